What follows belongs to an exercise in optimizing a design on an open flow for small area and a short achievable clock period; a production flow would make more cautious choices. Only simulation tests tie the RTL to the original design; equivalence was not proved. Runs are listed by start time; runs that overlapped did not see each other's results, and the first one shown may already differ from the original design. The series may have gaps, and a smaller design here may also do less where the tests do not look.

**flow/config.mk**
```make
export PLATFORM = sky130hd
export DESIGN_NAME = prog_delay_line
export DESIGN_NICKNAME = prog_delay_line
export VERILOG_FILES = /design/flow/design.v
export SDC_FILE = /design/flow/constraint.sdc
export NUM_CORES = 4
export LEC_CHECK = 0
export CAP_MARGIN = 20
export CORE_MARGIN = 2
export CORE_UTILIZATION = 40
export SLEW_MARGIN = 20
```
**flow/constraint.sdc**
```tcl
create_clock -name core_clock -period 6.0 [get_ports {clk}]
set_input_delay 1.2000 -clock core_clock [delete_from_list [all_inputs] [get_ports {clk}]]
set_output_delay 1.2000 -clock core_clock [all_outputs]
set_load 0.01 [all_outputs]
```
**flow/design.v**
```verilog
module prog_delay_line #(
  parameter  int WIDTH = 8,
  parameter  int DEPTH = 256,
  localparam int AW    = $clog2(DEPTH)
) (
  input  logic             clk,
  input  logic             rst,
  input  logic             shift_enable,
  input  logic [WIDTH-1:0] data_in,
  input  logic             cfg_load,
  input  logic [AW:0]      delay_cfg,
  input  logic             flush,
  output logic [WIDTH-1:0] data_out,
  output logic             out_valid,
  output logic [AW:0]      cur_delay
);
  logic [WIDTH-1:0] mem [DEPTH];
  logic [AW-1:0]    wr_ptr_q, wr_ptr_d;
  logic [AW:0]      fill_q, fill_d;
  logic [AW:0]      cur_delay_q, cur_delay_d;
  logic [WIDTH-1:0] data_out_q, data_out_d;
  logic             out_valid_q, out_valid_d;
  logic [AW:0]      cfg_clamped;
  logic [AW:0]      d_eff;
  logic             flush_any;
  logic [AW:0]      fill_base;
  logic [AW:0]      fill_inc;
  logic [AW-1:0]    rd_off;
  logic [AW-1:0]    rd_idx;
  logic [WIDTH-1:0] rd_data;
  always_comb begin
    cfg_clamped = delay_cfg;
    if (delay_cfg == '0) begin
      cfg_clamped = (AW+1)'(1);
    end else if (delay_cfg > (AW+1)'(DEPTH)) begin
      cfg_clamped = (AW+1)'(DEPTH);
    end
  end
  assign d_eff     = cfg_load ? cfg_clamped : cur_delay_q;
  assign flush_any = cfg_load | flush;
  assign fill_base = flush_any ? '0 : fill_q;
  assign fill_inc  = (fill_base == (AW+1)'(DEPTH)) ? fill_base : fill_base + (AW+1)'(1);
  assign rd_off  = d_eff[AW-1:0] - AW'(1);
  assign rd_idx  = wr_ptr_q - rd_off;
  assign rd_data = mem[rd_idx];
  always_comb begin
    wr_ptr_d    = wr_ptr_q;
    fill_d      = fill_q;
    cur_delay_d = d_eff;
    data_out_d  = data_out_q;
    out_valid_d = out_valid_q;
    if (flush_any) begin
      fill_d      = '0;
      data_out_d  = '0;
      out_valid_d = 1'b0;
    end
    if (shift_enable) begin
      wr_ptr_d = wr_ptr_q + AW'(1);
      fill_d   = fill_inc;
      if (fill_inc >= d_eff) begin
        out_valid_d = 1'b1;
        data_out_d  = (d_eff == (AW+1)'(1)) ? data_in : rd_data;
      end else begin
        out_valid_d = 1'b0;
        data_out_d  = '0;
      end
    end
  end
  always_ff @(posedge clk) begin
    if (rst) begin
      wr_ptr_q    <= '0;
      fill_q      <= '0;
      cur_delay_q <= (AW+1)'(DEPTH);
      data_out_q  <= '0;
      out_valid_q <= 1'b0;
    end else begin
      wr_ptr_q    <= wr_ptr_d;
      fill_q      <= fill_d;
      cur_delay_q <= cur_delay_d;
      data_out_q  <= data_out_d;
      out_valid_q <= out_valid_d;
    end
  end
  always_ff @(posedge clk) begin
    if (shift_enable && !rst) begin
      mem[wr_ptr_q] <= data_in;
    end
  end
  assign data_out  = data_out_q;
  assign out_valid = out_valid_q;
  assign cur_delay = cur_delay_q;
endmodule
```
**flow/run.sh**
```bash
#!/bin/bash
# synth_recipe.tcl (not shown) runs the flow's synth.tcl, then flattens the netlist and writes it again
# the make line also repeats each setting of config.mk as NAME=value (left out here)
make -C /OpenROAD-flow-scripts/flow DESIGN_CONFIG=/design/flow/config.mk WORK_HOME=/design/flow/orfs CLKGATE_MAP_FILE= SYNTH_SCRIPT=/design/flow/synth_recipe.tcl finish
```
==> impl_metrics.py, run 1 <==
metrics = {
    "run_status": {
        "outcome": "no timing/DRC/antenna violations",
    },
    "sta": {
        "setup_viol": 0,
        "rsz0062_at_grt": "false",
        "max_freq_mhz": 181.0,
        "hold_viol_final": 0,
        "slew_headroom_pct": 22.38,
        "finalMaxSlewViolations": 0,
        "worst_pin_slew_ns": 1.160,
        "clock_skew_ns": 0.04617,
        "fin_crit_sh_pct": 92.09,
        "tns_ns": 0,
        "min_period_ns": 5.525,
    },
    "die": {
        "die-area_mm2": 0.2098,
        "dieHeight_um": 458.0,
        "start_util_pct": 40.26,
        "die_x_um": 458.0,
        "ios": 40,
        "coreArea_mm2": 0.2048,
        "row_count": 166,
    },
    "synthesis": {
        "synth_cell_type_count": 81,
        "yosysWarningCount": 1,
        "netlist_area_mm2": 0.08246,
        "yosysSeqAreaShare_pct": 75.43,
        "synth-seq-cells": 2083,
        "synthArstFlopShare_pct": 0,
        "synth_fp_nets": 4117,
        "synth_edf_count": 2048,
        "avgSynthCellArea_um2": 20.28,
        "netlist_instances": 4065,
        "synth_ff_type": "edfxtp_1",
    },
    "route": {
        "vias_per_cell": 5.908,
        "vias": 42760,
        "postRouteWirelength_um": 225500,
        "remaining_drc_errors": 0,
        "drt_iter0_drc": 5642,
        "firstDrtPassIters": 5,
        "post_drt_wl_per_cell_um": 31.16,
        "postRouteAntennaNets": 0,
    },
    "placed_design": {
        "gp_congestion": 0.8669,
        "port_buffers": 39,
        "dpl.hpwl_um": 143600,
    },
    "cts": {
        "clock_sinks": 2083,
        "htree_num_levels": 4,
        "insertion_delay_ns": 0.86,
        "clk_pin_slew_ns": 0.06,
        "tritoncts": "built",
        "ctsHoldBuffers": 0,
        "numCtsBuffers": 207,
        "cts_setup_buffers": 0,
        "clock-root-buffer": "clkbuf_16",
        "cts_resized": 0,
        "cts_buffer_depth": 3,
    },
    "setup_path": {
        "crit_arrival_ns": 6.27,
        "critPathLaunchType": "input port",
        "critPathMaxStageDelay_ns": 1.04,
        "crit_type": "in2reg",
        "crit_chain": "clkdlybuf4s50_1 -> mux2i_1 -> inv_1 -> ha_1 -> inv_1 -> ha_4 -> inv_1 -> fa_4 -> nor2b_4 -> a221oi_1 -> o32ai_1 -> o32a_1 -> nor2_1 -> or4_1 -> o41a_1",
        "slowest_stage": "fa_4",
        "crit_path_max_fanout": 11,
        "cp_common_cell": "inv_1",
        "critPathRequiredTime_ns": 6.74,
        "cp_num_buf_inv": 4,
        "crit_family": "adder cells",
        "endpoint_kind": "register",
    },
    "final_layout": {
        "final_common_cell": "edfxtp_1",
        "nets": 4426,
        "n_fill_cell": 17070,
        "layout_common_cells": "2,048 x edfxtp_1, 478 x mux4_2, 317 x nor2_1",
        "drive_gt1_share_pct": 24.76,
        "area_delta_synth_final_pct": 14.82,
    },
    "grt": {
        "grt_pass1_vias": 42350,
        "met1_usage_pct": 30.59,
        "grt_use_total_pct": 21.35,
        "overflow": 0,
        "grt_first_pass_wirelength_um": 321000,
        "use_met3_pct": 4.125,
        "busiest_layer": "met2",
        "antenna_found_initial": 6,
        "use_met2_pct": 33.32,
        "grt_max_degree": 144,
    },
    "worst_hold_path": {
        "holdCritPathClass": "reg2reg",
    },
    "job": {
        "cap_violations": 0,
    },
}
[sequential cells by signal, indices dropped and copies added (netlist names)]
name and count:
out_valid_q 1, data_out_q 8, fill_q 9, wr_ptr_q 8, mem 2048, cur_delay_q 9
[cells by family (layout without fill, tap and decap cells)]
kind of cell               after synthesis  in the layout  synth area share (%)
DFF                                   2083           2083                 75.43
muxes                                  673            673                 15.44
and+or+nand+nor                        655            655                 3.473
AOI/OAI and AO/OA                      333            333                 2.910
buffers and inverters                  261            743                 1.889
adders and majority gates               30             30                0.4643
xor gates and xnor gates                30             30                0.3915
other                                    0              2                     0
[cell type report]
type	instances	area [um^2]	share of cell area, %
multi-input combinational	1721	18810	19.87
timing repair buffer	348	3420	3.612
inverter	13	48.80	0.05154
clock inverter	125	1398	1.476
sequential	2083	62200	65.70
antenna	2	5.005	0.005286
tap	2688	3363	3.552
clock buffer	257	5429	5.734
[worst min-delay path: cells and delay by family, from the launching register on]
kind             cells  cell delay, ns
flip-flops           1            0.38
XOR/XNOR             1            0.08
AND/OR/NAND/NOR      1            0.07
[layer usage]
metal,wire (um),up-vias
met5,13,-
met4,6532,2
met3,19230,337
met2,106000,1937
met1,93770,23050
li1,-,17430
[worst paths after layout]
path                                          startpoint                          to  slack, ns  depth (start not counted)
worst min register to register      fill_q[8]$_SDFF_PP0_        fill_q[8]$_SDFF_PP0_       0.57                          2
worst min-delay path                fill_q[8]$_SDFF_PP0_        fill_q[8]$_SDFF_PP0_       0.57                          2
worst max register to register  wr_ptr_q[1]$_SDFFE_PP0P_  data_out_q[4]$_SDFFE_PP0P_       1.03                         13
worst max-delay path                            cfg_load  data_out_q[4]$_SDFFE_PP0P_       0.47                         15
[cells in the mapped netlist, drive strengths merged, types with 13 or more instances]
master	n	share of area (%)
nor2	321	1.5
nand2	142	0.66
a22oi	31	0.28
dfxtp	35	0.85
a221oi	53	0.58
nand4	24	0.18
mux4	478	13
xnor2	13	0.18
buf	155	1.4
a221o	14	0.17
clkbuf	93	0.42
xor2	17	0.21
nor2b	24	0.19
a211oi	30	0.27
mux2i	195	2.4
nor3	29	0.18
edfxtp	2048	75
o211ai	16	0.15
ha	29	0.44
o22ai	23	0.17
a21oi	56	0.34
nand3	68	0.41
o21ai	41	0.25
[stage by stage]
step / cells / area [um^2] / setup slack, ns / hold slack [ns] / utilization (%)
final: 7237 / 94680 / 0.4746 / 0.5671 / 46.23
after global routing: 7235 / 94670 / 0.2439 / 0.6113 / 46.23
after CTS: 7235 / 94670 / 0.5643 / 0.5761 / 46.23
after detailed placement: 6853 / 87840 / -0.3292 / 0.5603 / 42.89
after global placement: 6852 / 87830 / -0.3184 / 0.5518 / 42.89
after floorplan: 4065 / 82460 / 0.9118 / 0.5119 / -
Power of run 1 is not shown: the default activity estimate is doubtful for this run.
==> inputs of run 2 (changes only) <==
==> flow/design.v (replaced) <==
module prog_delay_line #(
  parameter  int WIDTH = 8,
  parameter  int DEPTH = 256,
  localparam int AW    = $clog2(DEPTH)
) (
  input  logic             clk,
  input  logic             rst,
  input  logic             shift_enable,
  input  logic [WIDTH-1:0] data_in,
  input  logic             cfg_load,
  input  logic [AW:0]      delay_cfg,
  input  logic             flush,
  output logic [WIDTH-1:0] data_out,
  output logic             out_valid,
  output logic [AW:0]      cur_delay
);
  logic [WIDTH-1:0] tap [DEPTH-1];
  logic [AW:0]      cur_delay_q;
  logic [AW:0]      need_q, need_d;    
  logic [WIDTH-1:0] data_out_q, data_out_d;
  logic             out_valid_q, out_valid_d;
  logic [AW:0]      cfg_clamped;
  logic [AW:0]      d_eff;
  logic [AW:0]      need_base;
  logic             hit;
  logic             d_is_1;
  logic [WIDTH-1:0] rd_data;
  always_comb begin
    cfg_clamped = delay_cfg;
    if (delay_cfg == '0) begin
      cfg_clamped = (AW+1)'(1);
    end else if (delay_cfg > (AW+1)'(DEPTH)) begin
      cfg_clamped = (AW+1)'(DEPTH);
    end
  end
  assign d_eff = cfg_load ? cfg_clamped : cur_delay_q;
  assign d_is_1    = cfg_load ? (delay_cfg[AW:1] == '0) : (cur_delay_q == (AW+1)'(1));
  assign need_base = cfg_load ? cfg_clamped : (flush ? cur_delay_q : need_q);
  assign hit       = cfg_load ? d_is_1 : (flush ? (cur_delay_q == (AW+1)'(1)) : (need_q[AW:1] == '0));
  logic [WIDTH-1:0] rd_arr [DEPTH];
  always_comb begin
    rd_arr[0] = tap[DEPTH-2];
    rd_arr[1] = tap[DEPTH-2];
    for (int i = 2; i < DEPTH; i++) rd_arr[i] = tap[i-2];
  end
  logic [WIDTH-1:0] l1 [DEPTH/4];
  logic [WIDTH-1:0] l2 [DEPTH/16];
  logic [WIDTH-1:0] l3 [DEPTH/64];
  always_comb begin
    for (int i = 0; i < DEPTH/4; i++)  l1[i] = rd_arr[4*i + int'(cur_delay_q[1:0])];
    for (int i = 0; i < DEPTH/16; i++) l2[i] = l1[4*i + int'(cur_delay_q[3:2])];
    for (int i = 0; i < DEPTH/64; i++) l3[i] = l2[4*i + int'(cur_delay_q[5:4])];
    rd_data = l3[int'(cur_delay_q[7:6])];
  end
  always_comb begin
    need_d      = need_base;
    data_out_d  = data_out_q;
    out_valid_d = out_valid_q;
    if (cfg_load | flush) begin
      data_out_d  = '0;
      out_valid_d = 1'b0;
    end
    if (shift_enable) begin
      need_d = (need_base == '0) ? '0 : need_base - (AW+1)'(1);
      if (hit) begin
        out_valid_d = 1'b1;
        data_out_d  = d_is_1 ? data_in : rd_data;
      end else begin
        out_valid_d = 1'b0;
        data_out_d  = '0;
      end
    end
  end
  always_ff @(posedge clk) begin
    if (rst) begin
      need_q      <= (AW+1)'(DEPTH);
      cur_delay_q <= (AW+1)'(DEPTH);
      data_out_q  <= '0;
      out_valid_q <= 1'b0;
    end else begin
      need_q      <= need_d;
      cur_delay_q <= d_eff;
      data_out_q  <= data_out_d;
      out_valid_q <= out_valid_d;
    end
  end
  always_ff @(posedge clk) begin
    if (shift_enable) begin
      tap[0] <= data_in;
      for (int k = 1; k < DEPTH-1; k++) tap[k] <= tap[k-1];
    end
  end
  assign data_out  = data_out_q;
  assign out_valid = out_valid_q;
  assign cur_delay = cur_delay_q;
endmodule
--- a/flow/config.mk
+++ b/flow/config.mk
@@ -8,4 +8,5 @@
 export CAP_MARGIN = 20
 export CORE_MARGIN = 2
 export CORE_UTILIZATION = 40
+export SETUP_SLACK_MARGIN = 3.0
 export SLEW_MARGIN = 20
==> impl_metrics.py, run 2 <==
metrics = {
    "run_status": {
        "outcome": "no timing/DRC/antenna violations",
    },
    "die": {
        "die_x_um": 449.5,
        "coreArea_mm2": 0.1972,
        "ios": 40,
        "start_util_pct": 40.25,
        "die-area_mm2": 0.2020,
        "row_count": 163,
        "dieHeight_um": 449.5,
    },
    "grt": {
        "grt_use_total_pct": 16.42,
        "met1_usage_pct": 24.50,
        "grt_pass1_vias": 37120,
        "grt_max_degree": 184,
        "overflow": 0,
        "grt_first_pass_wirelength_um": 250800,
        "antenna_found_initial": 6,
        "use_met3_pct": 2.884,
        "use_met2_pct": 24.93,
        "busiest_layer": "met2",
    },
    "final_layout": {
        "largest_reg_flops": 2040,
        "nets": 3661,
        "area_delta_synth_final_pct": 14.54,
        "final_area_mm2": 0.09093,
        "layout_common_cells": "2,040 x edfxtp_1, 501 x mux4_2, 205 x clkbuf_16",
        "top_register": "tap",
        "final_common_cell": "edfxtp_1",
        "n_fill_cell": 16130,
        "fin_util_pct": 46.10,
        "drive_gt1_share_pct": 26.88,
        "reg_top3": "tap x2040, cur_delay_q x9, need_q x9",
    },
    "synthesis": {
        "synth_edf_count": 2040,
        "synth_top_area_share_pct": 77.17,
        "synth_ff_type": "edfxtp_1",
        "synth_cell_type_count": 69,
        "yosysMostFrequentCell": "edfxtp_1",
        "yosysWarningCount": 6,
        "netlist_instances": 3421,
        "synth_area_leaders": "edfxtp_1 77%, mux4_2 14%, mux2i_1 1.4%",
        "synth_top_area_cell": "edfxtp_1",
        "ys_top_cells_by_count": "2,040 x edfxtp_1, 501 x mux4_2, 111 x mux2i_1",
        "yosysSeqAreaShare_pct": 77.85,
        "netlist_area_mm2": 0.07938,
        "synth-seq-cells": 2067,
        "synthArstFlopShare_pct": 0,
        "synth_fp_nets": 3444,
        "avgSynthCellArea_um2": 23.20,
    },
    "sta": {
        "max_freq_mhz": 338.8,
        "setup_viol": 0,
        "setup_slack_ns": 3.048,
        "rsz0062_at_grt": "true",
        "hold_viol_final": 0,
        "slew_headroom_pct": 28.52,
        "worst_pin_slew_ns": 1.072,
        "min_period_ns": 2.952,
        "fin_crit_sh_pct": 49.20,
        "tns_ns": 0,
        "clock_skew_ns": 0.06708,
        "finalMaxSlewViolations": 0,
    },
    "cts": {
        "clock-root-buffer": "clkbuf_16",
        "clock_sinks": 2067,
        "tritoncts": "built",
        "clk_pin_slew_ns": 0.07,
        "cts_buffer_depth": 3,
        "numCtsBuffers": 203,
        "insertion_delay_ns": 0.86,
        "ctsHoldBuffers": 0,
        "htree_num_levels": 4,
    },
    "placed_design": {
        "dpl_cell_area_mm2": 0.08285,
        "place_ws_ns": 2.156,
        "port_buffers": 39,
        "dpl.hpwl_um": 91690,
        "gp_congestion": 0.7672,
    },
    "setup_path": {
        "crit_type": "reg2reg",
        "crit_arrival_ns": 3.69,
        "endpoint_kind": "register",
        "reg2reg_slack_ns": 3.05,
        "critPathLaunchType": "register",
        "crit_path_max_fanout": 4,
        "critPathRequiredTime_ns": 6.74,
    },
    "route": {
        "drt_iter0_drc": 4556,
        "vias_per_cell": 5.698,
        "post_drt_wl_per_cell_um": 26.36,
        "postRouteWirelength_um": 169900,
        "vias": 36740,
        "postRouteAntennaNets": 0,
        "remaining_drc_errors": 0,
        "firstDrtPassIters": 5,
    },
    "job": {
        "cap_violations": 0,
    },
    "worst_hold_path": {
        "holdCritPathClass": "reg2reg",
    },
}
## run 2: cell count changes in the layout (fill, tap and decap cells not counted), sizes merged, moves of 19 or more
| cell | previous run | this run |
|---|---|---|
| buf | 309 | 134 |
| mux4 | 478 | 515 |
| mux2i | 195 | 111 |
| nand2 | 142 | 45 |
| o21ai | 41 | 22 |
| nand3 | 68 | 19 |
| ha | 29 | 1 |
| nor2 | 321 | 48 |
| bufbuf | 0 | 19 |
| a22oi | 31 | 59 |
| mux2 | 0 | 28 |
| o22ai | 23 | 55 |
| a221oi | 53 | 7 |
## run 2: cell type report
class	count	area, um^2	share of cell area (%)
Sequential cell	2067	61840	68.02
Tap cell	2640	3303	3.633
Antenna cell	1	2.502	0.002752
Multi-Input combinational cell	1167	16600	18.26
Timing Repair Buffer	193	2809	3.089
Clock inverter	105	929.6	1.022
Clock buffer	268	5414	5.954
Inverter	6	22.52	0.02477
## run 2: metrics by stage
step / std cells / hold slack [ns]
after detailed placement: 6001 / 0.4270
after CTS: 6434 / 0.3937
after global placement: 5999 / 0.4222
after global routing: 6447 / 0.4080
final: 6447 / 0.3882
after floorplan: 3421 / 0.4172
## run 2: metal layers
metal | vias up | routed length [um]
li1 | 15200 | -
met1 | 20090 | 77220
met2 | 1209 | 78620
met3 | 232 | 10120
met4 | 0 | 3966
met5 | - | 0
## run 2: cells by family after synthesis
kind of cell / after synthesis / share of synthesized area [%]
AND/OR/NAND/NOR: 225 / 1.537
buffers and inverters: 188 / 1.598
AO/OA/AOI/OAI: 280 / 2.460
flip-flops: 2067 / 77.85
multiplexers: 654 / 16.47
adder cells (fa/ha/maj): 1 / 0.01576
XOR/XNOR: 6 / 0.06620
## run 2: final timing paths
| check | depth (start not counted) | endpoint | start |
|---|---|---|---|
| setup / recovery | 9 | data_out_q[2]$_SDFFE_PP0P_ | cur_delay_q[0]$_SDFFE_PP0P_ |
| setup reg to reg | 9 | data_out_q[2]$_SDFFE_PP0P_ | cur_delay_q[0]$_SDFFE_PP0P_ |
| hold / removal | 0 | tap[221][6]$_DFFE_PP_ | tap[220][6]$_DFFE_PP_ |
| hold reg to reg | 0 | tap[221][6]$_DFFE_PP_ | tap[220][6]$_DFFE_PP_ |
## run 2: repair_timing
action	in CTS	in global routing
setup buffers	39	10
cloned	21	2
gates resized for setup	124	41
endpoints found under the setup margin	26	10
pin swaps	3	5
## run 2: worst max-delay path, stage by stage, from the launching register on
cell	delay, ns
dfxtp_4	0.44
buf_12	0.17
clkbuf_16	0.19
buf_4	0.17
mux4_2	0.50
a2111oi_1	0.54
nor4_2	0.17
a41oi_4	0.36
a2bb2oi_1	0.12
a21o_1	0.19
Power of run 2 is not shown: the default activity estimate is doubtful for this run.
==> inputs of run 3 (changes only) <==
--- a/flow/design.v
+++ b/flow/design.v
@@ -14,13 +14,17 @@
   output logic             out_valid,
   output logic [AW:0]      cur_delay
 );
-  logic [WIDTH-1:0] tap [DEPTH-1];
+  localparam int G  = 16;           
+  localparam int NR = DEPTH / G;    
+  logic [WIDTH-1:0] chain [DEPTH];
   logic [AW:0]      cur_delay_q;
   logic [AW:0]      need_q, need_d;    
   logic [WIDTH-1:0] data_out_q, data_out_d;
   logic             out_valid_q, out_valid_d;
   logic [AW:0]      cfg_clamped;
   logic [AW:0]      d_eff;
+  logic [AW-1:0]    e_eff;             
+  logic [3:0]       ins_row;
   logic [AW:0]      need_base;
   logic             hit;
   logic             d_is_1;
@@ -34,24 +38,16 @@
     end
   end
   assign d_eff = cfg_load ? cfg_clamped : cur_delay_q;
+  assign e_eff   = d_eff[AW-1:0] - AW'(2);
+  assign ins_row = ~e_eff[AW-1:4];
+  logic [WIDTH-1:0] rd_arr [G];
+  always_comb begin
+    for (int m = 0; m < G; m++) rd_arr[m] = chain[DEPTH - G + ((m + G - 2) % G)];
+  end
+  assign rd_data = rd_arr[cur_delay_q[3:0]];
   assign d_is_1    = cfg_load ? (delay_cfg[AW:1] == '0) : (cur_delay_q == (AW+1)'(1));
   assign need_base = cfg_load ? cfg_clamped : (flush ? cur_delay_q : need_q);
   assign hit       = cfg_load ? d_is_1 : (flush ? (cur_delay_q == (AW+1)'(1)) : (need_q[AW:1] == '0));
-  logic [WIDTH-1:0] rd_arr [DEPTH];
-  always_comb begin
-    rd_arr[0] = tap[DEPTH-2];
-    rd_arr[1] = tap[DEPTH-2];
-    for (int i = 2; i < DEPTH; i++) rd_arr[i] = tap[i-2];
-  end
-  logic [WIDTH-1:0] l1 [DEPTH/4];
-  logic [WIDTH-1:0] l2 [DEPTH/16];
-  logic [WIDTH-1:0] l3 [DEPTH/64];
-  always_comb begin
-    for (int i = 0; i < DEPTH/4; i++)  l1[i] = rd_arr[4*i + int'(cur_delay_q[1:0])];
-    for (int i = 0; i < DEPTH/16; i++) l2[i] = l1[4*i + int'(cur_delay_q[3:2])];
-    for (int i = 0; i < DEPTH/64; i++) l3[i] = l2[4*i + int'(cur_delay_q[5:4])];
-    rd_data = l3[int'(cur_delay_q[7:6])];
-  end
   always_comb begin
     need_d      = need_base;
     data_out_d  = data_out_q;
@@ -86,8 +82,11 @@
   end
   always_ff @(posedge clk) begin
     if (shift_enable) begin
-      tap[0] <= data_in;
-      for (int k = 1; k < DEPTH-1; k++) tap[k] <= tap[k-1];
+      chain[0] <= data_in;
+      for (int s = 1; s < DEPTH; s++) begin
+        if (s % G == 0 && ins_row == 4'(s / G)) chain[s] <= data_in;
+        else                                    chain[s] <= chain[s-1];
+      end
     end
   end
   assign data_out  = data_out_q;
--- a/flow/config.mk
+++ b/flow/config.mk
@@ -8,5 +8,5 @@
 export CAP_MARGIN = 20
 export CORE_MARGIN = 2
 export CORE_UTILIZATION = 40
-export SETUP_SLACK_MARGIN = 3.0
+export SETUP_SLACK_MARGIN = 3.3
 export SLEW_MARGIN = 20
==> impl_metrics.py, run 3 <==
metrics = {
    "grt": {
        "grt_use_total_pct": 11.39,
        "grt_first_pass_wirelength_um": 146900,
        "grt_pass1_vias": 24220,
        "overflow": 0,
        "grt_max_degree": 214,
        "antenna_found_initial": 5,
    },
    "synthesis": {
        "synth-seq-cells": 2075,
        "netlist_instances": 2567,
        "ys_top_cells_by_count": "2,048 x edfxtp_1, 110 x mux2_2, 37 x nor2_1",
        "synth_edf_count": 2048,
        "synth_top_area_share_pct": 93.19,
        "synth_top_area_cell": "edfxtp_1",
        "netlist_area_mm2": 0.06599,
        "synth_fp_nets": 2590,
        "synth_area_leaders": "edfxtp_1 93%, mux2_2 1.9%, dfxtp_1 0.82%",
        "yosysWarningCount": 3,
        "avgSynthCellArea_um2": 25.71,
        "synth_cell_type_count": 82,
        "yosysMostFrequentCell": "edfxtp_1",
        "synth_ff_type": "edfxtp_1",
        "synthArstFlopShare_pct": 0,
        "yosysSeqAreaShare_pct": 94.01,
    },
    "die": {
        "start_util_pct": 40.13,
        "die-area_mm2": 0.1682,
        "coreArea_mm2": 0.1644,
        "die_x_um": 410.2,
        "row_count": 149,
        "dieHeight_um": 410.2,
        "ios": 40,
    },
    "setup_path": {
        "crit_type": "in2reg",
        "critPathLaunchType": "input port",
        "r2r-start": "cur_delay_q[1]$_SDFF_PP0_",
        "critPathMaxStageDelay_ns": 0.61,
        "crit_chain": "clkdlybuf4s50_1 -> nand3b_1 -> o21ai_2 -> nor2_4 -> a41oi_4 -> buf_12 -> mux2_2",
        "critPathRequiredTime_ns": 6.52,
        "crit_arrival_ns": 3.24,
        "endpoint_kind": "register",
        "cp_num_buf_inv": 2,
        "slowest_stage": "clkdlybuf4s50_1",
        "crit_path_max_fanout": 8,
        "crit_family": "buffers and inverters",
        "crit_path_start": "delay_cfg[7]",
    },
    "cts": {
        "htree_num_levels": 4,
        "tritoncts": "built",
        "numCtsBuffers": 186,
        "clock-root-buffer": "clkbuf_16",
        "clk_pin_slew_ns": 0.06,
        "insertion_delay_ns": 0.79,
        "cts_buffer_depth": 3,
        "clock_sinks": 2075,
    },
    "sta": {
        "slew_headroom_pct": 25.50,
        "rsz0062_at_grt": "true",
        "clock_skew_ns": 0.02464,
        "min_period_ns": 2.714,
        "max_freq_mhz": 368.5,
        "finalMaxSlewViolations": 0,
        "tns_ns": 0,
        "worst_pin_slew_ns": 1.117,
        "setup_viol": 0,
        "hold_viol_final": 0,
        "fin_crit_sh_pct": 45.23,
    },
    "final_layout": {
        "diodes": 0,
        "nets": 2819,
        "largest_reg_flops": 2048,
        "reg_top3": "chain x2048, cur_delay_q x9, need_q x9",
        "final_common_cell": "edfxtp_1",
        "drive_gt1_share_pct": 17.38,
        "n_fill_cell": 13280,
        "layout_common_cells": "2,048 x edfxtp_1, 187 x clkbuf_16, 106 x mux2_2",
        "top_register": "chain",
        "area_delta_synth_final_pct": 14.79,
    },
    "route": {
        "vias": 24360,
        "post_drt_wl_per_cell_um": 18.74,
        "remaining_drc_errors": 0,
        "firstDrtPassIters": 7,
        "drt_iter0_drc": 2609,
        "vias_per_cell": 4.737,
        "postRouteAntennaNets": 0,
        "postRouteWirelength_um": 96350,
    },
    "run_status": {
        "outcome": "no timing/DRC/antenna violations",
    },
    "worst_hold_path": {
        "min_from": "chain[117][3]$_DFFE_PP_",
        "holdCritPathClass": "reg2reg",
    },
    "job": {
        "cap_violations": 0,
    },
    "placed_design": {
        "port_buffers": 39,
        "dpl.hpwl_um": 48440,
        "gp_congestion": 0.8375,
    },
}
[run 3: repair_timing]
action,in CTS,in global routing
hold buffers,0,0
cloned,1,1
setup buffers,9,3
endpoints found under the setup margin,156,207
gates resized for setup,91,22
pin swaps,5,4
[run 3: kinds of logic after synthesis]
kind of cell / synth area share (%)
xor+xnor: 0.1043
flops: 94.01
buf+inv: 0.3526
fa+ha+maj: 0.01896
mux: 2.687
simple gates: 1.380
compound gates: 1.445
[run 3: final timing paths]
path                                endpoint  depth (start not counted)  slack [ns]
hold reg to reg      chain[118][3]$_DFFE_PP_                          0        0.40
hold / removal       chain[118][3]$_DFFE_PP_                          0        0.40
setup reg to reg  data_out_q[2]$_SDFFE_PP0P_                          7        3.40
setup / recovery     chain[128][6]$_DFFE_PP_                          7        3.29
[run 3: stage by stage]
stage          utilization (%)  cells  setup WS, ns  hold WS (ns)  cell area (um^2)
6_report                 46.07   5141         3.286        0.3991             75750
5_1_grt                  46.07   5141         3.191        0.4101             75750
4_1_cts                  45.97   5136         3.301        0.4062             75580
3_5_place_dp             42.14   4782         1.401        0.4045             69300
3_3_place_gp             42.14   4782         1.462        0.4006             69300
2_1_floorplan                -   2567         3.102        0.4003             66100
[run 3: per-layer routing]
layer	global-route usage (%)	share of wire [%]	up-vias
met4	4.513	2.9	0
met5	0	0	-
met3	2.977	6.1	199
met1	16.90	47	12640
met2	16.06	44	623
li1	-	-	10890
[run 3: layout make-up]
cell class / count / area, um^2 / area share (%)
flip-flops and latches: 2075 / 62080 / 81.95
clock buffers: 219 / 4778 / 6.308
multi-input cells: 443 / 3904 / 5.153
well taps: 2189 / 2739 / 3.616
clock inverters: 125 / 1333 / 1.759
repair buffers: 80 / 877.1 / 1.158
inverters: 10 / 41.29 / 0.05451
Power of run 3 is not shown: the default activity estimate is doubtful for this run.
==> inputs of run 4 (changes only) <==
--- a/flow/design.v
+++ b/flow/design.v
@@ -16,7 +16,7 @@
 );
   localparam int G  = 16;           
   localparam int NR = DEPTH / G;    
-  logic [WIDTH-1:0] chain [DEPTH];
+  logic [WIDTH-1:0] chain [DEPTH-1];
   logic [AW:0]      cur_delay_q;
   logic [AW:0]      need_q, need_d;    
   logic [WIDTH-1:0] data_out_q, data_out_d;
@@ -38,11 +38,11 @@
     end
   end
   assign d_eff = cfg_load ? cfg_clamped : cur_delay_q;
-  assign e_eff   = d_eff[AW-1:0] - AW'(2);
+  assign e_eff   = d_eff[AW-1:0] - AW'(1);
   assign ins_row = ~e_eff[AW-1:4];
   logic [WIDTH-1:0] rd_arr [G];
   always_comb begin
-    for (int m = 0; m < G; m++) rd_arr[m] = chain[DEPTH - G + ((m + G - 2) % G)];
+    for (int m = 0; m < G; m++) rd_arr[m] = chain[DEPTH - 1 - G + ((m + G - 1) % G)];
   end
   assign rd_data = rd_arr[cur_delay_q[3:0]];
   assign d_is_1    = cfg_load ? (delay_cfg[AW:1] == '0) : (cur_delay_q == (AW+1)'(1));
@@ -83,7 +83,7 @@
   always_ff @(posedge clk) begin
     if (shift_enable) begin
       chain[0] <= data_in;
-      for (int s = 1; s < DEPTH; s++) begin
+      for (int s = 1; s < DEPTH-1; s++) begin
         if (s % G == 0 && ins_row == 4'(s / G)) chain[s] <= data_in;
         else                                    chain[s] <= chain[s-1];
       end
--- a/flow/config.mk
+++ b/flow/config.mk
@@ -8,5 +8,7 @@
 export CAP_MARGIN = 20
 export CORE_MARGIN = 2
 export CORE_UTILIZATION = 40
-export SETUP_SLACK_MARGIN = 3.3
+export CTS_CLUSTER_DIAMETER = 100
+export CTS_CLUSTER_SIZE = 30
+export SETUP_SLACK_MARGIN = 3.4
 export SLEW_MARGIN = 20
==> impl_metrics.py, run 4 <==
metrics = {
    "final_layout": {
        "final_area_mm2": 0.07229,
        "layout_common_cells": "2,040 x edfxtp_1, 106 x mux2_2, 82 x clkbuf_16",
        "final_common_cell": "edfxtp_1",
        "finalNonFillerCells": 4921,
        "drive_gt1_share_pct": 15.01,
        "reg_top3": "chain x2040, cur_delay_q x9, need_q x9",
        "top_register": "chain",
        "largest_reg_flops": 2040,
        "area_delta_synth_final_pct": 10.21,
        "n_fill_cell": 13320,
        "nets": 2746,
    },
    "sta": {
        "fin_crit_sh_pct": 45.44,
        "min_period_ns": 2.726,
        "finalMaxSlewViolations": 0,
        "clock_skew_ns": 0.02962,
        "worst_pin_slew_ns": 1.069,
        "rsz0062_at_grt": "true",
        "hold_viol_final": 0,
        "max_freq_mhz": 366.8,
        "tns_ns": 0,
        "slew_headroom_pct": 28.70,
        "setup_viol": 0,
    },
    "route": {
        "postRouteWirelength_um": 93300,
        "postRouteAntennaNets": 0,
        "remaining_drc_errors": 0,
        "vias": 23500,
        "post_drt_wl_per_cell_um": 18.96,
        "vias_per_cell": 4.775,
        "drt_iter0_drc": 2862,
        "firstDrtPassIters": 5,
    },
    "cts": {
        "htree_num_levels": 3,
        "clk_pin_slew_ns": 0.11,
        "clock-root-buffer": "clkbuf_16",
        "insertion_delay_ns": 0.70,
        "cts_buffer_depth": 3,
        "clock_sinks": 2067,
        "tritoncts": "built",
        "numCtsBuffers": 79,
    },
    "setup_path": {
        "crit_path_max_fanout": 8,
        "crit_type": "in2reg",
        "endpoint_kind": "register",
        "critPathMaxStageDelay_ns": 0.40,
        "critPathLaunchType": "input port",
        "crit_chain": "buf_6 -> or3_4 -> o21ai_4 -> o211ai_4 -> xnor2_4 -> buf_12 -> nor3b_4 -> buf_12 -> mux2_4",
        "cp_num_buf_inv": 3,
        "crit_family": "simple AND/OR/NAND/NOR gates",
        "slowest_stage": "or3_4",
        "critPathRequiredTime_ns": 6.45,
        "crit_arrival_ns": 3.17,
        "cp_common_cell": "buf_12",
    },
    "die": {
        "dieHeight_um": 409.0,
        "row_count": 148,
        "die-area_mm2": 0.1672,
        "die_x_um": 409.0,
        "ios": 40,
        "start_util_pct": 40.30,
        "coreArea_mm2": 0.1628,
    },
    "synthesis": {
        "yosysSeqAreaShare_pct": 94.21,
        "synth_top_area_share_pct": 93.39,
        "yosysWarningCount": 3,
        "synth_area_leaders": "edfxtp_1 93%, mux2_2 2.1%, dfxtp_1 0.82%",
        "synth_ff_type": "edfxtp_1",
        "synth_edf_count": 2040,
        "ys_top_cells_by_count": "2,040 x edfxtp_1, 121 x mux2_2, 33 x nand2_1",
        "synth_cell_type_count": 69,
        "avgSynthCellArea_um2": 25.63,
        "netlist_instances": 2559,
        "synth-seq-cells": 2067,
        "synth_fp_nets": 2582,
        "synth_top_area_cell": "edfxtp_1",
        "netlist_area_mm2": 0.06559,
        "yosysMostFrequentCell": "edfxtp_1",
        "synthArstFlopShare_pct": 0,
    },
    "placed_design": {
        "dp_cells": 4764,
        "port_buffers": 39,
        "dpl_cell_area_mm2": 0.06909,
        "dpl.hpwl_um": 46700,
        "gp_congestion": 0.8121,
    },
    "grt": {
        "grt_max_degree": 184,
        "met1_usage_pct": 16.51,
        "overflow": 0,
        "grt_use_total_pct": 10.97,
        "use_met3_pct": 2.055,
        "busiest_layer": "met1",
        "use_met2_pct": 16.13,
        "antenna_found_initial": 8,
        "grt_first_pass_wirelength_um": 142200,
        "grt_pass1_vias": 23040,
    },
    "job": {
        "cap_violations": 0,
    },
    "worst_hold_path": {
        "holdCritPathClass": "reg2reg",
    },
    "run_status": {
        "outcome": "no timing/DRC/antenna violations",
    },
}
-- run 4: cell count changes after synthesis, sizes merged, moves of 5 or more --
cell / change
a22oi: -7
and3: -5
buf: -9
clkbuf: +11
edfxtp: -8
nand2: -6
nand2b: +8
nand3: +7
nor2: -10
nor3: -6
-- run 4: area by class of cell --
type                       count  area, um^2  share of cell area, %
clock buffer                  95        2090                  2.890
timing repair buffer         124        1484                  2.053
sequential                  2067       61840                  85.53
multi-input combinational    441        4041                  5.590
inverter                      10       37.54                0.05192
antenna                        2       5.005               0.006923
tap                         2175        2721                  3.764
clock inverter                 7       78.83                 0.1090
-- run 4: what timing repair did --
item                                    in CTS  in global routing
endpoints found under the setup margin     177                235
setup buffers                               36                  8
gates cloned                                 8                  1
hold buffers                                 0                  0
gates resized for setup                    178                 22
pin swaps                                   11                  5
-- run 4: worst paths after layout --
path / start / end / slack (ns) / cells after the start
min: chain[88][0]$_DFFE_PP_ / chain[89][0]$_DFFE_PP_ / 0.40 / 0
max reg2reg: cur_delay_q[1]$_SDFF_PP0_ / data_out_q[0]$_SDFFE_PP0P_ / 3.42 / 7
max: delay_cfg[1] / chain[208][4]$_DFFE_PP_ / 3.27 / 9
min reg2reg: chain[88][0]$_DFFE_PP_ / chain[89][0]$_DFFE_PP_ / 0.40 / 0
-- run 4: layer usage --
| layer | share of wire [%] | vias up | routed length, um |
|---|---|---|---|
| li1 | - | 10570 | - |
| met1 | 47 | 12260 | 44220 |
| met2 | 45 | 517 | 41870 |
| met3 | 4.8 | 153 | 4447 |
| met4 | 3.0 | 0 | 2760 |
| met5 | 0 | - | 0 |
-- run 4: cells by family (layout without fill, tap and decap cells) --
family          after synthesis  in the layout  share of synthesized area (%)
other cells                   0              2                              0
flops                      2067           2067                          94.21
mux                         155            155                          2.709
xor+xnor                      6              6                        0.09158
compound gates              124            124                          1.402
simple gates                155            155                          1.257
buf+inv                      51            236                         0.3071
fa+ha+maj                     1              1                        0.01907
-- run 4: per-stage QoR --
| step | setup WS, ns | hold slack, ns | util (%) |
|---|---|---|---|
| floorplan | 2.840 | 0.4003 | - |
| global route | 3.296 | 0.4015 | 44.41 |
| global placement | 1.253 | 0.4004 | 42.44 |
| detailed placement | 1.078 | 0.4045 | 42.44 |
| finish | 3.274 | 0.3972 | 44.41 |
| CTS | 3.345 | 0.3929 | 44.33 |
Power of run 4 is not shown: the default activity estimate is doubtful for this run.
==> inputs of run 5 (changes only) <==
--- a/flow/config.mk
+++ b/flow/config.mk
@@ -7,8 +7,9 @@
 export LEC_CHECK = 0
 export CAP_MARGIN = 20
 export CORE_MARGIN = 2
-export CORE_UTILIZATION = 40
-export CTS_CLUSTER_DIAMETER = 100
-export CTS_CLUSTER_SIZE = 30
+export CORE_UTILIZATION = 65
+export CTS_BUF_LIST = sky130_fd_sc_hd__clkbuf_8
+export CTS_CLUSTER_SIZE = 20
+export PLACE_DENSITY = 0.75
 export SETUP_SLACK_MARGIN = 3.4
 export SLEW_MARGIN = 20
==> impl_metrics.py, run 5 <==
metrics = {
    "cts": {
        "clk_pin_slew_ns": 0.08,
        "clock_sinks": 2067,
        "insertion_delay_ns": 0.98,
        "clock-root-buffer": "clkbuf_8",
        "cts_buffer_depth": 4,
        "numCtsBuffers": 317,
        "tritoncts": "built",
        "ctsHoldBuffers": 0,
        "htree_num_levels": 5,
    },
    "worst_hold_path": {
        "holdCritPathClass": "reg2reg",
    },
    "setup_path": {
        "critPathLaunchType": "register",
        "critPathRequiredTime_ns": 4.80,
        "endpoint_kind": "output port",
        "crit_path_max_fanout": 2,
        "crit_type": "reg2out",
        "crit_arrival_ns": 1.48,
    },
    "grt": {
        "antenna_found_initial": 10,
        "grt_max_degree": 213,
        "grt_first_pass_wirelength_um": 150000,
        "grt_pass1_vias": 25510,
        "grt_use_total_pct": 19.67,
        "overflow": 0,
    },
    "final_layout": {
        "largest_reg_flops": 2040,
        "top_register": "chain",
        "final_common_cell": "edfxtp_1",
        "layout_common_cells": "2,040 x edfxtp_1, 322 x clkbuf_8, 93 x mux2_2",
        "reg_top3": "chain x2040, cur_delay_q x9, need_q x9",
        "drive_gt1_share_pct": 22.14,
        "area_delta_synth_final_pct": 13.97,
        "nets": 2989,
    },
    "synthesis": {
        "yosysSeqAreaShare_pct": 94.21,
        "yosysMostFrequentCell": "edfxtp_1",
        "synth-seq-cells": 2067,
        "yosysWarningCount": 3,
        "netlist_area_mm2": 0.06559,
        "synth_area_leaders": "edfxtp_1 93%, mux2_2 2.1%, dfxtp_1 0.82%",
        "ys_top_cells_by_count": "2,040 x edfxtp_1, 121 x mux2_2, 33 x nand2_1",
        "netlist_instances": 2559,
        "synth_edf_count": 2040,
        "synthArstFlopShare_pct": 0,
        "avgSynthCellArea_um2": 25.63,
        "synth_top_area_share_pct": 93.39,
        "synth_ff_type": "edfxtp_1",
        "synth_fp_nets": 2582,
        "synth_top_area_cell": "edfxtp_1",
        "synth_cell_type_count": 69,
    },
    "die": {
        "row_count": 116,
        "coreArea_mm2": 0.1000,
        "start_util_pct": 65.59,
        "ios": 40,
        "die_x_um": 321.7,
        "dieHeight_um": 321.7,
        "die-area_mm2": 0.1035,
    },
    "route": {
        "firstDrtPassIters": 7,
        "vias_per_cell": 5.610,
        "postRouteWirelength_um": 102100,
        "remaining_drc_errors": 0,
        "post_drt_wl_per_cell_um": 22.77,
        "drt_iter0_drc": 2529,
        "vias": 25140,
        "postRouteAntennaNets": 0,
    },
    "sta": {
        "setup_slack_ns": 3.317,
        "tns_ns": 0,
        "rsz0062_at_grt": "true",
        "slew_headroom_pct": 25.55,
        "min_period_ns": 2.683,
        "hold_viol_final": 0,
        "setup_viol": 0,
        "fin_crit_sh_pct": 44.72,
        "clock_skew_ns": 0.1009,
        "hold_slack_ns": 0.3410,
        "worst_pin_slew_ns": 1.117,
        "max_freq_mhz": 372.7,
        "finalMaxSlewViolations": 0,
    },
    "placed_design": {
        "gp_congestion": 0.8301,
        "port_buffers": 39,
        "dpl.hpwl_um": 47010,
        "place_ws_ns": 1.605,
    },
    "job": {
        "cap_violations": 0,
    },
    "run_status": {
        "outcome": "no timing/DRC/antenna violations",
    },
}
## run 5: cell count changes in the layout (fill, tap and decap cells not counted), moves of 10 or more
cell	before	now
clkinv_2	1	27
clkbuf_8	1	322
clkinvlp_4	0	10
mux2_4	24	36
clkinv_1	0	80
buf_6	8	29
mux2_2	106	93
inv_1	7	89
clkbuf_1	13	0
clkbuf_16	82	1
## run 5: cell type report
cell class | count | area [um^2]
Timing Repair Buffer | 129 | 1597
Inverter | 10 | 40.04
Clock buffer | 322 | 4432
Clock inverter | 211 | 1074
Antenna cell | 4 | 10.01
Tap cell | 1298 | 1624
Sequential cell | 2067 | 61840
Multi-Input combinational cell | 441 | 4139
Fill cell | 4895 | 25240
## run 5: kinds of logic (layout without fill, tap and decap cells)
kind of cell | after synthesis | in the layout | share of synthesized area (%)
buffers and inverters | 51 | 672 | 0.3071
adders and majority gates | 1 | 1 | 0.01907
DFF | 2067 | 2067 | 94.21
and+or+nand+nor | 155 | 155 | 1.257
AOI/OAI and AO/OA | 124 | 124 | 1.402
muxes | 155 | 155 | 2.709
xor gates and xnor gates | 6 | 6 | 0.09158
other | 0 | 4 | 0
## run 5: metrics by stage
| stage | std cells | utilization (%) | area [um^2] |
|---|---|---|---|
| final | 4482 | 74.76 | 74760 |
| after global routing | 4480 | 74.75 | 74750 |
| after CTS | 4462 | 74.44 | 74440 |
| after detailed placement | 3885 | 67.94 | 67950 |
| after global placement | 3885 | 67.94 | 67950 |
| after floorplan | 2559 | - | 65860 |
## run 5: critical path, cell delays in order, from the launching register on
cell	delay, ns
dfxtp_4	0.35
buf_12	0.13
buf_6	0.11
## run 5: timing repair
| item | in CTS | in global routing |
|---|---|---|
| pin swaps | 10 | 11 |
| gates resized for setup | 188 | 65 |
| setup buffers | 34 | 15 |
| setup endpoints to repair | 399 | 938 |
| gates cloned | 10 | 1 |
## run 5: worst paths after layout
path                                           startpoint                 endpoint  slack (ns)  cells after the start
worst max-delay path            cur_delay_q[2]$_SDFF_PP0_             cur_delay[2]        3.32                      2
worst min-delay path               chain[13][5]$_DFFE_PP_   chain[14][5]$_DFFE_PP_        0.34                      0
worst max register to register  cur_delay_q[2]$_SDFF_PP0_  chain[208][6]$_DFFE_PP_        3.36                     11
worst min register to register     chain[13][5]$_DFFE_PP_   chain[14][5]$_DFFE_PP_        0.34                      0
## run 5: metal layers
metal	routed length [um]	share of wire [%]	vias up	global-route usage (%)
met5	0	0	-	0
met4	2808	2.8	0	7.913
met3	6076	6.0	220	4.533
met2	48500	48	815	29.10
met1	44700	44	12870	29.14
li1	-	-	11240	-
Power of run 5 is not shown: the default activity estimate is doubtful for this run.
==> inputs of run 6 (changes only) <==
--- a/flow/design.v
+++ b/flow/design.v
@@ -18,14 +18,14 @@
   localparam int NR = DEPTH / G;    
   logic [WIDTH-1:0] chain [DEPTH-1];
   logic [AW:0]      cur_delay_q;
-  logic [AW:0]      need_q, need_d;    
+  logic [AW-1:0]    fill_q, fill_d;    
   logic [WIDTH-1:0] data_out_q, data_out_d;
   logic             out_valid_q, out_valid_d;
   logic [AW:0]      cfg_clamped;
   logic [AW:0]      d_eff;
-  logic [AW-1:0]    e_eff;             
+  logic [AW-1:0]    dm1;               
   logic [3:0]       ins_row;
-  logic [AW:0]      need_base;
+  logic [AW-1:0]    fill_base;
   logic             hit;
   logic             d_is_1;
   logic [WIDTH-1:0] rd_data;
@@ -37,19 +37,19 @@
       cfg_clamped = (AW+1)'(DEPTH);
     end
   end
-  assign d_eff = cfg_load ? cfg_clamped : cur_delay_q;
-  assign e_eff   = d_eff[AW-1:0] - AW'(1);
-  assign ins_row = ~e_eff[AW-1:4];
+  assign d_eff   = cfg_load ? cfg_clamped : cur_delay_q;
+  assign dm1     = cur_delay_q[AW-1:0] - AW'(1);
+  assign ins_row = ~dm1[AW-1:4];
   logic [WIDTH-1:0] rd_arr [G];
   always_comb begin
     for (int m = 0; m < G; m++) rd_arr[m] = chain[DEPTH - 1 - G + ((m + G - 1) % G)];
   end
   assign rd_data = rd_arr[cur_delay_q[3:0]];
+  assign fill_base = (cfg_load | flush) ? '0 : fill_q;
   assign d_is_1    = cfg_load ? (delay_cfg[AW:1] == '0) : (cur_delay_q == (AW+1)'(1));
-  assign need_base = cfg_load ? cfg_clamped : (flush ? cur_delay_q : need_q);
-  assign hit       = cfg_load ? d_is_1 : (flush ? (cur_delay_q == (AW+1)'(1)) : (need_q[AW:1] == '0));
+  assign hit       = (cfg_load | flush) ? d_is_1 : ((AW+1)'(fill_q) + (AW+1)'(1) >= cur_delay_q);
   always_comb begin
-    need_d      = need_base;
+    fill_d      = fill_base;
     data_out_d  = data_out_q;
     out_valid_d = out_valid_q;
     if (cfg_load | flush) begin
@@ -57,7 +57,7 @@
       out_valid_d = 1'b0;
     end
     if (shift_enable) begin
-      need_d = (need_base == '0) ? '0 : need_base - (AW+1)'(1);
+      fill_d = (fill_base == '1) ? fill_base : fill_base + AW'(1);
       if (hit) begin
         out_valid_d = 1'b1;
         data_out_d  = d_is_1 ? data_in : rd_data;
@@ -69,12 +69,12 @@
   end
   always_ff @(posedge clk) begin
     if (rst) begin
-      need_q      <= (AW+1)'(DEPTH);
+      fill_q      <= '0;
       cur_delay_q <= (AW+1)'(DEPTH);
       data_out_q  <= '0;
       out_valid_q <= 1'b0;
     end else begin
-      need_q      <= need_d;
+      fill_q      <= fill_d;
       cur_delay_q <= d_eff;
       data_out_q  <= data_out_d;
       out_valid_q <= out_valid_d;
@@ -84,8 +84,8 @@
     if (shift_enable) begin
       chain[0] <= data_in;
       for (int s = 1; s < DEPTH-1; s++) begin
-        if (s % G == 0 && ins_row == 4'(s / G)) chain[s] <= data_in;
-        else                                    chain[s] <= chain[s-1];
+        if (s % G == 0 && (cfg_load || ins_row == 4'(s / G))) chain[s] <= data_in;
+        else                                                  chain[s] <= chain[s-1];
       end
     end
   end
==> flow/config.mk (replaced) <==
export PLATFORM = sky130hd
export DESIGN_NAME = prog_delay_line
export DESIGN_NICKNAME = prog_delay_line
export VERILOG_FILES = /design/flow/design.v
export SDC_FILE = /design/flow/constraint.sdc
export NUM_CORES = 4
export LEC_CHECK = 0
export CAP_MARGIN = 20
export CORE_MARGIN = 2
export CORE_UTILIZATION = 40
export CTS_CLUSTER_DIAMETER = 100
export CTS_CLUSTER_SIZE = 30
export SETUP_SLACK_MARGIN = 3.5
export SLEW_MARGIN = 20
==> impl_metrics.py, run 6 <==
metrics = {
    "grt": {
        "overflow": 0,
        "grt_pass1_vias": 23110,
        "antenna_found_initial": 4,
        "grt_use_total_pct": 10.80,
        "grt_max_degree": 229,
        "grt_first_pass_wirelength_um": 140800,
    },
    "synthesis": {
        "yosysSeqAreaShare_pct": 94.25,
        "synth_fp_nets": 2587,
        "synth_edf_count": 2040,
        "avgSynthCellArea_um2": 25.67,
        "netlist_instances": 2554,
        "synthArstFlopShare_pct": 0,
        "synth_cell_type_count": 61,
        "synth_ff_type": "edfxtp_1",
        "synth-seq-cells": 2066,
        "synth_top_area_share_pct": 93.45,
        "ys_top_cells_by_count": "2,040 x edfxtp_1, 132 x mux2_2, 43 x nor2_1",
        "netlist_area_mm2": 0.06555,
        "synth_top_area_cell": "edfxtp_1",
        "yosysMostFrequentCell": "edfxtp_1",
        "yosysWarningCount": 3,
        "synth_area_leaders": "edfxtp_1 93%, mux2_2 2.3%, dfxtp_1 0.79%",
    },
    "setup_path": {
        "timing.critical_path.to": "chain[160][3]$_DFFE_PP_",
        "crit_chain": "buf_12 -> buf_6 -> or4_4 -> buf_6 -> buf_6 -> o21ai_4 -> and2_4 -> a21oi_4 -> buf_12 -> mux2_4",
        "rr_worst_depth": 10,
        "critPathMaxStageDelay_ns": 0.57,
        "r2r-end": "chain[160][3]$_DFFE_PP_",
        "crit_arrival_ns": 3.05,
        "critPathRequiredTime_ns": 6.48,
        "critPathLaunchType": "register",
        "endpoint_kind": "register",
        "crit_path_start": "cur_delay_q[2]$_SDFFE_PP0P_",
        "reg2reg_slack_ns": 3.42,
        "crit_type": "reg2reg",
        "crit_path_max_fanout": 8,
        "r2r-start": "cur_delay_q[2]$_SDFFE_PP0P_",
        "slowest_stage": "or4_4",
        "cp_common_cell": "buf_6",
    },
    "final_layout": {
        "reg_top3": "chain x2040, cur_delay_q x9",
        "layout_common_cells": "2,040 x edfxtp_1, 84 x clkbuf_16, 72 x mux2_2",
        "top_register": "chain",
        "n_fill_cell": 13300,
        "largest_reg_flops": 2040,
        "nets": 2759,
        "final_common_cell": "edfxtp_1",
        "area_delta_synth_final_pct": 10.51,
        "drive_gt1_share_pct": 15.38,
    },
    "die": {
        "start_util_pct": 40.27,
        "ios": 40,
        "die_x_um": 408.8,
        "coreArea_mm2": 0.1628,
        "row_count": 148,
        "dieHeight_um": 408.8,
        "die-area_mm2": 0.1671,
    },
    "cts": {
        "clk_pin_slew_ns": 0.10,
        "clock_sinks": 2066,
        "ctsHoldBuffers": 0,
        "clock-root-buffer": "clkbuf_16",
        "cts_buffer_depth": 3,
        "htree_num_levels": 3,
        "insertion_delay_ns": 0.72,
        "numCtsBuffers": 79,
        "tritoncts": "built",
    },
    "run_status": {
        "outcome": "no timing/DRC/antenna violations",
    },
    "sta": {
        "hold_viol_final": 0,
        "setup_viol": 0,
        "rsz0062_at_grt": "true",
        "min_period_ns": 2.576,
        "hold_slack_ns": 0.4107,
        "finalMaxSlewViolations": 0,
        "tns_ns": 0,
        "clock_skew_ns": 0.02687,
        "max_freq_mhz": 388.2,
        "worst_pin_slew_ns": 1.109,
        "slew_headroom_pct": 26.08,
        "fin_crit_sh_pct": 42.94,
    },
    "route": {
        "remaining_drc_errors": 0,
        "postRouteWirelength_um": 92910,
        "firstDrtPassIters": 5,
        "post_drt_wl_per_cell_um": 18.88,
        "vias_per_cell": 4.781,
        "vias": 23520,
        "drt_iter0_drc": 2753,
        "postRouteAntennaNets": 0,
    },
    "worst_hold_path": {
        "holdCritPathClass": "reg2reg",
    },
    "job": {
        "cap_violations": 0,
    },
    "placed_design": {
        "dpl.hpwl_um": 45680,
        "port_buffers": 39,
        "gp_congestion": 0.7905,
    },
}
[run 6: cell count changes after synthesis, moves of 11 or more]
cell and change:
mux2_2 +11, mux2i_1 -17, a22oi_1 +32, o21ai_0 -15
nor2b_1 -13, nor2_1 +15
[run 6: area by class of cell]
type	instances	area (um^2)	share of cell area, %
clock inverters	12	136.4	0.1883
well taps	2175	2721	3.757
multi-input cells	436	4056	5.600
repair buffers	130	1572	2.169
inverters	13	56.30	0.07773
flip-flops and latches	2066	61840	85.38
diodes	1	2.502	0.003455
clock buffers	87	2049	2.829
[run 6: worst min-delay path by stage]
stage / endpoint / start / slack, ns / cells past startpoint
6_report: chain[52][2]$_DFFE_PP_ / chain[51][2]$_DFFE_PP_ / 0.41 / 0
5_1_grt: chain[171][6]$_DFFE_PP_ / chain[170][6]$_DFFE_PP_ / 0.42 / 0
4_1_cts: chain[52][2]$_DFFE_PP_ / chain[51][2]$_DFFE_PP_ / 0.41 / 0
3_5_place_dp: chain[104][5]$_DFFE_PP_ / chain[103][5]$_DFFE_PP_ / 0.40 / 0
3_3_place_gp: chain[239][1]$_DFFE_PP_ / chain[238][1]$_DFFE_PP_ / 0.40 / 0
2_1_floorplan: chain[100][0]$_DFFE_PP_ / chain[99][0]$_DFFE_PP_ / 0.40 / 0
[run 6: repair_timing]
action	4_1_cts	5_1_grt
setup buffers	50	6
endpoints found under the setup margin	147	923
resized for setup	171	84
hold endpoints to repair	0	0
cloned	2	3
pin swaps	21	22
[run 6: stage by stage]
| stage | cell area [um^2] | cells | worst slack [ns] | util, % |
|---|---|---|---|---|
| final | 72440 | 4920 | 3.424 | 44.50 |
| after CTS | 71940 | 4909 | 3.379 | 44.20 |
| after floorplan | 65620 | 2554 | 3.420 | - |
| after global placement | 68870 | 4758 | 2.374 | 42.31 |
| after detailed placement | 68870 | 4758 | 2.351 | 42.31 |
| after global routing | 72440 | 4919 | 3.327 | 44.50 |
[run 6: cells by family (layout without fill, tap and decap cells)]
| logic type | count (synthesis) | in the layout | synth area share (%) |
|---|---|---|---|
| mux | 135 | 135 | 2.313 |
| compound gates | 137 | 137 | 1.642 |
| buf+inv | 52 | 242 | 0.3226 |
| other cells | 0 | 1 | 0 |
| flops | 2066 | 2066 | 94.25 |
| fa+ha+maj | 11 | 11 | 0.2100 |
| simple gates | 144 | 144 | 1.147 |
| xor+xnor | 9 | 9 | 0.1202 |
[run 6: routing by layer]
layer | track usage [%] | vias to the layer above | routed length (um)
met4 | 2.939 | 0 | 1983
li1 | - | 10580 | -
met2 | 15.61 | 460 | 41940
met5 | 0 | - | 0
met1 | 16.89 | 12350 | 44810
met3 | 1.840 | 129 | 4175
[run 6: worst max-delay path, delay by kind of cell (launching register included)]
| family | cells | cell delay [ns] |
|---|---|---|
| multiplexers | 1 | 0.31 |
| flip-flops | 1 | 0.36 |
| AND/OR/NAND/NOR | 2 | 0.77 |
| buffers and inverters | 5 | 0.69 |
| AO/OA/AOI/OAI | 2 | 0.20 |
Power of run 6 is not shown: the default activity estimate is doubtful for this run.
==> inputs of run 7 (changes only) <==
--- a/flow/design.v
+++ b/flow/design.v
@@ -15,17 +15,17 @@
   output logic [AW:0]      cur_delay
 );
   localparam int G  = 16;           
-  localparam int NR = DEPTH / G;    
   logic [WIDTH-1:0] chain [DEPTH-1];
-  logic [AW:0]      cur_delay_q;
+  logic [AW:0]      cur_delay_q;       
+  logic [AW-1:0]    dm1_q, dm1_d;      
   logic [AW-1:0]    fill_q, fill_d;    
   logic [WIDTH-1:0] data_out_q, data_out_d;
   logic             out_valid_q, out_valid_d;
   logic [AW:0]      cfg_clamped;
-  logic [AW:0]      d_eff;
-  logic [AW-1:0]    dm1;               
   logic [3:0]       ins_row;
-  logic [AW-1:0]    fill_base;
+  logic             restart;
+  logic             cfg_is_1;
+  logic             cur_is_1;
   logic             hit;
   logic             d_is_1;
   logic [WIDTH-1:0] rd_data;
@@ -37,27 +37,29 @@
       cfg_clamped = (AW+1)'(DEPTH);
     end
   end
-  assign d_eff   = cfg_load ? cfg_clamped : cur_delay_q;
-  assign dm1     = cur_delay_q[AW-1:0] - AW'(1);
-  assign ins_row = ~dm1[AW-1:4];
-  logic [WIDTH-1:0] rd_arr [G];
   always_comb begin
-    for (int m = 0; m < G; m++) rd_arr[m] = chain[DEPTH - 1 - G + ((m + G - 1) % G)];
+    if (delay_cfg[AW])            dm1_d = '1;
+    else if (delay_cfg == '0)     dm1_d = '0;
+    else                          dm1_d = delay_cfg[AW-1:0] - AW'(1);
+    if (!cfg_load)                dm1_d = dm1_q;
   end
-  assign rd_data = rd_arr[cur_delay_q[3:0]];
-  assign fill_base = (cfg_load | flush) ? '0 : fill_q;
-  assign d_is_1    = cfg_load ? (delay_cfg[AW:1] == '0) : (cur_delay_q == (AW+1)'(1));
-  assign hit       = (cfg_load | flush) ? d_is_1 : ((AW+1)'(fill_q) + (AW+1)'(1) >= cur_delay_q);
+  assign ins_row = ~dm1_q[AW-1:4];
+  assign rd_data = chain[DEPTH - 1 - G + int'(dm1_q[3:0])];
+  assign restart  = cfg_load | flush;
+  assign cfg_is_1 = (delay_cfg[AW:1] == '0);
+  assign cur_is_1 = (dm1_q == '0);
+  assign d_is_1   = cfg_load ? cfg_is_1 : cur_is_1;
+  assign hit      = restart ? d_is_1 : (fill_q >= dm1_q);
   always_comb begin
-    fill_d      = fill_base;
+    fill_d      = restart ? '0 : fill_q;
     data_out_d  = data_out_q;
     out_valid_d = out_valid_q;
-    if (cfg_load | flush) begin
+    if (restart) begin
       data_out_d  = '0;
       out_valid_d = 1'b0;
     end
     if (shift_enable) begin
-      fill_d = (fill_base == '1) ? fill_base : fill_base + AW'(1);
+      fill_d = (fill_d == '1) ? fill_d : fill_d + AW'(1);
       if (hit) begin
         out_valid_d = 1'b1;
         data_out_d  = d_is_1 ? data_in : rd_data;
@@ -70,12 +72,14 @@
   always_ff @(posedge clk) begin
     if (rst) begin
       fill_q      <= '0;
+      dm1_q       <= AW'(DEPTH - 1);
       cur_delay_q <= (AW+1)'(DEPTH);
       data_out_q  <= '0;
       out_valid_q <= 1'b0;
     end else begin
       fill_q      <= fill_d;
-      cur_delay_q <= d_eff;
+      dm1_q       <= dm1_d;
+      cur_delay_q <= cfg_load ? cfg_clamped : cur_delay_q;
       data_out_q  <= data_out_d;
       out_valid_q <= out_valid_d;
     end
--- a/flow/config.mk
+++ b/flow/config.mk
@@ -10,5 +10,5 @@
 export CORE_UTILIZATION = 40
 export CTS_CLUSTER_DIAMETER = 100
 export CTS_CLUSTER_SIZE = 30
-export SETUP_SLACK_MARGIN = 3.5
+export SETUP_SLACK_MARGIN = 3.7
 export SLEW_MARGIN = 20
==> impl_metrics.py, run 7 <==
metrics = {
    "sta": {
        "hold_viol_final": 0,
        "min_period_ns": 2.400,
        "tns_ns": 0,
        "worst_pin_slew_ns": 1.079,
        "max_freq_mhz": 416.6,
        "slew_headroom_pct": 28.06,
        "rsz0062_at_grt": "true",
        "fin_crit_sh_pct": 40.01,
        "finalMaxSlewViolations": 0,
        "clock_skew_ns": 0.03358,
        "setup_viol": 0,
    },
    "final_layout": {
        "multiInputGateArea_mm2": 0.003948,
        "reg_top3": "chain x2040, cur_delay_q x9",
        "top_register": "chain",
        "layout_common_cells": "2,040 x edfxtp_1, 121 x mux2_2, 83 x clkbuf_16",
        "largest_reg_flops": 2040,
        "seqCellArea_mm2": 0.06199,
        "final_common_cell": "edfxtp_1",
        "fin_util_pct": 44.22,
        "drive_gt1_share_pct": 14.55,
        "nets": 2739,
        "n_fill_cell": 13350,
        "area_delta_synth_final_pct": 9.532,
    },
    "cts": {
        "tritoncts": "built",
        "clock_sinks": 2074,
        "numCtsBuffers": 80,
        "clock-root-buffer": "clkbuf_16",
        "clk_pin_slew_ns": 0.11,
        "ctsHoldBuffers": 0,
        "cts_buffer_depth": 3,
        "htree_num_levels": 3,
        "insertion_delay_ns": 0.72,
    },
    "setup_path": {
        "slowest_stage": "dfxtp_2",
        "r2r-end": "data_out_q[1]$_SDFFE_PP0P_",
        "critPathMaxStageDelay_ns": 0.38,
        "crit_family": "flip-flops",
        "critPathRequiredTime_ns": 4.80,
        "reg2reg_slack_ns": 3.77,
        "cp_num_buf_inv": 1,
        "endpoint_kind": "output port",
        "rr_worst_depth": 9,
        "r2r-start": "dm1_q[1]$_SDFFE_PP1P_",
        "crit_arrival_ns": 1.20,
        "crit_path_max_fanout": 2,
        "crit_chain": "buf_6",
        "critPathLaunchType": "register",
        "crit_type": "reg2out",
    },
    "synthesis": {
        "yosysWarningCount": 2,
        "synth-seq-cells": 2074,
        "yosysSeqAreaShare_pct": 94.04,
        "synth_top_area_share_pct": 93.00,
        "synth-compound-area-share_pct": 1.400,
        "synth_edf_count": 2040,
        "synthMuxAreaShare_pct": 2.659,
        "synth_comb_area_leader": "multiplexers",
        "synth_top_area_cell": "edfxtp_1",
        "avgSynthCellArea_um2": 25.71,
        "synth_cell_type_count": 69,
        "netlist_area_mm2": 0.06587,
        "synth_area_leaders": "edfxtp_1 93%, mux2_2 2.2%, dfxtp_1 1.0%",
        "synth_fp_nets": 2595,
        "netlist_instances": 2562,
        "synth_xor_area_share_pct": 0.1596,
        "yosysMostFrequentCell": "edfxtp_1",
        "synthAdderAreaFrac_pct": 0.2261,
        "synth_ff_type": "edfxtp_1",
        "ys_top_cells_by_count": "2,040 x edfxtp_1, 129 x mux2_2, 34 x a21oi_1, 34 x dfxtp_1, 31 x nor2_1",
        "synthArstFlopShare_pct": 0,
        "synth-simple-area-share_pct": 1.111,
    },
    "route": {
        "vias_per_cell": 4.763,
        "postRouteWirelength_um": 92960,
        "drt_iter0_drc": 2974,
        "remaining_drc_errors": 0,
        "postRouteAntennaNets": 0,
        "firstDrtPassIters": 5,
        "vias": 23320,
        "post_drt_wl_per_cell_um": 18.98,
    },
    "die": {
        "die_x_um": 409.8,
        "row_count": 148,
        "ios": 40,
        "start_util_pct": 40.37,
        "dieHeight_um": 409.8,
        "coreArea_mm2": 0.1631,
        "die-area_mm2": 0.1679,
    },
    "placed_design": {
        "dpl.hpwl_um": 47440,
        "port_buffers": 39,
        "gp_congestion": 0.8340,
    },
    "worst_hold_path": {
        "holdPathStages": 0,
        "min_from": "chain[58][1]$_DFFE_PP_",
        "hold_path_end": "chain[59][1]$_DFFE_PP_",
        "holdCritPathClass": "reg2reg",
    },
    "grt": {
        "grt_first_pass_wirelength_um": 141300,
        "antenna_found_initial": 4,
        "grt_pass1_vias": 22810,
        "grt_max_degree": 192,
        "overflow": 0,
        "grt_use_total_pct": 10.83,
    },
    "job": {
        "cap_violations": 0,
    },
    "run_status": {
        "outcome": "no timing/DRC/antenna violations",
    },
}
-- run 7: cell types whose count changed in the layout (fill, tap and decap cells not counted), moves of 8 or more --
cell	change
nor2_1	-13
mux2_4	-51
o221ai_1	+8
a22oi_1	-24
mux2_2	+49
a21boi_0	-8
a21oi_1	+10
dfxtp_4	-8
dfxtp_2	+9
or3_1	-8
buf_2	-12
mux2i_1	+13
nand3_1	+11
-- run 7: layout make-up --
type                    count  share of cell area (%)
flip-flops and latches   2074                   85.92
diodes                      1                0.003469
multi-input cells         431                   5.472
inverters                  17                  0.1058
well taps                2175                   3.772
clock inverters            12                  0.2168
repair buffers            102                   1.682
clock buffers              85                   2.830
-- run 7: what timing repair did --
| action | in CTS | in global routing |
|---|---|---|
| hold endpoints to repair | 0 | 0 |
| setup buffers | 19 | 6 |
| resized for setup | 152 | 18 |
| cloned | 3 | 2 |
| pin swaps | 4 | 4 |
| setup endpoints to repair | 778 | 79 |
-- run 7: cell families (layout without fill, tap and decap cells) --
group	Yosys count	in the layout
flip-flops	2074	2074
multiplexers	152	152
other	0	1
AO/OA/AOI/OAI	126	126
buffers and inverters	57	216
XOR/XNOR	12	12
adder cells (fa/ha/maj)	12	12
AND/OR/NAND/NOR	129	129
-- run 7: through the flow --
stage	instance area, um^2	hold WS [ns]	setup slack [ns]	cells
3_5_place_dp	69380	0.4045	2.396	4769
5_1_grt	72150	0.3968	3.517	4897
3_3_place_gp	69370	0.4003	2.413	4768
2_1_floorplan	66100	0.4003	3.399	2562
6_report	72150	0.3985	3.600	4897
4_1_cts	71980	0.4050	3.520	4888
-- run 7: layer usage --
layer / track usage (%) / routed length (um) / up-vias
li1: - / - / 10530
met1: 16.97 / 46050 / 12300
met2: 15.54 / 41210 / 356
met3: 1.939 / 3391 / 135
met4: 2.998 / 2304 / 0
met5: 0 / 0 / -
-- run 7: worst max-delay path by stage --
| stage | endpoint | slack [ns] | from | cells past startpoint |
|---|---|---|---|---|
| floorplan | cur_delay_q[0]$_SDFFE_PP0P_ | 3.40 | delay_cfg[5] | 5 |
| global placement | data_out_q[5]$_SDFFE_PP0P_ | 2.41 | rst | 5 |
| finish | data_out[2] | 3.60 | data_out_q[2]$_SDFFE_PP0P_ | 1 |
| CTS | data_out[2] | 3.52 | data_out_q[2]$_SDFFE_PP0P_ | 1 |
| global route | data_out[2] | 3.52 | data_out_q[2]$_SDFFE_PP0P_ | 1 |
| detailed placement | data_out_q[7]$_SDFFE_PP0P_ | 2.40 | rst | 5 |
Power of run 7 is not shown: the default activity estimate is doubtful for this run.
==> inputs of run 8 (changes only) <==
--- a/flow/design.v
+++ b/flow/design.v
@@ -19,13 +19,15 @@
   logic [AW:0]      cur_delay_q;       
   logic [AW-1:0]    dm1_q, dm1_d;      
   logic [AW-1:0]    fill_q, fill_d;    
+  logic             ready_q, ready_d;  
+  logic             is1_q, is1_d;      
   logic [WIDTH-1:0] data_out_q, data_out_d;
   logic             out_valid_q, out_valid_d;
   logic [AW:0]      cfg_clamped;
   logic [3:0]       ins_row;
   logic             restart;
   logic             cfg_is_1;
-  logic             cur_is_1;
+  logic             cfg_le_2;
   logic             hit;
   logic             d_is_1;
   logic [WIDTH-1:0] rd_data;
@@ -47,9 +49,15 @@
   assign rd_data = chain[DEPTH - 1 - G + int'(dm1_q[3:0])];
   assign restart  = cfg_load | flush;
   assign cfg_is_1 = (delay_cfg[AW:1] == '0);
-  assign cur_is_1 = (dm1_q == '0);
-  assign d_is_1   = cfg_load ? cfg_is_1 : cur_is_1;
-  assign hit      = restart ? d_is_1 : (fill_q >= dm1_q);
+  assign cfg_le_2 = (delay_cfg[AW:2] == '0) && (delay_cfg[1:0] != 2'd3);
+  assign d_is_1   = cfg_load ? cfg_is_1 : is1_q;
+  assign hit      = restart ? d_is_1 : ready_q;
+  assign is1_d    = cfg_load ? cfg_is_1 : is1_q;
+  always_comb begin
+    if (cfg_load)    ready_d = shift_enable ? cfg_le_2 : cfg_is_1;
+    else if (flush)  ready_d = shift_enable ? (dm1_q[AW-1:1] == '0) : is1_q;
+    else             ready_d = shift_enable ? ((AW+1)'(fill_q) + (AW+1)'(1) >= (AW+1)'(dm1_q)) : ready_q;
+  end
   always_comb begin
     fill_d      = restart ? '0 : fill_q;
     data_out_d  = data_out_q;
@@ -72,12 +80,16 @@
   always_ff @(posedge clk) begin
     if (rst) begin
       fill_q      <= '0;
+      ready_q     <= 1'b0;
+      is1_q       <= 1'b0;
       dm1_q       <= AW'(DEPTH - 1);
       cur_delay_q <= (AW+1)'(DEPTH);
       data_out_q  <= '0;
       out_valid_q <= 1'b0;
     end else begin
       fill_q      <= fill_d;
+      ready_q     <= ready_d;
+      is1_q       <= is1_d;
       dm1_q       <= dm1_d;
       cur_delay_q <= cfg_load ? cfg_clamped : cur_delay_q;
       data_out_q  <= data_out_d;
--- a/flow/config.mk
+++ b/flow/config.mk
@@ -10,5 +10,5 @@
 export CORE_UTILIZATION = 40
 export CTS_CLUSTER_DIAMETER = 100
 export CTS_CLUSTER_SIZE = 30
-export SETUP_SLACK_MARGIN = 3.7
+export SETUP_SLACK_MARGIN = 3.8
 export SLEW_MARGIN = 20
==> impl_metrics.py, run 8 <==
metrics = {
    "grt": {
        "antenna_found_initial": 6,
        "grt_first_pass_wirelength_um": 142300,
        "grt_pass1_vias": 23290,
        "grt_use_total_pct": 10.89,
        "grt_max_degree": 214,
        "overflow": 0,
    },
    "sta": {
        "clock_skew_ns": 0.02987,
        "worst_pin_slew_ns": 1.156,
        "slew_headroom_pct": 22.93,
        "fin_crit_sh_pct": 40.07,
        "rsz0062_at_grt": "true",
        "tns_ns": 0,
        "hold_slack_ns": 0.4001,
        "max_freq_mhz": 415.9,
        "min_period_ns": 2.404,
        "finalMaxSlewViolations": 0,
        "setup_viol": 0,
        "hold_viol_final": 0,
    },
    "route": {
        "drt_iter0_drc": 2846,
        "vias_per_cell": 4.792,
        "vias": 23680,
        "firstDrtPassIters": 7,
        "post_drt_wl_per_cell_um": 18.91,
        "remaining_drc_errors": 0,
        "postRouteAntennaNets": 0,
        "postRouteWirelength_um": 93450,
    },
    "synthesis": {
        "netlist_area_mm2": 0.06605,
        "netlist_instances": 2595,
        "avgSynthCellArea_um2": 25.45,
        "ys_top_cells_by_count": "2,040 x edfxtp_1, 124 x mux2_2, 36 x dfxtp_1",
        "synth_area_leaders": "edfxtp_1 93%, mux2_2 2.1%, dfxtp_1 1.1%",
        "synthArstFlopShare_pct": 0,
        "synth_edf_count": 2040,
        "synth_ff_type": "edfxtp_1",
        "synth_cell_type_count": 71,
        "yosysWarningCount": 2,
        "synth_top_area_share_pct": 92.75,
        "yosysMostFrequentCell": "edfxtp_1",
        "synth-seq-cells": 2076,
        "synth_top_area_cell": "edfxtp_1",
        "yosysSeqAreaShare_pct": 93.84,
        "synth_fp_nets": 2630,
    },
    "die": {
        "coreArea_mm2": 0.1644,
        "die-area_mm2": 0.1684,
        "row_count": 149,
        "die_x_um": 410.4,
        "ios": 40,
        "start_util_pct": 40.17,
        "dieHeight_um": 410.4,
    },
    "final_layout": {
        "largest_reg_flops": 2040,
        "nets": 2770,
        "final_common_cell": "edfxtp_1",
        "reg_top3": "chain x2040, cur_delay_q x9",
        "drive_gt1_share_pct": 14.50,
        "final_area_mm2": 0.07294,
        "top_register": "chain",
        "layout_common_cells": "2,040 x edfxtp_1, 119 x mux2_4, 85 x clkbuf_16",
        "area_delta_synth_final_pct": 10.43,
    },
    "cts": {
        "tritoncts": "built",
        "ctsHoldBuffers": 0,
        "clock_sinks": 2076,
        "cts_buffer_depth": 3,
        "htree_num_levels": 3,
        "numCtsBuffers": 79,
        "clk_pin_slew_ns": 0.11,
        "insertion_delay_ns": 0.71,
        "clock-root-buffer": "clkbuf_16",
    },
    "placed_design": {
        "dpl_cell_area_mm2": 0.07003,
        "port_buffers": 39,
        "dpl.hpwl_um": 46900,
        "gp_congestion": 0.7855,
    },
    "setup_path": {
        "slowest_stage": "dfxtp_2",
        "critPathLaunchType": "register",
        "crit_type": "reg2out",
        "crit_path_max_fanout": 2,
        "endpoint_kind": "output port",
        "crit_family": "flip-flops",
        "cp_num_buf_inv": 1,
        "critPathMaxStageDelay_ns": 0.38,
        "crit_arrival_ns": 1.20,
        "critPathRequiredTime_ns": 4.80,
        "crit_chain": "buf_6",
    },
    "worst_hold_path": {
        "holdCritPathClass": "reg2reg",
    },
    "run_status": {
        "outcome": "no timing/DRC/antenna violations",
    },
    "job": {
        "cap_violations": 0,
    },
}
[run 8: stage by stage]
step	worst slack, ns	utilization, %	std cells
2_1_floorplan	3.234	-	2595
3_3_place_gp	2.497	42.59	4808
3_5_place_dp	2.356	42.59	4808
4_1_cts	3.531	44.24	4931
5_1_grt	3.527	44.36	4941
6_report	3.596	44.36	4942
[run 8: cell families after synthesis]
kind of cell    share of synthesized area, %
flops                                  93.84
mux                                    2.724
simple gates                           1.332
compound gates                         1.258
buf+inv                               0.3751
xor+xnor                              0.2254
fa+ha+maj                             0.2463
[run 8: worst paths after layout]
check / start / to / slack (ns) / depth (start not counted)
setup / recovery: data_out_q[0]$_SDFFE_PP0P_ / data_out[0] / 3.60 / 1
hold / removal: chain[70][6]$_DFFE_PP_ / chain[71][6]$_DFFE_PP_ / 0.40 / 0
setup reg to reg: dm1_q[4]$_SDFFE_PP1P_ / chain[32][4]$_DFFE_PP_ / 3.89 / 4
hold reg to reg: chain[70][6]$_DFFE_PP_ / chain[71][6]$_DFFE_PP_ / 0.40 / 0
[run 8: final cells by class]
type                    count  area [um^2]
fillers                 13560        91490
flip-flops and latches   2076        62020
multi-input cells         457         4631
well taps                2189         2739
clock buffers              90         2082
repair buffers            105         1329
inverters                  16        65.06
clock inverters             7        62.56
diodes                      2        5.005
[run 8: repair_timing]
item / in CTS / in global routing
gates cloned: 5 / 3
pin swaps: 6 / 6
resized for setup: 187 / 32
endpoints found under the hold margin: 0 / 0
setup buffers: 21 / 6
setup endpoints to repair: 1547 / 407
[run 8: routing by layer]
metal / vias up / share of wire (%) / track usage [%]
met5: - / 0 / 0
met2: 390 / 44 / 15.83
met4: 0 / 2.2 / 2.833
met3: 119 / 3.9 / 1.831
met1: 12530 / 50 / 17.03
li1: 10640 / - / -
Power of run 8 is not shown: the default activity estimate is doubtful for this run.
==> inputs of run 9 (changes only) <==
--- a/flow/config.mk
+++ b/flow/config.mk
@@ -10,5 +10,5 @@
 export CORE_UTILIZATION = 40
 export CTS_CLUSTER_DIAMETER = 100
 export CTS_CLUSTER_SIZE = 30
-export SETUP_SLACK_MARGIN = 3.8
+export SETUP_SLACK_MARGIN = 3.62
 export SLEW_MARGIN = 20
==> impl_metrics.py, run 9 <==
metrics = {
    "final_layout": {
        "layout_common_cells": "2,040 x edfxtp_1, 82 x clkbuf_16, 71 x mux2_4",
        "largest_reg_flops": 2040,
        "final_area_mm2": 0.07245,
        "nets": 2754,
        "area_delta_synth_final_pct": 9.690,
        "top_register": "chain",
        "reg_top3": "chain x2040, cur_delay_q x9",
        "diodes": 0,
        "final_common_cell": "edfxtp_1",
        "drive_gt1_share_pct": 13.36,
    },
    "route": {
        "post_drt_wl_per_cell_um": 18.52,
        "firstDrtPassIters": 7,
        "remaining_drc_errors": 0,
        "postRouteAntennaNets": 0,
        "vias": 23380,
        "postRouteWirelength_um": 91140,
        "vias_per_cell": 4.752,
        "drt_iter0_drc": 2559,
    },
    "synthesis": {
        "synth_cell_type_count": 71,
        "synth_fp_nets": 2630,
        "yosysMostFrequentCell": "edfxtp_1",
        "synth_top_area_cell": "edfxtp_1",
        "synthArstFlopShare_pct": 0,
        "netlist_instances": 2595,
        "netlist_area_mm2": 0.06605,
        "synth_ff_type": "edfxtp_1",
        "yosysWarningCount": 2,
        "synth-seq-cells": 2076,
        "avgSynthCellArea_um2": 25.45,
        "synth_top_area_share_pct": 92.75,
        "yosysSeqAreaShare_pct": 93.84,
        "ys_top_cells_by_count": "2,040 x edfxtp_1, 124 x mux2_2, 36 x dfxtp_1",
        "synth_area_leaders": "edfxtp_1 93%, mux2_2 2.1%, dfxtp_1 1.1%",
        "synth_edf_count": 2040,
    },
    "worst_hold_path": {
        "holdCritPathClass": "reg2reg",
        "holdPathStages": 0,
    },
    "setup_path": {
        "crit_chain": "buf_6",
        "critPathMaxStageDelay_ns": 0.38,
        "crit_family": "flip-flops",
        "slowest_stage": "dfxtp_4",
        "critPathLaunchType": "register",
        "crit_path_max_fanout": 2,
        "endpoint_kind": "output port",
        "crit_type": "reg2out",
        "critPathRequiredTime_ns": 4.80,
        "rr_worst_depth": 4,
        "cp_num_buf_inv": 1,
        "crit_cells": 1,
        "crit_arrival_ns": 1.21,
    },
    "sta": {
        "hold_slack_ns": 0.4086,
        "fin_crit_sh_pct": 40.11,
        "tns_ns": 0,
        "worst_pin_slew_ns": 1.055,
        "max_freq_mhz": 415.6,
        "finalMaxSlewViolations": 0,
        "slew_headroom_pct": 29.69,
        "min_period_ns": 2.406,
        "hold_viol_final": 0,
        "rsz0062_at_grt": "true",
        "setup_viol": 0,
        "clock_skew_ns": 0.02251,
    },
    "placed_design": {
        "dpl_cell_area_mm2": 0.06986,
        "port_buffers": 39,
        "gp_congestion": 0.8088,
        "dpl.hpwl_um": 45530,
    },
    "die": {
        "ios": 40,
        "row_count": 149,
        "start_util_pct": 40.17,
        "coreArea_mm2": 0.1644,
        "dieHeight_um": 410.4,
        "die_x_um": 410.4,
        "die-area_mm2": 0.1684,
    },
    "cts": {
        "numCtsBuffers": 80,
        "tritoncts": "built",
        "clk_pin_slew_ns": 0.11,
        "htree_num_levels": 3,
        "cts_buffer_depth": 3,
        "clock_sinks": 2076,
        "ctsHoldBuffers": 0,
        "clock-root-buffer": "clkbuf_16",
        "insertion_delay_ns": 0.72,
    },
    "grt": {
        "grt_pass1_vias": 23130,
        "overflow": 0,
        "antenna_found_initial": 1,
        "grt_max_degree": 204,
        "grt_use_total_pct": 10.73,
        "grt_first_pass_wirelength_um": 141200,
    },
    "job": {
        "cap_violations": 0,
    },
    "run_status": {
        "outcome": "no timing/DRC/antenna violations",
    },
}
==> run 9: cell counts after synthesis <==
Identical to the previous run, type by type.
==> run 9: path summary, 6_finish.rpt <==
kind,from,to,slack (ns)
worst min register to register,chain[131][4]$_DFFE_PP_,chain[132][4]$_DFFE_PP_,0.41
worst max-delay path,data_out_q[2]$_SDFFE_PP0P_,data_out[2],3.59
worst min-delay path,chain[131][4]$_DFFE_PP_,chain[132][4]$_DFFE_PP_,0.41
worst max register to register,dm1_q[5]$_SDFFE_PP1P_,chain[16][0]$_DFFE_PP_,3.71
==> run 9: per-layer routing <==
| layer | up-vias | global-route usage, % | wire [um] |
|---|---|---|---|
| li1 | 10620 | - | - |
| met5 | - | 0 | 0 |
| met4 | 0 | 2.751 | 1931 |
| met2 | 334 | 15.43 | 40200 |
| met3 | 122 | 2.226 | 3493 |
| met1 | 12310 | 16.66 | 45520 |
==> run 9: cell type report <==
cell class / instances / area (um^2)
tap: 2189 / 2739
timing repair buffer: 88 / 1027
fill: 13580 / 91980
sequential: 2076 / 62030
clock buffer: 82 / 2052
inverter: 16 / 65.06
clock inverter: 13 / 170.2
multi-input combinational: 457 / 4368
==> run 9: what timing repair did <==
item,CTS,global route
setup buffers,6,7
gates resized for setup,138,20
endpoints found under the setup margin,430,34
cloned,4,0
pin swaps,2,1
==> run 9: kinds of logic (layout without fill, tap and decap cells) <==
family	Yosys count	after routing	share of synthesized area, %
flip-flops	2076	2076	93.84
AND/OR/NAND/NOR	153	153	1.332
XOR/XNOR	17	17	0.2254
adder cells (fa/ha/maj)	13	13	0.2463
AO/OA/AOI/OAI	121	121	1.258
multiplexers	153	153	2.724
buffers and inverters	62	199	0.3751
==> run 9: metrics by stage <==
stage	utilization (%)	cells	worst slack (ns)
3_3_place_gp	42.49	4809	2.563
4_1_cts	44.00	4914	3.409
2_1_floorplan	-	2595	3.234
6_report	44.06	4921	3.594
3_5_place_dp	42.49	4809	2.498
5_1_grt	44.06	4921	3.525
Power of run 9 is not shown: the default activity estimate is doubtful for this run.
==> inputs of run 10 (changes only) <==
--- a/flow/design.v
+++ b/flow/design.v
@@ -19,15 +19,15 @@
   logic [AW:0]      cur_delay_q;       
   logic [AW-1:0]    dm1_q, dm1_d;      
   logic [AW-1:0]    fill_q, fill_d;    
-  logic             ready_q, ready_d;  
-  logic             is1_q, is1_d;      
   logic [WIDTH-1:0] data_out_q, data_out_d;
   logic             out_valid_q, out_valid_d;
+  logic [WIDTH-1:0] data_out_n;
+  logic             out_valid_n;
   logic [AW:0]      cfg_clamped;
   logic [3:0]       ins_row;
   logic             restart;
   logic             cfg_is_1;
-  logic             cfg_le_2;
+  logic             cur_is_1;
   logic             hit;
   logic             d_is_1;
   logic [WIDTH-1:0] rd_data;
@@ -49,19 +49,13 @@
   assign rd_data = chain[DEPTH - 1 - G + int'(dm1_q[3:0])];
   assign restart  = cfg_load | flush;
   assign cfg_is_1 = (delay_cfg[AW:1] == '0);
-  assign cfg_le_2 = (delay_cfg[AW:2] == '0) && (delay_cfg[1:0] != 2'd3);
-  assign d_is_1   = cfg_load ? cfg_is_1 : is1_q;
-  assign hit      = restart ? d_is_1 : ready_q;
-  assign is1_d    = cfg_load ? cfg_is_1 : is1_q;
-  always_comb begin
-    if (cfg_load)    ready_d = shift_enable ? cfg_le_2 : cfg_is_1;
-    else if (flush)  ready_d = shift_enable ? (dm1_q[AW-1:1] == '0) : is1_q;
-    else             ready_d = shift_enable ? ((AW+1)'(fill_q) + (AW+1)'(1) >= (AW+1)'(dm1_q)) : ready_q;
-  end
+  assign cur_is_1 = (dm1_q == '0);
+  assign d_is_1   = cfg_load ? cfg_is_1 : cur_is_1;
+  assign hit      = restart ? d_is_1 : (fill_q >= dm1_q);
   always_comb begin
     fill_d      = restart ? '0 : fill_q;
-    data_out_d  = data_out_q;
-    out_valid_d = out_valid_q;
+    data_out_d  = ~data_out_n;
+    out_valid_d = ~out_valid_n;
     if (restart) begin
       data_out_d  = '0;
       out_valid_d = 1'b0;
@@ -80,20 +74,20 @@
   always_ff @(posedge clk) begin
     if (rst) begin
       fill_q      <= '0;
-      ready_q     <= 1'b0;
-      is1_q       <= 1'b0;
       dm1_q       <= AW'(DEPTH - 1);
       cur_delay_q <= (AW+1)'(DEPTH);
       data_out_q  <= '0;
       out_valid_q <= 1'b0;
+      data_out_n  <= '1;
+      out_valid_n <= 1'b1;
     end else begin
       fill_q      <= fill_d;
-      ready_q     <= ready_d;
-      is1_q       <= is1_d;
       dm1_q       <= dm1_d;
       cur_delay_q <= cfg_load ? cfg_clamped : cur_delay_q;
       data_out_q  <= data_out_d;
       out_valid_q <= out_valid_d;
+      data_out_n  <= ~data_out_d;
+      out_valid_n <= ~out_valid_d;
     end
   end
   always_ff @(posedge clk) begin
--- a/flow/config.mk
+++ b/flow/config.mk
@@ -10,5 +10,5 @@
 export CORE_UTILIZATION = 40
 export CTS_CLUSTER_DIAMETER = 100
 export CTS_CLUSTER_SIZE = 30
-export SETUP_SLACK_MARGIN = 3.62
+export SETUP_SLACK_MARGIN = 3.7
 export SLEW_MARGIN = 20
==> impl_metrics.py, run 10 <==
metrics = {
    "setup_path": {
        "timing.critical_path.to": "data_out[5]",
        "reg2reg_slack_ns": 3.70,
        "crit_path_max_fanout": 1,
        "crit_chain": "buf_6",
        "critPathRequiredTime_ns": 4.80,
        "critPathMaxStageDelay_ns": 0.38,
        "cp_num_buf_inv": 1,
        "crit_cells": 1,
        "crit_family": "flip-flops",
        "critPathLaunchType": "register",
        "endpoint_kind": "output port",
        "crit_path_start": "data_out_q[5]$_SDFF_PP0_",
        "rr_worst_depth": 7,
        "r2r-end": "data_out_n[4]$_SDFF_PP1_",
        "crit_arrival_ns": 1.21,
        "slowest_stage": "dfxtp_2",
        "crit_type": "reg2out",
        "r2r-start": "dm1_q[2]$_SDFFE_PP1P_",
    },
    "die": {
        "row_count": 149,
        "ios": 40,
        "die_x_um": 410.7,
        "start_util_pct": 40.18,
        "coreArea_mm2": 0.1646,
        "dieHeight_um": 410.7,
        "die-area_mm2": 0.1686,
    },
    "cts": {
        "insertion_delay_ns": 0.72,
        "cts_buffer_depth": 3,
        "clk_pin_slew_ns": 0.12,
        "clock_sinks": 2083,
        "clock-root-buffer": "clkbuf_16",
        "ctsHoldBuffers": 0,
        "numCtsBuffers": 80,
        "htree_num_levels": 3,
        "tritoncts": "built",
    },
    "route": {
        "postRouteAntennaNets": 0,
        "firstDrtPassIters": 5,
        "vias_per_cell": 4.796,
        "post_drt_wl_per_cell_um": 18.35,
        "vias": 24070,
        "remaining_drc_errors": 0,
        "drt_iter0_drc": 3089,
        "postRouteWirelength_um": 92120,
    },
    "synthesis": {
        "synth_top_area_cell": "edfxtp_1",
        "yosysWarningCount": 2,
        "ys_top_cells_by_count": "2,040 x edfxtp_1, 87 x mux2_2, 65 x nand2_1",
        "netlist_area_mm2": 0.06615,
        "yosysSeqAreaShare_pct": 93.91,
        "synthArstFlopShare_pct": 0,
        "synth-seq-cells": 2083,
        "yosysMostFrequentCell": "edfxtp_1",
        "netlist_instances": 2656,
        "synth_area_leaders": "edfxtp_1 93%, mux2_2 1.5%, dfxtp_1 1.3%",
        "synth_edf_count": 2040,
        "synth_cell_type_count": 70,
        "synth_ff_type": "edfxtp_1",
        "avgSynthCellArea_um2": 24.90,
        "synth_fp_nets": 2689,
        "synth_top_area_share_pct": 92.61,
    },
    "sta": {
        "fin_crit_sh_pct": 40.24,
        "min_period_ns": 2.414,
        "max_freq_mhz": 414.2,
        "tns_ns": 0,
        "hold_viol_final": 0,
        "clock_skew_ns": 0.01894,
        "rsz0062_at_grt": "true",
        "worst_pin_slew_ns": 0.9628,
        "slew_headroom_pct": 35.81,
        "setup_viol": 0,
        "finalMaxSlewViolations": 0,
    },
    "final_layout": {
        "multiInputGateArea_mm2": 0.003950,
        "nets": 2840,
        "final_common_cell": "edfxtp_1",
        "reg_top3": "chain x2040, cur_delay_q x9",
        "layout_common_cells": "2,040 x edfxtp_1, 90 x clkbuf_16, 87 x mux2_2",
        "seqCellArea_mm2": 0.06217,
        "area_delta_synth_final_pct": 9.811,
        "top_register": "chain",
        "drive_gt1_share_pct": 13.01,
        "final_area_mm2": 0.07264,
        "n_fill_cell": 13590,
        "largest_reg_flops": 2040,
    },
    "run_status": {
        "outcome": "no timing/DRC/antenna violations",
    },
    "grt": {
        "antenna_found_initial": 3,
        "overflow": 0,
        "grt_pass1_vias": 22700,
        "grt_use_total_pct": 10.49,
        "grt_max_degree": 182,
        "grt_first_pass_wirelength_um": 137200,
    },
    "placed_design": {
        "dpl.hpwl_um": 47110,
        "dpl_cell_area_mm2": 0.06961,
        "gp_congestion": 0.7941,
        "port_buffers": 39,
    },
    "job": {
        "cap_violations": 0,
    },
    "worst_hold_path": {
        "holdCritPathClass": "reg2reg",
        "holdPathStages": 0,
    },
}
-- run 10: changes by cell type after synthesis, sizes merged, moves of 10 or more --
cell	change
nand2	+48
o21ai	+43
mux2	-37
nand2b	-11
buf	+10
-- run 10: timing repair --
item                                    CTS  global route
endpoints found under the setup margin  702           734
pin swaps                                 5             5
cloned                                    1             9
resized for setup                       153            22
setup buffers                            15            21
-- run 10: worst min path at each step --
stage,from,endpoint,slack (ns)
2_1_floorplan,chain[99][0]$_DFFE_PP_,chain[100][0]$_DFFE_PP_,0.40
3_3_place_gp,chain[194][4]$_DFFE_PP_,chain[195][4]$_DFFE_PP_,0.40
3_5_place_dp,chain[101][5]$_DFFE_PP_,chain[102][5]$_DFFE_PP_,0.40
4_1_cts,chain[64][6]$_DFFE_PP_,chain[65][6]$_DFFE_PP_,0.41
5_1_grt,chain[83][7]$_DFFE_PP_,chain[84][7]$_DFFE_PP_,0.41
6_report,chain[185][2]$_DFFE_PP_,chain[186][2]$_DFFE_PP_,0.41
-- run 10: cell type report --
cell class / count / share of cell area (%)
diodes: 1 / 0.003445
clock buffers: 91 / 2.842
clock inverters: 13 / 0.1878
inverters: 20 / 0.1240
multi-input cells: 500 / 5.438
flip-flops and latches: 2083 / 85.59
well taps: 2189 / 3.771
repair buffers: 122 / 2.043
-- run 10: metrics by stage --
step,hold WS (ns),std cells,utilization [%],setup slack (ns)
2_1_floorplan,0.4003,2656,-,3.265
3_3_place_gp,0.4000,4868,42.28,2.481
3_5_place_dp,0.4045,4868,42.28,2.401
4_1_cts,0.4089,4988,43.82,3.534
5_1_grt,0.4135,5018,44.12,3.529
6_report,0.4107,5019,44.13,3.586
-- run 10: per-layer routing --
metal  GRT usage (%)  vias to the layer above  share of wire [%]
li1                -                    10900                  -
met1           17.14                    12590                 51
met2           14.20                      464                 42
met3           2.206                      119                5.1
met4           2.535                        0                2.0
met5               0                        -                  0
-- run 10: cell families (layout without fill, tap and decap cells) --
family	Yosys count	in the layout	share of synthesized area (%)
AOI/OAI and AO/OA	178	178	1.886
DFF	2083	2083	93.91
adders and majority gates	11	11	0.2081
xor gates and xnor gates	9	9	0.1192
other	0	1	0
buffers and inverters	73	246	0.4918
muxes	112	112	1.859
and+or+nand+nor	190	190	1.525
Power of run 10 is not shown: the default activity estimate is doubtful for this run.
==> inputs of run 11 (changes only) <==
--- a/flow/config.mk
+++ b/flow/config.mk
@@ -7,7 +7,7 @@
 export LEC_CHECK = 0
 export CAP_MARGIN = 20
 export CORE_MARGIN = 2
-export CORE_UTILIZATION = 40
+export CORE_UTILIZATION = 50
 export CTS_CLUSTER_DIAMETER = 100
 export CTS_CLUSTER_SIZE = 30
 export SETUP_SLACK_MARGIN = 3.7
==> impl_metrics.py, run 11 <==
metrics = {
    "die": {
        "dieHeight_um": 367.7,
        "coreArea_mm2": 0.1315,
        "start_util_pct": 50.32,
        "row_count": 133,
        "die_x_um": 367.7,
        "ios": 40,
        "die-area_mm2": 0.1352,
    },
    "placed_design": {
        "place_ws_ns": 2.361,
        "port_buffers": 39,
        "dpl_cell_area_mm2": 0.06906,
        "dpl.hpwl_um": 47390,
        "gp_congestion": 0.8120,
    },
    "synthesis": {
        "synth-seq-cells": 2083,
        "synthAdderAreaFrac_pct": 0.2081,
        "yosysMostFrequentCell": "edfxtp_1",
        "synth_top_area_cell": "edfxtp_1",
        "synth_cell_type_count": 70,
        "synth_ff_type": "edfxtp_1",
        "synth_top_area_share_pct": 92.61,
        "netlist_instances": 2656,
        "ys_top_cells_by_count": "2,040 x edfxtp_1, 87 x mux2_2, 65 x nand2_1",
        "synth-compound-area-share_pct": 1.886,
        "synth-simple-area-share_pct": 1.525,
        "avgSynthCellArea_um2": 24.90,
        "yosysWarningCount": 2,
        "synth_edf_count": 2040,
        "synth_area_leaders": "edfxtp_1 93%, mux2_2 1.5%, dfxtp_1 1.3%",
        "synth_comb_area_leader": "compound AO/OA/AOI/OAI gates",
        "synth_fp_nets": 2689,
        "yosysSeqAreaShare_pct": 93.91,
        "synthArstFlopShare_pct": 0,
        "netlist_area_mm2": 0.06615,
        "synth_xor_area_share_pct": 0.1192,
        "synthMuxAreaShare_pct": 1.859,
    },
    "worst_hold_path": {
        "hold_path_end": "chain[90][3]$_DFFE_PP_",
        "holdCritPathClass": "reg2reg",
        "holdPathStages": 0,
        "min_from": "chain[89][3]$_DFFE_PP_",
    },
    "sta": {
        "finalMaxSlewViolations": 0,
        "setup_viol": 0,
        "worst_pin_slew_ns": 1.067,
        "min_period_ns": 2.370,
        "setup_slack_ns": 3.630,
        "rsz0062_at_grt": "true",
        "tns_ns": 0,
        "max_freq_mhz": 422.0,
        "slew_headroom_pct": 28.83,
        "hold_viol_final": 0,
        "fin_crit_sh_pct": 39.49,
        "clock_skew_ns": 0.02102,
    },
    "route": {
        "remaining_drc_errors": 0,
        "firstDrtPassIters": 7,
        "vias_per_cell": 5.237,
        "drt_iter0_drc": 2706,
        "post_drt_wl_per_cell_um": 20.41,
        "postRouteWirelength_um": 93220,
        "vias": 23920,
        "postRouteAntennaNets": 0,
    },
    "setup_path": {
        "cp_num_buf_inv": 1,
        "crit_chain": "buf_6",
        "r2r-end": "data_out_q[6]$_SDFF_PP0_",
        "endpoint_kind": "output port",
        "critPathRequiredTime_ns": 4.80,
        "crit_path_max_fanout": 1,
        "r2r-start": "dm1_q[2]$_SDFFE_PP1P_",
        "crit_arrival_ns": 1.17,
        "crit_type": "reg2out",
        "crit_family": "flip-flops",
        "slowest_stage": "dfxtp_2",
        "critPathMaxStageDelay_ns": 0.36,
        "reg2reg_slack_ns": 3.74,
        "rr_worst_depth": 10,
        "critPathLaunchType": "register",
    },
    "cts": {
        "tritoncts": "built",
        "htree_num_levels": 3,
        "clock-root-buffer": "clkbuf_16",
        "clock_sinks": 2083,
        "cts_buffer_depth": 3,
        "ctsHoldBuffers": 0,
        "numCtsBuffers": 81,
        "clk_pin_slew_ns": 0.11,
        "insertion_delay_ns": 0.69,
    },
    "final_layout": {
        "final_common_cell": "edfxtp_1",
        "area_delta_synth_final_pct": 8.892,
        "final_area_mm2": 0.07203,
        "fin_util_pct": 54.79,
        "n_fill_cell": 9639,
        "reg_top3": "chain x2040, cur_delay_q x9",
        "top_register": "chain",
        "drive_gt1_share_pct": 12.60,
        "nets": 2820,
        "largest_reg_flops": 2040,
        "seqCellArea_mm2": 0.06217,
        "multiInputGateArea_mm2": 0.003989,
        "layout_common_cells": "2,040 x edfxtp_1, 88 x clkbuf_16, 87 x mux2_2",
    },
    "grt": {
        "antenna_found_initial": 3,
        "grt_use_total_pct": 13.75,
        "grt_max_degree": 216,
        "overflow": 0,
        "grt_pass1_vias": 23420,
        "grt_first_pass_wirelength_um": 142900,
    },
    "run_status": {
        "outcome": "no timing/DRC/antenna violations",
    },
    "job": {
        "cap_violations": 0,
    },
}
[run 11: cell count changes in the layout (fill, tap and decap cells not counted), moves of 3 or more]
cell            delta
bufbuf_16          +4
inv_6              -4
dlymetal6s2s_1     -3
clkinv_1           -3
dlygate4sd2_1      +3
buf_4             -14
[run 11: cells by family (layout without fill, tap and decap cells)]
logic type,Yosys count,after routing
AO/OA/AOI/OAI,178,178
XOR/XNOR,9,9
adder cells (fa/ha/maj),11,11
buffers and inverters,73,227
flip-flops,2083,2083
multiplexers,112,112
other,0,2
AND/OR/NAND/NOR,190,190
[run 11: final cells by class]
type,count,share of cell area (%)
inverter,20,0.1442
timing repair buffer,101,1.728
tap,1755,3.049
antenna,2,0.006948
clock buffer,99,3.085
sequential,2083,86.31
multi-input combinational,500,5.538
clock inverter,7,0.1390
[run 11: worst max-delay path by stage]
stage	start	slack (ns)	end	depth (start not counted)
3_5_place_dp	rst	2.36	data_out_n[0]$_SDFF_PP1_	6
3_3_place_gp	flush	2.42	fill_q[2]$_SDFF_PP0_	9
5_1_grt	data_out_q[3]$_SDFF_PP0_	3.56	data_out[3]	1
2_1_floorplan	cfg_load	3.26	fill_q[2]$_SDFF_PP0_	9
6_report	data_out_q[1]$_SDFF_PP0_	3.63	data_out[1]	1
4_1_cts	data_out_q[4]$_SDFF_PP0_	3.57	data_out[4]	1
[run 11: repair_timing]
item / 4_1_cts / 5_1_grt
gates resized for setup: 166 / 25
hold endpoints to repair: 0 / 0
gates cloned: 5 / 1
endpoints found under the setup margin: 658 / 210
pin swaps: 5 / 2
setup buffers: 11 / 9
[run 11: layer usage]
| layer | GRT usage [%] | up-vias | wire length, um |
|---|---|---|---|
| li1 | - | 10850 | - |
| met1 | 22.07 | 12490 | 46150 |
| met3 | 2.612 | 124 | 4023 |
| met5 | 0 | - | 0 |
| met2 | 19.44 | 446 | 40880 |
| met4 | 3.721 | 0 | 2165 |
[run 11: stage by stage]
stage / instances / hold slack, ns
final: 4567 / 0.4031
after global routing: 4565 / 0.4253
after CTS: 4554 / 0.4159
after detailed placement: 4432 / 0.4045
after global placement: 4432 / 0.4004
after floorplan: 2656 / 0.4003
Power of run 11 is not shown: the default activity estimate is doubtful for this run.
==> inputs of run 12 (changes only) <==
--- a/flow/config.mk
+++ b/flow/config.mk
@@ -10,5 +10,6 @@
 export CORE_UTILIZATION = 50
 export CTS_CLUSTER_DIAMETER = 100
 export CTS_CLUSTER_SIZE = 30
+export PLACE_DENSITY = 0.7
 export SETUP_SLACK_MARGIN = 3.7
 export SLEW_MARGIN = 20
==> impl_metrics.py, run 12 <==
metrics = {
    "setup_path": {
        "rr_worst_depth": 5,
        "critPathRequiredTime_ns": 4.80,
        "crit_arrival_ns": 1.17,
        "endpoint_kind": "output port",
        "r2r-start": "dm1_q[5]$_SDFFE_PP1P_",
        "crit_family": "flip-flops",
        "crit_path_max_fanout": 1,
        "critPathMaxStageDelay_ns": 0.37,
        "reg2reg_slack_ns": 3.72,
        "slowest_stage": "dfxtp_2",
        "cp_num_buf_inv": 1,
        "crit_type": "reg2out",
        "r2r-end": "chain[16][5]$_DFFE_PP_",
        "crit_chain": "buf_6",
        "critPathLaunchType": "register",
    },
    "grt": {
        "grt_first_pass_wirelength_um": 137600,
        "grt_pass1_vias": 22970,
        "antenna_found_initial": 4,
        "grt_max_degree": 199,
        "overflow": 0,
        "grt_use_total_pct": 13.10,
    },
    "synthesis": {
        "synth_cell_type_count": 70,
        "synth-seq-cells": 2083,
        "yosysMostFrequentCell": "edfxtp_1",
        "netlist_instances": 2656,
        "synth_fp_nets": 2689,
        "synth_area_leaders": "edfxtp_1 93%, mux2_2 1.5%, dfxtp_1 1.3%",
        "synth_ff_type": "edfxtp_1",
        "yosysSeqAreaShare_pct": 93.91,
        "synthArstFlopShare_pct": 0,
        "avgSynthCellArea_um2": 24.90,
        "ys_top_cells_by_count": "2,040 x edfxtp_1, 87 x mux2_2, 65 x nand2_1",
        "synth_edf_count": 2040,
        "synth_top_area_share_pct": 92.61,
        "synth_top_area_cell": "edfxtp_1",
        "netlist_area_mm2": 0.06615,
        "yosysWarningCount": 2,
    },
    "die": {
        "ios": 40,
        "dieHeight_um": 367.7,
        "row_count": 133,
        "die-area_mm2": 0.1352,
        "start_util_pct": 50.32,
        "coreArea_mm2": 0.1315,
        "die_x_um": 367.7,
    },
    "placed_design": {
        "place_ws_ns": 2.370,
        "gp_congestion": 0.8085,
        "dp_cells": 4429,
        "dpl.hpwl_um": 45820,
        "port_buffers": 39,
    },
    "route": {
        "vias": 23890,
        "vias_per_cell": 5.242,
        "drt_iter0_drc": 2629,
        "firstDrtPassIters": 6,
        "postRouteWirelength_um": 90480,
        "remaining_drc_errors": 0,
        "postRouteAntennaNets": 0,
        "post_drt_wl_per_cell_um": 19.85,
    },
    "sta": {
        "setup_viol": 0,
        "min_period_ns": 2.366,
        "setup_slack_ns": 3.634,
        "finalMaxSlewViolations": 0,
        "clock_skew_ns": 0.02183,
        "slew_headroom_pct": 27.98,
        "tns_ns": 0,
        "worst_pin_slew_ns": 1.080,
        "fin_crit_sh_pct": 39.44,
        "hold_slack_ns": 0.4157,
        "hold_viol_final": 0,
        "rsz0062_at_grt": "true",
        "max_freq_mhz": 422.6,
    },
    "worst_hold_path": {
        "hold_path_end": "chain[149][5]$_DFFE_PP_",
        "holdPathStages": 0,
        "min_from": "chain[148][5]$_DFFE_PP_",
        "holdCritPathClass": "reg2reg",
    },
    "final_layout": {
        "area_delta_synth_final_pct": 8.436,
        "nets": 2816,
        "top_register": "chain",
        "n_fill_cell": 9540,
        "drive_gt1_share_pct": 12.14,
        "reg_top3": "chain x2040, cur_delay_q x9",
        "finalNonFillerCells": 4557,
        "multiInputGateArea_mm2": 0.003951,
        "seqCellArea_mm2": 0.06216,
        "final_common_cell": "edfxtp_1",
        "layout_common_cells": "2,040 x edfxtp_1, 87 x mux2_2, 82 x clkbuf_16",
        "largest_reg_flops": 2040,
    },
    "cts": {
        "clk_pin_slew_ns": 0.11,
        "numCtsBuffers": 79,
        "clock-root-buffer": "clkbuf_16",
        "insertion_delay_ns": 0.69,
        "tritoncts": "built",
        "cts_buffer_depth": 3,
        "clock_sinks": 2083,
        "htree_num_levels": 3,
    },
    "job": {
        "cap_violations": 0,
    },
    "run_status": {
        "outcome": "no timing/DRC/antenna violations",
    },
}
[run 12: cell families (layout without fill, tap and decap cells)]
group                      after synthesis  count (layout)  share of synthesized area (%)
DFF                                   2083            2083                          93.91
AOI/OAI and AO/OA                      178             178                          1.886
and+or+nand+nor                        190             190                          1.525
other                                    0               1                              0
muxes                                  112             112                          1.859
adders and majority gates               11              11                         0.2081
buffers and inverters                   73             218                         0.4918
xor gates and xnor gates                 9               9                         0.1192
[run 12: worst max-delay path by stage]
stage,start,endpoint,slack (ns),depth (start not counted)
floorplan,cfg_load,fill_q[2]$_SDFF_PP0_,3.26,9
global placement,flush,fill_q[2]$_SDFF_PP0_,2.39,9
detailed placement,rst,data_out_n[0]$_SDFF_PP1_,2.37,6
CTS,data_out_q[1]$_SDFF_PP0_,data_out[1],3.58,1
global route,data_out_q[1]$_SDFF_PP0_,data_out[1],3.57,1
finish,data_out_q[1]$_SDFF_PP0_,data_out[1],3.63,1
[run 12: per-stage QoR]
| stage | cell area [um^2] | utilization (%) |
|---|---|---|
| final | 71730 | 54.56 |
| after global routing | 71730 | 54.56 |
| after CTS | 71520 | 54.41 |
| after detailed placement | 68980 | 52.47 |
| after global placement | 68980 | 52.47 |
| after floorplan | 66400 | - |
[run 12: area by class of cell]
class | count | area share [%]
multi-input cells | 500 | 5.509
well taps | 1755 | 3.061
inverters | 20 | 0.1308
flip-flops and latches | 2083 | 86.67
diodes | 1 | 0.003489
clock inverters | 8 | 0.1448
clock buffers | 91 | 2.849
repair buffers | 99 | 1.634
[run 12: layer usage]
layer / track usage (%) / share of wire (%)
met5: 0 / 0
met4: 3.477 / 1.9
met3: 2.335 / 5.0
met2: 18.72 / 44
met1: 20.98 / 49
[run 12: repair_timing]
item                       CTS  global route
setup endpoints to repair  661           914
gates resized for setup    159            21
cloned                       4             2
pin swaps                    5             1
hold endpoints to repair     0             0
setup buffers               11            11
hold buffers                 0             0
Power of run 12 is not shown: the default activity estimate is doubtful for this run.
==> inputs of run 13 (changes only) <==
--- a/flow/config.mk
+++ b/flow/config.mk
@@ -11,5 +11,5 @@
 export CTS_CLUSTER_DIAMETER = 100
 export CTS_CLUSTER_SIZE = 30
 export PLACE_DENSITY = 0.7
-export SETUP_SLACK_MARGIN = 3.7
+export SETUP_SLACK_MARGIN = 3.78
 export SLEW_MARGIN = 20
==> impl_metrics.py, run 13 <==
metrics = {
    "die": {
        "ios": 40,
        "row_count": 133,
        "coreArea_mm2": 0.1315,
        "dieHeight_um": 367.7,
        "die_x_um": 367.7,
        "start_util_pct": 50.32,
        "die-area_mm2": 0.1352,
    },
    "setup_path": {
        "endpoint_kind": "output port",
        "slowest_stage": "dfxtp_4",
        "crit_chain": "buf_6",
        "crit_path_max_fanout": 1,
        "crit_family": "flip-flops",
        "critPathLaunchType": "register",
        "critPathMaxStageDelay_ns": 0.38,
        "crit_arrival_ns": 1.18,
        "cp_num_buf_inv": 1,
        "crit_type": "reg2out",
        "critPathRequiredTime_ns": 4.80,
    },
    "grt": {
        "grt_first_pass_wirelength_um": 141200,
        "antenna_found_initial": 1,
        "grt_use_total_pct": 13.49,
        "grt_pass1_vias": 23320,
        "overflow": 0,
        "grt_max_degree": 194,
    },
    "synthesis": {
        "synthAdderAreaFrac_pct": 0.2081,
        "synthMuxAreaShare_pct": 1.859,
        "synth_top_area_cell": "edfxtp_1",
        "yosysSeqAreaShare_pct": 93.91,
        "synth_fp_nets": 2689,
        "netlist_instances": 2656,
        "ys_top_cells_by_count": "2,040 x edfxtp_1, 87 x mux2_2, 65 x nand2_1",
        "synthArstFlopShare_pct": 0,
        "synth_comb_area_leader": "compound AO/OA/AOI/OAI gates",
        "synth_xor_area_share_pct": 0.1192,
        "synth_ff_type": "edfxtp_1",
        "avgSynthCellArea_um2": 24.90,
        "yosysWarningCount": 2,
        "yosysMostFrequentCell": "edfxtp_1",
        "synth_edf_count": 2040,
        "synth-seq-cells": 2083,
        "synth_top_area_share_pct": 92.61,
        "synth-compound-area-share_pct": 1.886,
        "netlist_area_mm2": 0.06615,
        "synth-simple-area-share_pct": 1.525,
        "synth_cell_type_count": 70,
        "synth_area_leaders": "edfxtp_1 93%, mux2_2 1.5%, dfxtp_1 1.3%",
    },
    "cts": {
        "clock_sinks": 2083,
        "numCtsBuffers": 80,
        "tritoncts": "built",
        "htree_num_levels": 3,
        "clock-root-buffer": "clkbuf_16",
        "clk_pin_slew_ns": 0.12,
        "cts_buffer_depth": 3,
        "insertion_delay_ns": 0.69,
    },
    "final_layout": {
        "drive_gt1_share_pct": 13.40,
        "nets": 2843,
        "diodes": 0,
        "final_common_cell": "edfxtp_1",
        "fin_util_pct": 54.94,
        "n_fill_cell": 9416,
        "largest_reg_flops": 2040,
        "top_register": "chain",
        "layout_common_cells": "2,040 x edfxtp_1, 87 x mux2_2, 85 x clkbuf_16",
        "reg_top3": "chain x2040, cur_delay_q x9",
        "area_delta_synth_final_pct": 9.182,
    },
    "sta": {
        "min_period_ns": 2.384,
        "slew_headroom_pct": 34.19,
        "max_freq_mhz": 419.5,
        "worst_pin_slew_ns": 0.9871,
        "clock_skew_ns": 0.02681,
        "fin_crit_sh_pct": 39.73,
        "rsz0062_at_grt": "true",
        "setup_viol": 0,
        "tns_ns": 0,
        "hold_viol_final": 0,
        "finalMaxSlewViolations": 0,
    },
    "run_status": {
        "outcome": "no timing/DRC/antenna violations",
    },
    "route": {
        "vias": 24160,
        "post_drt_wl_per_cell_um": 20.15,
        "vias_per_cell": 5.271,
        "postRouteWirelength_um": 92330,
        "postRouteAntennaNets": 0,
        "drt_iter0_drc": 2456,
        "remaining_drc_errors": 0,
        "firstDrtPassIters": 5,
    },
    "placed_design": {
        "gp_congestion": 0.8300,
        "port_buffers": 39,
        "dpl.hpwl_um": 46900,
    },
    "worst_hold_path": {
        "holdCritPathClass": "reg2reg",
    },
    "job": {
        "cap_violations": 0,
    },
}
-- run 13: cell counts after synthesis --
Identical to the previous run, type by type.
-- run 13: layer usage --
| metal | up-vias | part of all wire, % | track usage [%] |
|---|---|---|---|
| li1 | 10880 | - | - |
| met1 | 12640 | 49 | 21.44 |
| met2 | 497 | 45 | 19.49 |
| met3 | 135 | 4.6 | 2.536 |
| met4 | 0 | 2.1 | 3.250 |
| met5 | - | 0 | 0 |
-- run 13: what timing repair did --
action                      CTS  global route
pin swaps                     4             5
hold buffers                  0             0
cloned                        6             3
setup endpoints to repair  1069           441
hold endpoints to repair      0             0
gates resized for setup     173            44
setup buffers                12            22
-- run 13: final cells by class --
cell class | count | area, um^2 | area share, %
sequential | 2083 | 62170 | 86.08
inverter | 20 | 112.6 | 0.1559
tap | 1755 | 2196 | 3.040
clock buffer | 93 | 2093 | 2.898
clock inverter | 7 | 91.34 | 0.1265
multi-input combinational | 500 | 4034 | 5.585
timing repair buffer | 125 | 1523 | 2.108
-- run 13: metrics by stage --
stage                     setup slack, ns  instance area, um^2  instances  hold slack (ns)
after detailed placement            2.364                69120       4440           0.4045
after floorplan                     3.265                66400       2656           0.4003
after global placement              2.396                69120       4440           0.4008
after global routing                3.556                72220       4583           0.4093
final                               3.616                72220       4583           0.4029
after CTS                           3.573                71810       4558           0.4035
-- run 13: final timing paths --
| kind | startpoint | to | slack [ns] | cells past startpoint |
|---|---|---|---|---|
| worst max-delay path | data_out_q[3]$_SDFF_PP0_ | data_out[3] | 3.62 | 1 |
| worst min-delay path | chain[66][3]$_DFFE_PP_ | chain[67][3]$_DFFE_PP_ | 0.40 | 0 |
| worst max register to register | dm1_q[2]$_SDFFE_PP1P_ | out_valid_q$_SDFF_PP0_ | 3.80 | 10 |
| worst min register to register | chain[66][3]$_DFFE_PP_ | chain[67][3]$_DFFE_PP_ | 0.40 | 0 |
-- run 13: cell families (layout without fill, tap and decap cells) --
kind of cell,after synthesis,in the layout
mux,112,112
simple gates,190,190
compound gates,178,178
fa+ha+maj,11,11
xor+xnor,9,9
flops,2083,2083
buf+inv,73,245
Power of run 13 is not shown: the default activity estimate is doubtful for this run.
==> inputs of run 14 (changes only) <==
--- a/flow/config.mk
+++ b/flow/config.mk
@@ -7,9 +7,9 @@
 export LEC_CHECK = 0
 export CAP_MARGIN = 20
 export CORE_MARGIN = 2
-export CORE_UTILIZATION = 50
+export CORE_UTILIZATION = 55
 export CTS_CLUSTER_DIAMETER = 100
 export CTS_CLUSTER_SIZE = 30
-export PLACE_DENSITY = 0.7
-export SETUP_SLACK_MARGIN = 3.78
+export PLACE_DENSITY = 0.75
+export SETUP_SLACK_MARGIN = 3.7
 export SLEW_MARGIN = 20
==> impl_metrics.py, run 14 <==
metrics = {
    "run_status": {
        "outcome": "no timing/DRC/antenna violations",
    },
    "route": {
        "postRouteWirelength_um": 92730,
        "vias": 23910,
        "postRouteAntennaNets": 0,
        "post_drt_wl_per_cell_um": 21.00,
        "vias_per_cell": 5.415,
        "remaining_drc_errors": 0,
        "drt_iter0_drc": 2187,
        "firstDrtPassIters": 5,
    },
    "final_layout": {
        "finalNonFillerCells": 4416,
        "drive_gt1_share_pct": 12.17,
        "top_register": "chain",
        "area_delta_synth_final_pct": 8.321,
        "layout_common_cells": "2,040 x edfxtp_1, 87 x mux2_2, 84 x clkbuf_16",
        "reg_top3": "chain x2040, cur_delay_q x9",
        "largest_reg_flops": 2040,
        "final_common_cell": "edfxtp_1",
        "n_fill_cell": 7916,
        "nets": 2819,
    },
    "cts": {
        "ctsHoldBuffers": 0,
        "tritoncts": "built",
        "htree_num_levels": 3,
        "cts_buffer_depth": 3,
        "clock_sinks": 2083,
        "insertion_delay_ns": 0.69,
        "numCtsBuffers": 79,
        "clock-root-buffer": "clkbuf_16",
        "clk_pin_slew_ns": 0.11,
    },
    "setup_path": {
        "endpoint_kind": "output port",
        "crit_chain": "buf_6",
        "crit_path_max_fanout": 1,
        "slowest_stage": "dfxtp_4",
        "critPathLaunchType": "register",
        "critPathMaxStageDelay_ns": 0.38,
        "crit_type": "reg2out",
        "critPathRequiredTime_ns": 4.80,
        "crit_family": "flip-flops",
        "cp_num_buf_inv": 1,
        "crit_arrival_ns": 1.18,
    },
    "sta": {
        "clock_skew_ns": 0.02823,
        "min_period_ns": 2.379,
        "hold_viol_final": 0,
        "max_freq_mhz": 420.3,
        "fin_crit_sh_pct": 39.65,
        "rsz0062_at_grt": "true",
        "hold_slack_ns": 0.4068,
        "finalMaxSlewViolations": 0,
        "worst_pin_slew_ns": 1.106,
        "setup_viol": 0,
        "setup_slack_ns": 3.621,
        "slew_headroom_pct": 26.24,
        "tns_ns": 0,
    },
    "synthesis": {
        "synth_fp_nets": 2689,
        "synth_comb_area_leader": "compound AO/OA/AOI/OAI gates",
        "yosysWarningCount": 2,
        "synth_top_area_share_pct": 92.61,
        "synth_top_area_cell": "edfxtp_1",
        "yosysSeqAreaShare_pct": 93.91,
        "netlist_instances": 2656,
        "synth-simple-area-share_pct": 1.525,
        "avgSynthCellArea_um2": 24.90,
        "synth_area_leaders": "edfxtp_1 93%, mux2_2 1.5%, dfxtp_1 1.3%",
        "synthAdderAreaFrac_pct": 0.2081,
        "ys_top_cells_by_count": "2,040 x edfxtp_1, 87 x mux2_2, 65 x nand2_1",
        "yosysMostFrequentCell": "edfxtp_1",
        "synth-compound-area-share_pct": 1.886,
        "synth_ff_type": "edfxtp_1",
        "netlist_area_mm2": 0.06615,
        "synthMuxAreaShare_pct": 1.859,
        "synth-seq-cells": 2083,
        "synthArstFlopShare_pct": 0,
        "synth_xor_area_share_pct": 0.1192,
        "synth_edf_count": 2040,
        "synth_cell_type_count": 70,
    },
    "placed_design": {
        "dp_cells": 4286,
        "gp_congestion": 0.8315,
        "dpl.hpwl_um": 47050,
        "place_ws_ns": 2.398,
        "port_buffers": 39,
    },
    "job": {
        "cap_violations": 0,
    },
    "die": {
        "die_x_um": 350.8,
        "coreArea_mm2": 0.1197,
        "dieHeight_um": 350.8,
        "ios": 40,
        "start_util_pct": 55.28,
        "die-area_mm2": 0.1231,
        "row_count": 127,
    },
    "worst_hold_path": {
        "holdCritPathClass": "reg2reg",
    },
    "grt": {
        "antenna_found_initial": 2,
        "grt_pass1_vias": 23090,
        "grt_use_total_pct": 14.85,
        "overflow": 0,
        "grt_max_degree": 225,
        "grt_first_pass_wirelength_um": 138800,
    },
}
run 14: cell counts after synthesis:
Identical to the previous run, type by type.
run 14: cell type report:
type	count	area [um^2]	share of cell area, %
sequential	2083	62170	86.76
tap	1612	2017	2.815
inverter	20	98.84	0.1380
timing repair buffer	102	1265	1.765
clock inverter	6	88.84	0.1240
clock buffer	92	2047	2.857
antenna	1	2.502	0.003492
multi-input combinational	500	3966	5.536
run 14: repair_timing:
| action | 4_1_cts | 5_1_grt |
|---|---|---|
| resized for setup | 157 | 24 |
| pin swaps | 4 | 2 |
| endpoints found under the setup margin | 1263 | 378 |
| setup buffers | 9 | 14 |
| gates cloned | 3 | 4 |
run 14: worst paths after layout:
kind | from | end | slack [ns] | cells after the start
max | data_out_q[3]$_SDFF_PP0_ | data_out[3] | 3.62 | 1
min | chain[163][0]$_DFFE_PP_ | chain[164][0]$_DFFE_PP_ | 0.41 | 0
max reg2reg | dm1_q[5]$_SDFFE_PP1P_ | chain[16][3]$_DFFE_PP_ | 3.69 | 5
min reg2reg | chain[163][0]$_DFFE_PP_ | chain[164][0]$_DFFE_PP_ | 0.41 | 0
run 14: cells by family after synthesis:
group           after synthesis
flops                      2083
fa+ha+maj                    11
buf+inv                      73
compound gates              178
xor+xnor                      9
simple gates                190
mux                         112
run 14: metrics by stage:
stage / cell area (um^2) / util, %
finish: 71650 / 59.88
CTS: 71280 / 59.57
global route: 71650 / 59.88
floorplan: 66400 / -
global placement: 68800 / 57.50
detailed placement: 68800 / 57.50
run 14: per-layer routing:
layer,track usage [%],vias up,share of wire [%]
met5,0,-,0
met4,4.344,0,2.6
met3,2.432,135,5.0
met2,22.16,535,46
met1,22.99,12420,47
li1,-,10830,-
Power of run 14 is not shown: the default activity estimate is doubtful for this run.

[port drivers added, routing unchanged]
Ports are ideal in the flow. The routed layouts listed here were re-timed in OpenROAD.
Step 1, drivers: a clkbuf_16 drives clk and a buf_2 each remaining input, both assumed.
Step 2 moves the port delays by t, midway between the first and last clock arrival at a register: inputs arrive t later, outputs are due t later. That takes back most of the time a late clock gives input paths.
a / b / c = no drivers / after step 1 / after step 2; a / b = the first two.
run | t (ns) | setup slack, ns | hold WS [ns] | clock arrival spread, ns
run 1 | 0.932 | 0.475 / 0.540 / -0.392 | 0.567 / 0.567 / 0.567 | 0.052 / 0.052
run 2 | 0.915 | 3.048 / 3.010 / 2.385 | 0.388 / 0.388 / 0.388 | 0.076 / 0.076
run 3 | 0.847 | 3.286 / 3.312 / 2.482 | 0.399 / 0.399 / 0.399 | 0.031 / 0.031
run 4 | 0.762 | 3.274 / 3.310 / 2.548 | 0.397 / 0.397 / 0.397 | 0.035 / 0.035
run 5 | 0.998 | 3.317 / 3.251 / 2.431 | 0.341 / 0.341 / 0.341 | 0.123 / 0.122
run 6 | 0.773 | 3.424 / 3.420 / 2.709 | 0.411 / 0.411 / 0.411 | 0.032 / 0.032
run 7 | 0.767 | 3.600 / 3.527 / 2.876 | 0.399 / 0.399 / 0.399 | 0.058 / 0.058
run 8 | 0.766 | 3.596 / 3.519 / 2.892 | 0.400 / 0.400 / 0.400 | 0.034 / 0.033
run 9 | 0.774 | 3.594 / 3.522 / 2.782 | 0.409 / 0.409 / 0.409 | 0.035 / 0.035
run 10 | 0.786 | 3.586 / 3.505 / 2.817 | 0.411 / 0.411 / 0.411 | 0.025 / 0.026
run 11 | 0.753 | 3.630 / 3.562 / 2.867 | 0.403 / 0.403 / 0.403 | 0.032 / 0.032
run 12 | 0.756 | 3.634 / 3.562 / 2.947 | 0.416 / 0.416 / 0.416 | 0.033 / 0.033
run 13 | 0.738 | 3.616 / 3.547 / 2.859 | 0.403 / 0.403 / 0.403 | 0.035 / 0.034
run 14 | 0.747 | 3.621 / 3.551 / 2.844 | 0.407 / 0.407 / 0.407 | 0.042 / 0.042
With both steps, setup timing fails in run 1, where it was met with ideal ports. The setup slack of run 5, which loses most, moves by -0.066 ns with the drivers and by -0.886 ns with both steps.
